This design comes from an exercise in tuning for small area on the open sky130 flow, not from production work. The RTL was checked by simulation tests, not by an equivalence proof against the original design. Order is by start time. A run may have started before the one above it ended, and the first run may already hold edits. The series may have gaps, and a smaller design here may also do less where the tests do not look. Power is estimated from default activity; no workload was simulated.

### design/flow/config.mk
export PLATFORM = sky130hd
export DESIGN_NAME = isa_cov_monitor
export DESIGN_NICKNAME = isa_cov_monitor
export VERILOG_FILES = /design/flow/design.v
export SDC_FILE = /design/flow/constraint.sdc
export NUM_CORES = 4
export LEC_CHECK = 0
export CAP_MARGIN = 20
export CORE_MARGIN = 2
export CORE_UTILIZATION = 40
export SLEW_MARGIN = 20
### design/flow/constraint.sdc
create_clock -name core_clock -period 5.0 [get_ports {i_clk}]
set_input_delay 1.0000 -clock core_clock [delete_from_list [all_inputs] [get_ports {i_clk}]]
set_output_delay 1.0000 -clock core_clock [all_outputs]
set_load 0.01 [all_outputs]
### design/flow/design.v
package isa_cov_pkg;
    localparam logic [6:0] OPC_LUI       = 7'b0110111;
    localparam logic [6:0] OPC_AUIPC     = 7'b0010111;
    localparam logic [6:0] OPC_JAL       = 7'b1101111;
    localparam logic [6:0] OPC_JALR      = 7'b1100111;
    localparam logic [6:0] OPC_BRANCH    = 7'b1100011;
    localparam logic [6:0] OPC_LOAD      = 7'b0000011;
    localparam logic [6:0] OPC_STORE     = 7'b0100011;
    localparam logic [6:0] OPC_OP_IMM    = 7'b0010011;
    localparam logic [6:0] OPC_OP_IMM_32 = 7'b0011011;  
    localparam logic [6:0] OPC_OP        = 7'b0110011;
    localparam logic [6:0] OPC_OP_32     = 7'b0111011;
    localparam logic [6:0] OPC_AMO       = 7'b0101111;
    localparam logic [6:0] OPC_MISC_MEM  = 7'b0001111;  
    localparam logic [6:0] OPC_SYSTEM    = 7'b1110011;
    localparam logic [6:0] F7_BASE   = 7'b0000000;
    localparam logic [6:0] F7_ALT    = 7'b0100000;  
    localparam logic [6:0] F7_MULDIV = 7'b0000001;  
    typedef enum logic [3:0] {
        CLS_OTHER     = 4'd0,
        CLS_LUI       = 4'd1,
        CLS_AUIPC     = 4'd2,
        CLS_JAL       = 4'd3,
        CLS_JALR      = 4'd4,
        CLS_BRANCH    = 4'd5,
        CLS_LOAD      = 4'd6,
        CLS_STORE     = 4'd7,
        CLS_OP_IMM    = 4'd8,
        CLS_OP_IMM_32 = 4'd9,
        CLS_OP        = 4'd10,
        CLS_OP_32     = 4'd11,
        CLS_MULDIV    = 4'd12,
        CLS_AMO       = 4'd13,
        CLS_MISC_MEM  = 4'd14,
        CLS_SYSTEM    = 4'd15
    } class_t;
    localparam int NUM_CLASSES = 16;
    localparam int CNT_W       = 32;
    typedef logic [4:0] rd_idx_t;
    localparam rd_idx_t IDX_TOTAL = rd_idx_t'(NUM_CLASSES);
    localparam int AXI_ADDR_W = 8;
    localparam int AXI_DATA_W = 32;
    localparam logic [AXI_ADDR_W-1:0] ADDR_TOTAL = 8'h40;
    localparam logic [AXI_ADDR_W-1:0] ADDR_CTRL  = 8'h44;  
    localparam logic [1:0] RESP_OKAY   = 2'b00;
    localparam logic [1:0] RESP_SLVERR = 2'b10;
endpackage
import isa_cov_pkg::*;
module insn_classifier (
    input  logic        i_clk,
    input  logic        i_rst_n,
    input  logic        i_valid,
    input  logic [31:0] i_insn,
    output logic        o_hit,
    output isa_cov_pkg::class_t      o_class
);
    logic [6:0] opcode;
    logic [6:0] funct7;
    isa_cov_pkg::class_t     cls_next;
    assign opcode = i_insn[6:0];
    assign funct7 = i_insn[31:25];
    always_comb begin
        case (opcode)
            OPC_LUI:       cls_next = CLS_LUI;
            OPC_AUIPC:     cls_next = CLS_AUIPC;
            OPC_JAL:       cls_next = CLS_JAL;
            OPC_JALR:      cls_next = CLS_JALR;
            OPC_BRANCH:    cls_next = CLS_BRANCH;
            OPC_LOAD:      cls_next = CLS_LOAD;
            OPC_STORE:     cls_next = CLS_STORE;
            OPC_OP_IMM:    cls_next = CLS_OP_IMM;
            OPC_OP_IMM_32: cls_next = CLS_OP_IMM_32;
            OPC_AMO:       cls_next = CLS_AMO;
            OPC_MISC_MEM:  cls_next = CLS_MISC_MEM;
            OPC_SYSTEM:    cls_next = CLS_SYSTEM;
            OPC_OP: begin
                if (funct7 == F7_MULDIV) begin
                    cls_next = CLS_MULDIV;
                end else if (funct7 == F7_BASE || funct7 == F7_ALT) begin
                    cls_next = CLS_OP;
                end else begin
                    cls_next = CLS_OTHER;
                end
            end
            OPC_OP_32: begin
                if (funct7 == F7_MULDIV) begin
                    cls_next = CLS_MULDIV;
                end else if (funct7 == F7_BASE || funct7 == F7_ALT) begin
                    cls_next = CLS_OP_32;
                end else begin
                    cls_next = CLS_OTHER;
                end
            end
            default:       cls_next = CLS_OTHER;  
        endcase
    end
    always_ff @(posedge i_clk or negedge i_rst_n) begin
        if (!i_rst_n) begin
            o_hit   <= 1'b0;
            o_class <= CLS_OTHER;
        end else begin
            o_hit <= i_valid;
            if (i_valid) begin
                o_class <= cls_next;  
            end
        end
    end
endmodule
import isa_cov_pkg::*;
module hit_counter_bank (
    input  logic             i_clk,
    input  logic             i_rst_n,
    input  logic             i_hit,
    input  isa_cov_pkg::class_t           i_class,
    input  logic             i_clear,
    input  logic             i_we,
    input  isa_cov_pkg::rd_idx_t          i_widx,
    input  logic [CNT_W-1:0] i_wdata,
    input  logic [3:0]       i_wstrb,
    input  isa_cov_pkg::rd_idx_t          i_rd_idx,
    output logic [CNT_W-1:0] o_rd_data
);
    logic [CNT_W-1:0] cnt_q [NUM_CLASSES];
    logic [CNT_W-1:0] total_q;
    logic [CNT_W-1:0] wmask;
    assign wmask = {{8{i_wstrb[3]}}, {8{i_wstrb[2]}}, {8{i_wstrb[1]}}, {8{i_wstrb[0]}}};
    always_ff @(posedge i_clk or negedge i_rst_n) begin
        if (!i_rst_n) begin
            for (int i = 0; i < NUM_CLASSES; i++) begin
                cnt_q[i] <= '0;
            end
            total_q <= '0;
        end else if (i_clear) begin
            for (int i = 0; i < NUM_CLASSES; i++) begin
                cnt_q[i] <= '0;
            end
            total_q <= '0;
        end else begin
            for (int i = 0; i < NUM_CLASSES; i++) begin
                if (i_we && i_widx == i) begin
                    cnt_q[i] <= (cnt_q[i] & ~wmask) | (i_wdata & wmask);
                end else if (i_hit && i_class == i && cnt_q[i] != '1) begin
                    cnt_q[i] <= cnt_q[i] + 1'b1;
                end
            end
            if (i_we && i_widx == IDX_TOTAL) begin
                total_q <= (total_q & ~wmask) | (i_wdata & wmask);
            end else if (i_hit && total_q != '1) begin
                total_q <= total_q + 1'b1;  
            end
        end
    end
    always_comb begin
        if (i_rd_idx == IDX_TOTAL) begin
            o_rd_data = total_q;
        end else if (i_rd_idx < IDX_TOTAL) begin
            o_rd_data = cnt_q[i_rd_idx[3:0]];
        end else begin
            o_rd_data = '0;  
        end
    end
endmodule
import isa_cov_pkg::*;
module cov_csr_axil (
    input  logic                  i_clk,
    input  logic                  i_rst_n,
    input  logic                  i_awvalid,
    input  logic [AXI_ADDR_W-1:0] i_awaddr,
    output logic                  o_awready,
    input  logic                  i_wvalid,
    input  logic [AXI_DATA_W-1:0] i_wdata,
    input  logic [3:0]            i_wstrb,
    output logic                  o_wready,
    output logic                  o_bvalid,
    output logic [1:0]            o_bresp,
    input  logic                  i_bready,
    input  logic                  i_arvalid,
    input  logic [AXI_ADDR_W-1:0] i_araddr,
    output logic                  o_arready,
    output logic                  o_rvalid,
    output logic [AXI_DATA_W-1:0] o_rdata,
    output logic [1:0]            o_rresp,
    input  logic                  i_rready,
    output logic                  o_clear,
    output logic                  o_cnt_we,
    output isa_cov_pkg::rd_idx_t               o_cnt_widx,
    output logic [CNT_W-1:0]      o_cnt_wdata,
    output logic [3:0]            o_cnt_wstrb,
    output isa_cov_pkg::rd_idx_t               o_rd_idx,
    input  logic [CNT_W-1:0]      i_rd_data
);
    logic                  wr_hs;
    logic                  rd_hs;
    logic                  rd_mapped;
    logic                  bvalid_q;
    logic                  rvalid_q;
    logic [AXI_DATA_W-1:0] rdata_q;
    logic [1:0]            rresp_q;
    assign wr_hs     = i_awvalid && i_wvalid && !bvalid_q;
    assign o_awready = wr_hs;
    assign o_wready  = wr_hs;
    assign o_clear = wr_hs && (i_awaddr == ADDR_CTRL) && i_wstrb[0] && i_wdata[0];
    assign o_cnt_we    = wr_hs && (i_awaddr[1:0] == 2'b00) && (i_awaddr <= ADDR_TOTAL);
    assign o_cnt_widx  = i_awaddr[6:2];
    assign o_cnt_wdata = i_wdata;
    assign o_cnt_wstrb = i_wstrb;
    always_ff @(posedge i_clk or negedge i_rst_n) begin
        if (!i_rst_n) begin
            bvalid_q <= 1'b0;
        end else if (wr_hs) begin
            bvalid_q <= 1'b1;
        end else if (i_bready) begin
            bvalid_q <= 1'b0;
        end
    end
    assign o_bvalid = bvalid_q;
    assign o_bresp  = RESP_OKAY;  
    assign o_arready = !rvalid_q;
    assign rd_hs     = i_arvalid && !rvalid_q;
    assign rd_mapped = (i_araddr[1:0] == 2'b00) && (i_araddr <= ADDR_TOTAL);
    assign o_rd_idx  = i_araddr[6:2];
    always_ff @(posedge i_clk or negedge i_rst_n) begin
        if (!i_rst_n) begin
            rvalid_q <= 1'b0;
            rdata_q  <= '0;
            rresp_q  <= RESP_OKAY;
        end else if (rd_hs) begin
            rvalid_q <= 1'b1;
            if (rd_mapped) begin
                rdata_q <= i_rd_data;  
                rresp_q <= RESP_OKAY;
            end else begin
                rdata_q <= '0;
                rresp_q <= RESP_SLVERR;
            end
        end else if (i_rready) begin
            rvalid_q <= 1'b0;  
        end
    end
    assign o_rvalid = rvalid_q;
    assign o_rdata  = rdata_q;
    assign o_rresp  = rresp_q;
endmodule
import isa_cov_pkg::*;
module isa_cov_monitor (
    input  logic                  i_clk,
    input  logic                  i_rst_n,
    input  logic                  i_commit_valid,
    input  logic [31:0]           i_commit_insn,
    input  logic                  i_awvalid,
    input  logic [AXI_ADDR_W-1:0] i_awaddr,
    output logic                  o_awready,
    input  logic                  i_wvalid,
    input  logic [AXI_DATA_W-1:0] i_wdata,
    input  logic [3:0]            i_wstrb,
    output logic                  o_wready,
    output logic                  o_bvalid,
    output logic [1:0]            o_bresp,
    input  logic                  i_bready,
    input  logic                  i_arvalid,
    input  logic [AXI_ADDR_W-1:0] i_araddr,
    output logic                  o_arready,
    output logic                  o_rvalid,
    output logic [AXI_DATA_W-1:0] o_rdata,
    output logic [1:0]            o_rresp,
    input  logic                  i_rready
);
    logic             hit;
    isa_cov_pkg::class_t           hit_class;
    logic             clear;
    logic             cnt_we;
    isa_cov_pkg::rd_idx_t          cnt_widx;
    logic [CNT_W-1:0] cnt_wdata;
    logic [3:0]       cnt_wstrb;
    isa_cov_pkg::rd_idx_t          rd_idx;
    logic [CNT_W-1:0] rd_data;
    insn_classifier insn_classifier_i (
        .i_clk   (i_clk),
        .i_rst_n (i_rst_n),
        .i_valid (i_commit_valid),
        .i_insn  (i_commit_insn),
        .o_hit   (hit),
        .o_class (hit_class)
    );
    hit_counter_bank hit_counter_bank_i (
        .i_clk     (i_clk),
        .i_rst_n   (i_rst_n),
        .i_hit     (hit),
        .i_class   (hit_class),
        .i_clear   (clear),
        .i_we      (cnt_we),
        .i_widx    (cnt_widx),
        .i_wdata   (cnt_wdata),
        .i_wstrb   (cnt_wstrb),
        .i_rd_idx  (rd_idx),
        .o_rd_data (rd_data)
    );
    cov_csr_axil cov_csr_axil_i (
        .i_clk     (i_clk),
        .i_rst_n   (i_rst_n),
        .i_awvalid (i_awvalid),
        .i_awaddr  (i_awaddr),
        .o_awready (o_awready),
        .i_wvalid  (i_wvalid),
        .i_wdata   (i_wdata),
        .i_wstrb   (i_wstrb),
        .o_wready  (o_wready),
        .o_bvalid  (o_bvalid),
        .o_bresp   (o_bresp),
        .i_bready  (i_bready),
        .i_arvalid (i_arvalid),
        .i_araddr  (i_araddr),
        .o_arready (o_arready),
        .o_rvalid  (o_rvalid),
        .o_rdata   (o_rdata),
        .o_rresp   (o_rresp),
        .i_rready  (i_rready),
        .o_clear   (clear),
        .o_cnt_we    (cnt_we),
        .o_cnt_widx  (cnt_widx),
        .o_cnt_wdata (cnt_wdata),
        .o_cnt_wstrb (cnt_wstrb),
        .o_rd_idx  (rd_idx),
        .i_rd_data (rd_data)
    );
endmodule
### design/flow/run.sh
#!/bin/bash
# synth_recipe.tcl (not shown) runs the flow's synth.tcl, then flattens the netlist and writes it again
# the make line also repeats each setting of config.mk as NAME=value (left out here)
make -C /OpenROAD-flow-scripts/flow DESIGN_CONFIG=/design/flow/config.mk WORK_HOME=/design/flow/orfs CLKGATE_MAP_FILE= SYNTH_SCRIPT=/design/flow/synth_recipe.tcl finish
==> results.py, run 1 <==
metrics = {
    "run_status": {
        "outcome": "no timing/DRC/antenna violations",
    },
    "synth": {
        "syn_area_per_cell_um2": 7.611,
        "mappedNetlistArea_um2": 45840,
        "synth_edf_count": 0,
        "ys_ff_latch": 584,
        "ys_dominant_reg_cell": "sky130_fd_sc_hd__dfrtp_1",
        "postSynth.asyncResetShare_pct": 100.0,
        "instance_count_of_the_mapped_netlist": 6022,
        "sequential_area_share_after_synthesis_pct": 31.88,
        "ys_warn_count": 4,
        "synth.distinct_cells": 108,
    },
    "critical_path": {
        "critical_path_peak_fanout": 18,
        "regToRegStartpoint": "hit_counter_bank_i.cnt_q[12][7]$_DFFE_PN0P_",
        "critPathKind": "input pin to flip-flop",
        "worst_path_largest_cell_delay_ns": 0.99,
        "crit_required_ns": 5.59,
        "critical_path.startpoint_type": "input pin",
        "worst_path_arrival_time_ns": 4.64,
        "worst_setup_path_startpoint": "i_awaddr[6]",
        "ff2ff_setup_slack_ns": 1.22,
        "cp_num_buf_inv": 1,
        "worst_path_dominant_cell_family": "simple AND/OR/NAND/NOR gates",
        "endpoint_kind": "flip-flop",
        "crit_path_top_delay_cell": "sky130_fd_sc_hd__nand3b_1",
        "timing.critical_path.cells": "clkdlybuf4s50_1 -> nand3b_1 -> nor2_1 -> o21ai_0 -> and2_1 -> a22oi_1 -> nand2_1",
    },
    "pwr": {
        "design_power_total_w": 0.01392,
        "leakage_nw": 19.35,
        "vdd_drop_max_v": 0.0002934,
        "p_per_area_nw_per_um2": 264.5,
    },
    "timing": {
        "unrepaired_setup_endpoints_after_global_routing": "false",
        "worst_max_slew_margin_expressed_relative_to_the_limit_pct": 13.22,
        "final-setup-viol-count": 0,
        "worst_case_setup_margin_in_the_final_layout_ns": 0.9451,
        "worst-slew-pin-transition_ns": 1.297,
        "fin_crit_ns": 4.055,
        "fin_setup_tns_ns": 0,
        "layout_worst_path_cycle_share_pct": 81.10,
        "max_freq_ghz": 0.2466,
        "report.final.hold_viol_count": 0,
        "maximum_clock_skew_at_final_layout_ns": 0.04352,
        "finalMaxSlewViolations": 0,
    },
    "clock_tree": {
        "clkTransAtPathRegs_ns": 0.06,
        "worstSkewPairLatency_ns": 0.73,
        "clock_tree_from_tritoncts": "built",
        "cts_hold_buffers": 0,
        "clockBufferDepth": 3,
        "cts_root_buf": "sky130_fd_sc_hd__clkbuf_16",
        "tritoncts.num_buffers": 80,
        "cts.sink_count": 584,
        "post-cts-setup-buffers": 0,
        "resize_count_post_cts": 0,
        "cts_max_level": 3,
    },
    "drt": {
        "post-route-drc-count": 0,
        "viasPerCell": 7.633,
        "drt_wl_total_um": 331600,
        "wl_per_cell_um": 43.13,
        "detail_route.iter0.violations": 10376,
        "drt_pre_antenna_iters": 7,
        "antenna_viol_nets_final": 0,
        "vias": 58677,
    },
    "grt": {
        "global_routing_usage_summed_across_all_routing_layers_pct": 54.71,
        "grt.overflow.total": 0,
        "grt_pass1_wl_um": 442400,
        "antenna_violations_before_repair": 88,
        "grt_pass1_vias": 51360,
        "maximum_number_of_pins_on_one_net_before_global_route_repair": 89,
    },
    "cells_and_area": {
        "leading_cell_type_in_the_layout_fill_and_taps_excluded": "sky130_fd_sc_hd__a21oi_1",
        "multi_input_area_um2": 28780,
        "finalNonFillerCells": 7687,
        "most_frequent_cells_in_the_layout": "sky130_fd_sc_hd__a21oi_1, sky130_fd_sc_hd__nand2_1, sky130_fd_sc_hd__dfrtp_1, sky130_fd_sc_hd__o21ai_0, sky130_fd_sc_hd__nor2_1",
        "post_layout_net_count": 6156,
        "register_area_um2": 14610,
        "layout.core_utilization_pct": 46.16,
        "areaGrowthSynthToFinish_pct": 14.84,
        "final.fill_count": 11470,
        "drive_above_1_share_pct": 11.19,
    },
    "placed_design": {
        "dpl.cell_count": 7475,
        "place.port_buffers": 111,
        "dp_hpwl_um": 245600,
        "pre_cts_ws_ns": 0.4806,
        "finalWeightedCongestion": 1.191,
    },
    "floorplan": {
        "fp.coreArea_um2": 114000,
        "die_x_um": 342.5,
        "floorplan.rows": 124,
        "initial_utilization_pct": 40.19,
        "dieArea_um2": 117300,
        "dieHeight_um": 342.5,
        "ioPinCount": 133,
    },
    "hold_path": {
        "hp-class": "input pin to async pin",
    },
    "flow_run": {
        "maximum_capacitance_violations": 0,
    },
}
state kept, by name, summed over array words and instances (netlist names):
signal,cells
cov_csr_axil_i.bvalid_q,1
cov_csr_axil_i.rdata_q,32
cov_csr_axil_i.rresp_q,1
cov_csr_axil_i.rvalid_q,1
hit_counter_bank_i.cnt_q,512
hit_counter_bank_i.total_q,32
insn_classifier_i.o_class,4
insn_classifier_i.o_hit,1
cells in the mapped netlist, types with 18 or more instances:
library cell	number	share of area (%)
sky130_fd_sc_hd__a32o_1	23	0.50
sky130_fd_sc_hd__nor2_1	409	3.3
sky130_fd_sc_hd__clkbuf_1	329	2.7
sky130_fd_sc_hd__o211ai_1	102	1.7
sky130_fd_sc_hd__or2_2	18	0.25
sky130_fd_sc_hd__nor4_1	73	1.0
sky130_fd_sc_hd__and2_1	40	0.55
sky130_fd_sc_hd__nor3_1	147	1.6
sky130_fd_sc_hd__xnor2_1	23	0.44
sky130_fd_sc_hd__o221ai_1	47	0.90
sky130_fd_sc_hd__or3_1	31	0.42
sky130_fd_sc_hd__dfrtp_1	584	32
sky130_fd_sc_hd__a211oi_1	78	1.3
sky130_fd_sc_hd__a21boi_0	23	0.38
sky130_fd_sc_hd__nand4_1	206	2.8
sky130_fd_sc_hd__buf_1	39	0.32
sky130_fd_sc_hd__nand3_1	311	3.4
sky130_fd_sc_hd__o22ai_1	105	1.4
sky130_fd_sc_hd__mux2_2	29	0.71
sky130_fd_sc_hd__buf_4	18	0.29
sky130_fd_sc_hd__nand2_1	652	5.3
sky130_fd_sc_hd__a221oi_1	38	0.73
sky130_fd_sc_hd__o31ai_1	63	1.0
sky130_fd_sc_hd__a22oi_1	128	2.1
sky130_fd_sc_hd__nand2b_1	51	0.70
sky130_fd_sc_hd__nor2b_1	33	0.45
sky130_fd_sc_hd__buf_2	121	1.3
sky130_fd_sc_hd__a31oi_1	83	1.1
sky130_fd_sc_hd__o41ai_1	24	0.46
sky130_fd_sc_hd__o311ai_0	35	0.67
sky130_fd_sc_hd__a21oi_1	758	8.3
sky130_fd_sc_hd__a22o_1	41	0.78
sky130_fd_sc_hd__mux2i_1	57	1.2
sky130_fd_sc_hd__a32oi_1	39	0.75
sky130_fd_sc_hd__o32ai_1	27	0.52
sky130_fd_sc_hd__o21ai_0	487	5.3
sky130_fd_sc_hd__a21o_1	19	0.31
sky130_fd_sc_hd__a2bb2oi_1	21	0.40
sky130_fd_sc_hd__o21a_1	28	0.46
sky130_fd_sc_hd__o22a_1	39	0.75
sky130_fd_sc_hd__and3_1	89	1.2
sky130_fd_sc_hd__and4_1	65	1.2
sky130_fd_sc_hd__inv_1	123	1.0
sky130_fd_sc_hd__a311oi_1	20	0.38
worst paths after layout:
check,to,depth (start not counted)
worst max-delay path,hit_counter_bank_i.cnt_q[12][22]$_DFFE_PN0P_,7
worst min-delay path,hit_counter_bank_i.cnt_q[5][23]$_DFFE_PN0P_,1
worst max register to register,hit_counter_bank_i.cnt_q[12][7]$_DFFE_PN0P_,6
worst min register to register,cov_csr_axil_i.rdata_q[8]$_DFFE_PN0P_,2
max in group asynchronous,hit_counter_bank_i.cnt_q[11][16]$_DFFE_PN0P_,2
min in group core_clock,cov_csr_axil_i.rdata_q[8]$_DFFE_PN0P_,2
layer usage:
metal	global-route usage [%]	routed length, um	up-vias
li1	-	-	23347
met2	70.12	124500	5263
met1	67.29	120400	28593
met5	0.7612	703	-
met4	47.79	34190	76
met3	26.08	51830	1398
per-stage QoR:
stage / area [um^2] / hold slack [ns]
2_1_floorplan: 45840 / 0.4622
3_3_place_gp: 49740 / 0.4709
3_5_place_dp: 49760 / 0.4829
4_1_cts: 52410 / 0.3753
5_1_grt: 52520 / 0.3938
6_report: 52640 / 0.3391
worst reg2reg max path, cell delays in order (launching register included):
cell                      delay, ns
sky130_fd_sc_hd__dfrtp_1       0.85
sky130_fd_sc_hd__nand4_1       0.32
sky130_fd_sc_hd__or4_1         0.79
sky130_fd_sc_hd__o31ai_4       0.58
sky130_fd_sc_hd__and2_1        0.81
sky130_fd_sc_hd__a21oi_1       0.08
sky130_fd_sc_hd__o22a_1        0.24
cells by family (layout without fill, tap and decap cells):
kind of cell | count (synthesis) | count (layout) | synth area share (%)
other | 1 | 72 | 0.008181
buffers and inverters | 645 | 727 | 5.861
xor gates and xnor gates | 26 | 26 | 0.4968
DFF | 584 | 584 | 31.88
muxes | 93 | 93 | 2.301
AOI/OAI and AO/OA | 2429 | 2429 | 34.40
adders and majority gates | 17 | 17 | 0.4641
and+or+nand+nor | 2227 | 2227 | 24.59
power breakdown:
part / switching [W] / total (W) / internal, W
clock: 0.00258 / 0.00607 / 0.00349
combinational: 0.00164 / 0.00230 / 0.000658
sequential: 0.000628 / 0.00555 / 0.00493
cell type report:
class / count / area share (%)
flip-flops and latches: 584 / 27.76
multi-input cells: 4795 / 54.67
clock buffers: 114 / 4.488
diodes: 69 / 0.3280
well taps: 1512 / 3.594
clock inverters: 27 / 0.5586
repair buffers: 460 / 7.699
inverters: 126 / 0.8985
==> run 2, diff against run 1 <==
--- a/design/flow/design.v
+++ b/design/flow/design.v
@@ -101,6 +101,4 @@
         end else begin
-            o_hit <= i_valid;
-            if (i_valid) begin
-                o_class <= cls_next;  
-            end
+            o_hit   <= i_valid;
+            o_class <= cls_next;
         end
@@ -109,2 +107,85 @@
 import isa_cov_pkg::*;
+module tot_bit (
+    input  logic i_q,
+    input  logic i_c,
+    input  logic i_w,
+    input  logic i_k,
+    input  logic i_wd,
+    output logic o_d,
+    output logic o_c
+);
+    logic s;
+    assign s   = i_q ^ i_c;
+    assign o_c = i_q & i_c;
+    assign o_d = (i_w & i_wd) | (i_k & s);
+endmodule
+module cls_bit (
+    input  logic i_w,
+    input  logic i_wd,
+    input  logic i_i,
+    input  logic i_iv,
+    input  logic i_h,
+    input  logic i_x,
+    output logic o_x
+);
+    assign o_x = !((i_w & i_wd) | (i_i & i_iv) | (i_h & i_x));
+endmodule
+module aoi3 (
+    input  logic [2:0] i_sel,
+    input  logic [2:0] i_d,
+    output logic       o_n
+);
+    assign o_n = !(|(i_sel & i_d));
+endmodule
+module sel_bit (
+    input  logic [15:0] i_sel,
+    input  logic [15:0] i_d,
+    output logic        o_d
+);
+    logic [5:0] n;
+    genvar g;
+    generate
+        for (g = 0; g < 5; g++) begin : g_aoi
+            aoi3 u_aoi (
+                .i_sel (i_sel[3*g +: 3]),
+                .i_d   (i_d[3*g +: 3]),
+                .o_n   (n[g])
+            );
+        end
+    endgenerate
+    assign n[5] = !(i_sel[15] && i_d[15]);
+    assign o_d  = !(&n);
+endmodule
+module sat_inc (
+    input  logic             i_ph,
+    input  logic [CNT_W-1:0] i_x,
+    output logic [CNT_W-1:0] o_x
+);
+    logic [CNT_W-1:0] v;    
+    logic [7:0]       g;    
+    logic [8:0]       gp;   
+    logic [CNT_W-1:0] p;    
+    assign v = i_x ^ {CNT_W{i_ph}};
+    genvar j, i;
+    generate
+        for (j = 0; j < 8; j++) begin : g_grp
+            assign g[j] = &v[4*j +: 4];
+        end
+        for (j = 0; j <= 8; j++) begin : g_gp
+            if (j == 0) begin : g_z
+                assign gp[j] = 1'b1;
+            end else begin : g_nz
+                assign gp[j] = &g[j-1:0];
+            end
+        end
+        for (i = 0; i < CNT_W; i++) begin : g_p
+            if (i % 4 == 0) begin : g_z
+                assign p[i] = gp[i/4];
+            end else begin : g_nz
+                assign p[i] = gp[i/4] & (&v[i-1:(i/4)*4]);
+            end
+        end
+    endgenerate
+    assign o_x = gp[8] ? i_x : (i_x ^ p);
+endmodule
 module hit_counter_bank (
@@ -119,43 +200,117 @@
     input  logic [3:0]       i_wstrb,
-    input  isa_cov_pkg::rd_idx_t          i_rd_idx,
-    output logic [CNT_W-1:0] o_rd_data
+    output logic             o_ph,
+    output logic [NUM_CLASSES:0][CNT_W-1:0] o_cnt
 );
-    logic [CNT_W-1:0] cnt_q [NUM_CLASSES];
-    logic [CNT_W-1:0] total_q;
-    logic [CNT_W-1:0] wmask;
-    assign wmask = {{8{i_wstrb[3]}}, {8{i_wstrb[2]}}, {8{i_wstrb[1]}}, {8{i_wstrb[0]}}};
+    logic ph;
     always_ff @(posedge i_clk or negedge i_rst_n) begin
         if (!i_rst_n) begin
-            for (int i = 0; i < NUM_CLASSES; i++) begin
-                cnt_q[i] <= '0;
-            end
-            total_q <= '0;
-        end else if (i_clear) begin
-            for (int i = 0; i < NUM_CLASSES; i++) begin
-                cnt_q[i] <= '0;
-            end
-            total_q <= '0;
+            ph <= 1'b0;
         end else begin
-            for (int i = 0; i < NUM_CLASSES; i++) begin
-                if (i_we && i_widx == i) begin
-                    cnt_q[i] <= (cnt_q[i] & ~wmask) | (i_wdata & wmask);
-                end else if (i_hit && i_class == i && cnt_q[i] != '1) begin
-                    cnt_q[i] <= cnt_q[i] + 1'b1;
-                end
-            end
-            if (i_we && i_widx == IDX_TOTAL) begin
-                total_q <= (total_q & ~wmask) | (i_wdata & wmask);
-            end else if (i_hit && total_q != '1) begin
-                total_q <= total_q + 1'b1;  
+            ph <= !ph || i_clear;
+        end
+    end
+    assign o_ph = ph;
+    logic [NUM_CLASSES-1:0] cls_sel;
+    logic [CNT_W-1:0]       wdp;    
+    logic [CNT_W-1:0]       cur;    
+    logic [CNT_W-1:0]       nxt;    
+    genvar k, b, i;
+    for (i = 0; i < CNT_W; i++) begin : g_wds
+        assign wdp[i] = i_wstrb[i/8] && (i_wdata[i] ^ ph);
+    end
+    for (k = 0; k < NUM_CLASSES; k++) begin : g_sel
+        assign cls_sel[k] = (i_class == k);
+    end
+    for (i = 0; i < CNT_W; i++) begin : g_cur
+        logic [NUM_CLASSES-1:0] d;
+        for (k = 0; k < NUM_CLASSES; k++) begin : g_d
+            assign d[k] = o_cnt[k][i];
+        end
+        sel_bit u_sel (
+            .i_sel (cls_sel),
+            .i_d   (d),
+            .o_d   (cur[i])
+        );
+    end
+    sat_inc u_inc (
+        .i_ph (ph),
+        .i_x  (cur),
+        .o_x  (nxt)
+    );
+    for (k = 0; k < NUM_CLASSES; k++) begin : g_cnt
+        logic             sel;
+        logic             ld;
+        logic             inc;
+        logic [3:0]       hold;
+        logic [CNT_W-1:0] d;
+        logic [CNT_W-1:0] q;
+        assign sel = i_we && (i_widx == k);
+        assign ld  = sel;
+        assign inc = i_hit && cls_sel[k] && !sel && !i_clear;
+        for (b = 0; b < 4; b++) begin : g_byte
+            assign hold[b] = !(inc || (sel && i_wstrb[b]) || i_clear);
+        end
+        for (i = 0; i < CNT_W; i++) begin : g_bit
+            cls_bit u_bit (
+                .i_w  (ld),
+                .i_wd (wdp[i]),
+                .i_i  (inc),
+                .i_iv (nxt[i]),
+                .i_h  (hold[i/8]),
+                .i_x  (q[i]),
+                .o_x  (d[i])
+            );
+        end
+        always_ff @(posedge i_clk or negedge i_rst_n) begin
+            if (!i_rst_n) begin
+                q <= '0;
+            end else begin
+                q <= d;
             end
         end
+        assign o_cnt[k] = q;
     end
-    always_comb begin
-        if (i_rd_idx == IDX_TOTAL) begin
-            o_rd_data = total_q;
-        end else if (i_rd_idx < IDX_TOTAL) begin
-            o_rd_data = cnt_q[i_rd_idx[3:0]];
-        end else begin
-            o_rd_data = '0;  
+    begin : g_tot
+        logic             sel;
+        logic [3:0]       w;
+        logic [3:0]       keep;
+        logic [CNT_W:0]   c;
+        logic [CNT_W-1:0] d;
+        logic [CNT_W-1:0] q;
+        assign sel = i_we && (i_widx == IDX_TOTAL);
+        for (b = 0; b < 4; b++) begin : g_byte
+            assign w[b]    = sel && i_wstrb[b];
+            assign keep[b] = !(w[b] || i_clear);
         end
+        logic [3:0] ones;
+        for (b = 0; b < 4; b++) begin : g_ones
+            assign ones[b] = &q[8*b +: 8];
+        end
+        assign c[0]  = i_hit && !sel && !(&ones);
+        assign c[8]  = c[0] && ones[0];
+        assign c[16] = c[8] && ones[1];
+        assign c[24] = c[16] && ones[2];
+        for (i = 0; i < CNT_W; i++) begin : g_bit
+            logic co;
+            tot_bit u_bit (
+                .i_q  (q[i]),
+                .i_c  (c[i]),
+                .i_w  (w[i/8]),
+                .i_k  (keep[i/8]),
+                .i_wd (i_wdata[i]),
+                .o_d  (d[i]),
+                .o_c  (co)
+            );
+            if (i % 8 != 7) begin : g_rip
+                assign c[i+1] = co;
+            end
+        end
+        always_ff @(posedge i_clk or negedge i_rst_n) begin
+            if (!i_rst_n) begin
+                q <= '0;
+            end else begin
+                q <= d;
+            end
+        end
+        assign o_cnt[NUM_CLASSES] = q;
     end
@@ -163,2 +318,98 @@
 import isa_cov_pkg::*;
+module rd_aoi3 (
+    input  logic [2:0] i_sel,
+    input  logic [2:0] i_d,
+    output logic       o_n
+);
+    assign o_n = !(|(i_sel & i_d));
+endmodule
+module rd_bit (
+    input  logic [15:0] i_sel,
+    input  logic [15:0] i_x,
+    input  logic        i_cls1,
+    input  logic        i_cls0,
+    input  logic        i_tsel,
+    input  logic        i_tot,
+    input  logic        i_hold,
+    input  logic        i_q,
+    output logic        o_d
+);
+    logic [5:0] n;
+    genvar g;
+    generate
+        for (g = 0; g < 5; g++) begin : g_aoi
+            rd_aoi3 u_aoi (
+                .i_sel (i_sel[3*g +: 3]),
+                .i_d   (i_x[3*g +: 3]),
+                .o_n   (n[g])
+            );
+        end
+    endgenerate
+    assign n[5] = !(i_sel[15] && i_x[15]);
+    rd_tail u_tail (
+        .i_n    (n),
+        .i_cls1 (i_cls1),
+        .i_cls0 (i_cls0),
+        .i_tsel (i_tsel),
+        .i_tot  (i_tot),
+        .i_hold (i_hold),
+        .i_q    (i_q),
+        .o_d    (o_d)
+    );
+endmodule
+module rd_tail (
+    input  logic [5:0] i_n,
+    input  logic       i_cls1,
+    input  logic       i_cls0,
+    input  logic       i_tsel,
+    input  logic       i_tot,
+    input  logic       i_hold,
+    input  logic       i_q,
+    output logic       o_d
+);
+    logic a;  
+    logic m;
+    rd_and6 u_and (
+        .i_n (i_n),
+        .o_a (a)
+    );
+    rd_mux u_mux (
+        .i_s  (a),
+        .i_d1 (i_cls1),
+        .i_d0 (i_cls0),
+        .o_m  (m)
+    );
+    rd_or u_or (
+        .i_m    (m),
+        .i_tsel (i_tsel),
+        .i_tot  (i_tot),
+        .i_hold (i_hold),
+        .i_q    (i_q),
+        .o_d    (o_d)
+    );
+endmodule
+module rd_and6 (
+    input  logic [5:0] i_n,
+    output logic       o_a
+);
+    assign o_a = &i_n;
+endmodule
+module rd_mux (
+    input  logic i_s,
+    input  logic i_d1,
+    input  logic i_d0,
+    output logic o_m
+);
+    assign o_m = i_s ? i_d1 : i_d0;
+endmodule
+module rd_or (
+    input  logic i_m,
+    input  logic i_tsel,
+    input  logic i_tot,
+    input  logic i_hold,
+    input  logic i_q,
+    output logic o_d
+);
+    assign o_d = i_m | (i_tsel & i_tot) | (i_hold & i_q);
+endmodule
 module cov_csr_axil (
@@ -188,5 +439,6 @@
     output logic [3:0]            o_cnt_wstrb,
-    output isa_cov_pkg::rd_idx_t               o_rd_idx,
-    input  logic [CNT_W-1:0]      i_rd_data
+    input  logic                  i_ph,
+    input  logic [NUM_CLASSES:0][CNT_W-1:0] i_cnt    
 );
+    localparam int NCNT = NUM_CLASSES + 1;
     logic                  wr_hs;
@@ -197,3 +449,8 @@
     logic [AXI_DATA_W-1:0] rdata_q;
-    logic [1:0]            rresp_q;
+    logic [AXI_DATA_W-1:0] rdata_d;
+    logic                  rresp_q;
+    logic [NCNT-1:0]       rsel;
+    logic                  rcls1;
+    logic                  rcls0;
+    logic                  rhold;
     assign wr_hs     = i_awvalid && i_wvalid && !bvalid_q;
@@ -220,3 +477,30 @@
     assign rd_mapped = (i_araddr[1:0] == 2'b00) && (i_araddr <= ADDR_TOTAL);
-    assign o_rd_idx  = i_araddr[6:2];
+    genvar k, i;
+    generate
+        for (k = 0; k < NCNT; k++) begin : g_rsel
+            assign rsel[k] = rd_hs && rd_mapped && (i_araddr[6:2] == k);
+        end
+    endgenerate
+    assign rcls1 = rd_hs && rd_mapped && !i_araddr[6] && i_ph;
+    assign rcls0 = rd_hs && rd_mapped && !i_araddr[6] && !i_ph;
+    assign rhold = !rd_hs;
+    generate
+        for (i = 0; i < AXI_DATA_W; i++) begin : g_rd
+            logic [NUM_CLASSES-1:0] x;
+            for (k = 0; k < NUM_CLASSES; k++) begin : g_t
+                assign x[k] = i_cnt[k][i];
+            end
+            rd_bit u_rd (
+                .i_sel  (rsel[NUM_CLASSES-1:0]),
+                .i_x    (x),
+                .i_cls1 (rcls1),
+                .i_cls0 (rcls0),
+                .i_tsel (rsel[NUM_CLASSES]),
+                .i_tot  (i_cnt[NUM_CLASSES][i]),
+                .i_hold (rhold),
+                .i_q    (rdata_q[i]),
+                .o_d    (rdata_d[i])
+            );
+        end
+    endgenerate
     always_ff @(posedge i_clk or negedge i_rst_n) begin
@@ -224,13 +508,6 @@
             rvalid_q <= 1'b0;
-            rdata_q  <= '0;
-            rresp_q  <= RESP_OKAY;
+            rresp_q  <= 1'b0;
         end else if (rd_hs) begin
             rvalid_q <= 1'b1;
-            if (rd_mapped) begin
-                rdata_q <= i_rd_data;  
-                rresp_q <= RESP_OKAY;
-            end else begin
-                rdata_q <= '0;
-                rresp_q <= RESP_SLVERR;
-            end
+            rresp_q  <= !rd_mapped;
         end else if (i_rready) begin
@@ -239,5 +516,12 @@
     end
+    always_ff @(posedge i_clk or negedge i_rst_n) begin
+        if (!i_rst_n) begin
+            rdata_q <= '0;
+        end else begin
+            rdata_q <= rdata_d;  
+        end
+    end
     assign o_rvalid = rvalid_q;
     assign o_rdata  = rdata_q;
-    assign o_rresp  = rresp_q;
+    assign o_rresp  = {rresp_q, 1'b0};  
 endmodule
@@ -274,4 +558,4 @@
     logic [3:0]       cnt_wstrb;
-    isa_cov_pkg::rd_idx_t          rd_idx;
-    logic [CNT_W-1:0] rd_data;
+    logic             ph;
+    logic [NUM_CLASSES:0][CNT_W-1:0] cnt;
     insn_classifier insn_classifier_i (
@@ -294,4 +578,4 @@
         .i_wstrb   (cnt_wstrb),
-        .i_rd_idx  (rd_idx),
-        .o_rd_data (rd_data)
+        .o_ph      (ph),
+        .o_cnt     (cnt)
     );
@@ -322,4 +606,4 @@
         .o_cnt_wstrb (cnt_wstrb),
-        .o_rd_idx  (rd_idx),
-        .i_rd_data (rd_data)
+        .i_ph      (ph),
+        .i_cnt     (cnt)
     );
==> design/flow/flow/run.sh (new file) <==
#!/bin/bash
# The standard ORFS layout (standard.sh), with two changes:
# - abc's assumed output load is set to a realistic value, so that the
#   hierarchical synthesis does not upsize every small leaf module's cells;
# - the port buffers are the smallest buffer, not a 10 um2 delay buffer.
# Every tool's output goes to the ORFS logs under orfs/logs; make's own
# output goes to run_standard.log.
set -euo pipefail
bash standard.sh ABC_LOAD_IN_FF=0.01 \
    "BUFFER_PORTS_ARGS=-buffer_cell sky130_fd_sc_hd__buf_1" \
    finish > run_standard.log 2>&1
==> design/flow/standard.sh (new file) <==
#!/bin/bash
# synth_recipe.tcl (not shown) runs the flow's synth.tcl, then flattens the netlist and writes it again
# the make line also repeats each setting of config.mk as NAME=value (left out here)
make -C /OpenROAD-flow-scripts/flow DESIGN_CONFIG=/design/flow/config.mk WORK_HOME=/design/flow/orfs CLKGATE_MAP_FILE= SYNTH_SCRIPT=/design/flow/synth_recipe.tcl "${@:-finish}"
--- a/design/flow/config.mk
+++ b/design/flow/config.mk
@@ -10,2 +10,8 @@
 export CORE_UTILIZATION = 40
+export CTS_BUF_LIST = sky130_fd_sc_hd__clkbuf_16
+export CTS_CLUSTER_DIAMETER = 60
+export CTS_CLUSTER_SIZE = 20
+export PLACE_DENSITY = 0.5
+export SETUP_SLACK_MARGIN = 0.1
 export SLEW_MARGIN = 20
+export SYNTH_HIERARCHICAL = 1
removed: design/flow/run.sh
==> run 2 against run 1 <==
Largest power group is now registers. Final area fell by 34%. Critical endpoint is now hit_counter_bank_i.g_cnt[9].q[2]$_DFF_PN0_. Critical path depth rose by 8. Worst setup slack got worse by 0.82 ns. Via count fell by 49%. Sequential power rose by 8.5%. Sequential share of layout area rose by 14 points. Synthesized area fell by 36%.
==> results.py, run 2 <==
metrics = {
    "critical_path": {
        "worstReg2RegEnd": "hit_counter_bank_i.g_cnt[9].q[2]$_DFF_PN0_",
        "worst_path_largest_cell_delay_ns": 0.73,
        "ff2ff_setup_slack_ns": 0.12,
        "critical_path.startpoint_type": "flip-flop",
        "cp_num_buf_inv": 4,
        "critPathKind": "flip-flop to flip-flop",
        "critical_path_peak_fanout": 16,
        "cp_common_cell": "sky130_fd_sc_hd__buf_4",
        "reg2reg_depth": 15,
        "worst_path_arrival_time_ns": 5.32,
        "timing.critical_path.cells": "or2_1 -> nor3_4 -> buf_4 -> buf_4 -> a222oi_1 -> and3_1 -> nand4_1 -> or4b_2 -> mux2i_2 -> nand4_1 -> buf_4 -> o21ai_0 -> xnor2_1 -> buf_4 -> a222oi_1",
        "crit_required_ns": 5.44,
        "crit_path_top_delay_cell": "sky130_fd_sc_hd__or4b_2",
        "regToRegStartpoint": "insn_classifier_i.o_class[1]$_DFF_PN0_",
        "endpoint_kind": "flip-flop",
        "worst_path_dominant_cell_family": "simple AND/OR/NAND/NOR gates",
    },
    "cells_and_area": {
        "drive_above_1_share_pct": 17.33,
        "fin_area_um2": 34970,
        "finalNonFillerCells": 3643,
        "most_frequent_cells_in_the_layout": "sky130_fd_sc_hd__a222oi_1, sky130_fd_sc_hd__dfrtp_1, sky130_fd_sc_hd__buf_4, sky130_fd_sc_hd__nand2_1, sky130_fd_sc_hd__buf_1",
        "top_register": "hit_counter_bank_i.g_cnt.q",
        "biggestRegsByFlops": "hit_counter_bank_i.g_cnt.q: 512 flops, cov_csr_axil_i.rdata_q: 32 flops, hit_counter_bank_i.g_tot.q: 32 flops",
        "layout.core_utilization_pct": 48.66,
        "final.fill_count": 6529,
        "areaGrowthSynthToFinish_pct": 19.94,
        "post_layout_net_count": 2769,
        "leading_cell_type_in_the_layout_fill_and_taps_excluded": "sky130_fd_sc_hd__a222oi_1",
        "number_of_flip_flops_in_the_largest_register": 512,
    },
    "clock_tree": {
        "clock_tree_from_tritoncts": "built",
        "cts_root_buf": "sky130_fd_sc_hd__clkbuf_16",
        "cts.sink_count": 585,
        "worstSkewPairLatency_ns": 0.66,
        "clkTransAtPathRegs_ns": 0.07,
        "cts_hold_buffers": 0,
        "cts_max_level": 2,
        "clockBufferDepth": 3,
        "tritoncts.num_buffers": 54,
    },
    "drt": {
        "antenna_viol_nets_final": 0,
        "drt_pre_antenna_iters": 15,
        "detail_route.iter0.violations": 8840,
        "drt_wl_total_um": 140000,
        "viasPerCell": 8.212,
        "vias": 29918,
        "post-route-drc-count": 0,
        "wl_per_cell_um": 38.43,
    },
    "synth": {
        "ys_warn_count": 9,
        "mappedNetlistArea_um2": 29150,
        "postSynth.asyncResetShare_pct": 100.0,
        "ys_ff_latch": 585,
        "sequential_area_share_after_synthesis_pct": 50.21,
        "ys_dominant_reg_cell": "sky130_fd_sc_hd__dfrtp_1",
        "synth_edf_count": 0,
        "instance_count_of_the_mapped_netlist": 2323,
        "syn_area_per_cell_um2": 12.55,
        "synthMostInstantiatedCell": "sky130_fd_sc_hd__a222oi_1",
        "synth.distinct_cells": 76,
        "synth_area_leaders": "sky130_fd_sc_hd__dfrtp_1, sky130_fd_sc_hd__a222oi_1, sky130_fd_sc_hd__a211oi_1, sky130_fd_sc_hd__nand4_1, sky130_fd_sc_hd__nand2_1",
        "synthTopCellsByCount": "sky130_fd_sc_hd__a222oi_1, sky130_fd_sc_hd__dfrtp_1, sky130_fd_sc_hd__nand2_1, sky130_fd_sc_hd__nand4_1, sky130_fd_sc_hd__nor2_1",
        "yosysTopAreaCellShare_pct": 50.21,
        "post-synth-top-area-cell": "sky130_fd_sc_hd__dfrtp_1",
    },
    "floorplan": {
        "ioPinCount": 133,
        "dieHeight_um": 274.0,
        "dieArea_um2": 75060,
        "fp.coreArea_um2": 71850,
        "die_x_um": 274.0,
        "floorplan.rows": 98,
        "initial_utilization_pct": 40.57,
    },
    "timing": {
        "worst-slew-pin-transition_ns": 1.258,
        "final-setup-viol-count": 0,
        "worst_case_setup_margin_in_the_final_layout_ns": 0.1218,
        "worst_max_slew_margin_expressed_relative_to_the_limit_pct": 16.09,
        "fin_crit_ns": 4.878,
        "max_freq_ghz": 0.2050,
        "unrepaired_setup_endpoints_after_global_routing": "false",
        "report.final.hold_viol_count": 0,
        "finalMaxSlewViolations": 0,
        "maximum_clock_skew_at_final_layout_ns": 0.04297,
        "layout_worst_path_cycle_share_pct": 97.56,
    },
    "flow_run": {
        "maximum_capacitance_violations": 0,
    },
    "placed_design": {
        "pre_cts_ws_ns": -0.03300,
        "dpl.cell_count": 3528,
        "place.port_buffers": 111,
        "finalWeightedCongestion": 0.9402,
        "placement.cell_area_um2": 32930,
        "dp_hpwl_um": 93340,
    },
    "hold_path": {
        "worstHoldEndpoint": "insn_classifier_i.o_hit$_DFF_PN0_",
        "worst_hold_path.num_cells": 1,
        "holdCritStartpoint": "i_commit_valid",
        "hp-class": "input pin to flip-flop",
    },
    "pwr": {
        "leakage_nw": 13.94,
        "design_power_total_w": 0.01349,
        "p_per_area_nw_per_um2": 385.9,
        "vdd_drop_max_v": 0.0002612,
    },
    "grt": {
        "global_routing_usage_summed_across_all_routing_layers_pct": 36.31,
        "maximum_number_of_pins_on_one_net_before_global_route_repair": 104,
        "grt_pass1_wl_um": 201500,
        "grt_pass1_vias": 28813,
        "antenna_violations_before_repair": 1,
        "grt.overflow.total": 0,
    },
    "run_status": {
        "outcome": "no timing/DRC/antenna violations",
    },
}
run 2: cell count changes after synthesis, moves of 128 or more:
cell,before,now
sky130_fd_sc_hd__a222oi_1,1,832
sky130_fd_sc_hd__a21oi_1,758,8
sky130_fd_sc_hd__nand2_1,652,129
sky130_fd_sc_hd__o21ai_0,487,21
sky130_fd_sc_hd__nor2_1,409,82
sky130_fd_sc_hd__nand3_1,311,9
sky130_fd_sc_hd__clkbuf_1,329,28
sky130_fd_sc_hd__nor3_1,147,17
sky130_fd_sc_hd__a22oi_1,128,0
run 2: routing by layer:
| metal | vias up | share of wire (%) | track usage [%] |
|---|---|---|---|
| met3 | 381 | 14 | 10.14 |
| met5 | - | 0 | 0 |
| met4 | 0 | 5.4 | 18.49 |
| met1 | 15151 | 37 | 48.23 |
| met2 | 2576 | 44 | 54.24 |
| li1 | 11810 | - | - |
run 2: per-module statistics from Yosys, one instance, submodules excluded, excerpt:
module | flops+latches | cell area (um^2) | cells inside | copies in the design
hit_counter_bank | 545 | 15390 | 801 | 1
cls_bit | 0 | 10.01 | 1 | 512
insn_classifier | 5 | 436.7 | 49 | 1
rd_aoi3 | 0 | 10.01 | 1 | 160
tot_bit | 0 | 21.27 | 2 | 32
rd_bit | 0 | 3.754 | 1 | 32
rd_mux | 0 | 11.26 | 1 | 32
rd_and6 | 0 | 13.76 | 3 | 32
run 2: cells by family (layout without fill, tap and decap cells):
group                      Yosys count  count (layout)  share of synthesized area [%]
other                                1               7                        0.01286
muxes                               40              40                          1.532
xor gates and xnor gates            73              73                          2.193
adders and majority gates           32              32                          1.373
AOI/OAI and AO/OA                 1029            1029                          33.94
DFF                                585             585                          50.21
and+or+nand+nor                    465             465                          8.729
buffers and inverters               98             462                          2.008
run 2: layout make-up:
cell class	instances	area [um^2]	share of cell area (%)
multi-input cells	1642	14670	41.96
flip-flops and latches	585	14650	41.89
repair buffers	353	2590	7.407
clock buffers	57	1426	4.079
well taps	950	1189	3.399
clock inverters	43	397.9	1.138
inverters	9	33.78	0.09661
diodes	4	10.01	0.02863
run 2: how the worst max path moves through the flow:
| stage | start | to | slack [ns] | cells after the start |
|---|---|---|---|---|
| floorplan | insn_classifier_i.o_class[1]$_DFF_PN0_ | hit_counter_bank_i.g_cnt[11].q[27]$_DFF_PN0_ | 0.13 | 13 |
| global placement | insn_classifier_i.o_class[1]$_DFF_PN0_ | hit_counter_bank_i.g_cnt[9].q[2]$_DFF_PN0_ | -0.008 | 14 |
| detailed placement | insn_classifier_i.o_class[2]$_DFF_PN0_ | hit_counter_bank_i.g_cnt[12].q[2]$_DFF_PN0_ | -0.03 | 14 |
| CTS | insn_classifier_i.o_class[3]$_DFF_PN0_ | hit_counter_bank_i.g_cnt[9].q[2]$_DFF_PN0_ | 0.10 | 14 |
| global route | insn_classifier_i.o_class[1]$_DFF_PN0_ | hit_counter_bank_i.g_cnt[9].q[2]$_DFF_PN0_ | 0.06 | 15 |
| finish | insn_classifier_i.o_class[1]$_DFF_PN0_ | hit_counter_bank_i.g_cnt[9].q[2]$_DFF_PN0_ | 0.12 | 15 |
run 2: power by group:
| group | leakage (nW) | internal, W | switching, W | total (W) |
|---|---|---|---|---|
| clock network | 0.895 | 0.00221 | 0.00218 | 0.00439 |
| registers | 8.01 | 0.00543 | 0.000592 | 0.00602 |
| logic | 5.04 | 0.00121 | 0.00187 | 0.00309 |
| total | 13.9 | 0.00885 | 0.00464 | 0.0135 |
run 2: metrics by stage:
step / hold WS, ns / setup TNS (ns)
after floorplan: 0.4667 / 0
after global placement: 0.4766 / -0.03638
after detailed placement: 0.4859 / -0.3177
after CTS: 0.4468 / 0
after global routing: 0.4556 / 0
final: 0.4717 / 0
run 2: what timing repair did:
item                                    4_1_cts  5_1_grt
resized for setup                             7       14
endpoints found under the setup margin      250      318
pin swaps                                     3        6
hold endpoints to repair                      0        0
setup buffers                                 5        1
==> run 3, diff against run 2 <==
--- a/design/flow/design.v
+++ b/design/flow/design.v
@@ -370,45 +370,4 @@
     logic a;  
-    logic m;
-    rd_and6 u_and (
-        .i_n (i_n),
-        .o_a (a)
-    );
-    rd_mux u_mux (
-        .i_s  (a),
-        .i_d1 (i_cls1),
-        .i_d0 (i_cls0),
-        .o_m  (m)
-    );
-    rd_or u_or (
-        .i_m    (m),
-        .i_tsel (i_tsel),
-        .i_tot  (i_tot),
-        .i_hold (i_hold),
-        .i_q    (i_q),
-        .o_d    (o_d)
-    );
-endmodule
-module rd_and6 (
-    input  logic [5:0] i_n,
-    output logic       o_a
-);
-    assign o_a = &i_n;
-endmodule
-module rd_mux (
-    input  logic i_s,
-    input  logic i_d1,
-    input  logic i_d0,
-    output logic o_m
-);
-    assign o_m = i_s ? i_d1 : i_d0;
-endmodule
-module rd_or (
-    input  logic i_m,
-    input  logic i_tsel,
-    input  logic i_tot,
-    input  logic i_hold,
-    input  logic i_q,
-    output logic o_d
-);
-    assign o_d = i_m | (i_tsel & i_tot) | (i_hold & i_q);
+    assign a   = &i_n;
+    assign o_d = (a ? i_cls1 : i_cls0) | (i_tsel & i_tot) | (i_hold & i_q);
 endmodule
--- a/design/flow/config.mk
+++ b/design/flow/config.mk
@@ -10,7 +10,4 @@
 export CORE_UTILIZATION = 40
-export CTS_BUF_LIST = sky130_fd_sc_hd__clkbuf_16
-export CTS_CLUSTER_DIAMETER = 60
-export CTS_CLUSTER_SIZE = 20
 export PLACE_DENSITY = 0.5
-export SETUP_SLACK_MARGIN = 0.1
+export SETUP_SLACK_MARGIN = 0.2
 export SLEW_MARGIN = 20
==> run 3 against run 2 <==
Critical endpoint is now hit_counter_bank_i.g_cnt[0].q[31]$_DFF_PN0_. Worst hold slack better by 0.012 ns. Wire length down 1.7%. Critical path depth down 2. First-iteration DRC count down 13%. Worst setup slack better by 0.17 ns. Synthesized area up 0.41%. Non-clock buffer count up 8. Flip-flop and latch count unchanged. Die area up 0.41%. Register-to-register slack better by 0.17 ns. Synthesized cell count up 2.8%. Clock power up 22%.
==> results.py, run 3 <==
metrics = {
    "run_status": {
        "outcome": "no timing/DRC/antenna violations",
    },
    "timing": {
        "final-setup-viol-count": 0,
        "finalMaxSlewViolations": 0,
        "worst-slew-pin-transition_ns": 1.224,
        "fin_crit_ns": 4.707,
        "fin_setup_tns_ns": 0,
        "unrepaired_setup_endpoints_after_global_routing": "false",
        "report.final.hold_viol_count": 0,
        "layout_worst_path_cycle_share_pct": 94.14,
        "tightest_hold_margin_ns": 0.4838,
        "max_freq_ghz": 0.2125,
        "worst_max_slew_margin_expressed_relative_to_the_limit_pct": 18.38,
        "maximum_clock_skew_at_final_layout_ns": 0.01755,
    },
    "clock_tree": {
        "clockBufferDepth": 3,
        "tritoncts.num_buffers": 69,
        "clkTransAtPathRegs_ns": 0.06,
        "cts_max_level": 3,
        "worstSkewPairLatency_ns": 0.62,
        "clock_tree_from_tritoncts": "built",
        "cts.sink_count": 585,
        "cts_root_buf": "sky130_fd_sc_hd__clkbuf_16",
    },
    "cells_and_area": {
        "most_frequent_cells_in_the_layout": "sky130_fd_sc_hd__a222oi_1, sky130_fd_sc_hd__dfrtp_1, sky130_fd_sc_hd__buf_4, sky130_fd_sc_hd__nand2_1, sky130_fd_sc_hd__buf_1",
        "number_of_flip_flops_in_the_largest_register": 512,
        "drive_above_1_share_pct": 17.65,
        "post_layout_net_count": 2857,
        "areaGrowthSynthToFinish_pct": 21.38,
        "biggestRegsByFlops": "hit_counter_bank_i.g_cnt.q: 512 flops, cov_csr_axil_i.rdata_q: 32 flops, hit_counter_bank_i.g_tot.q: 32 flops",
        "leading_cell_type_in_the_layout_fill_and_taps_excluded": "sky130_fd_sc_hd__a222oi_1",
        "diodes": 0,
        "top_register": "hit_counter_bank_i.g_cnt.q",
    },
    "drt": {
        "post-route-drc-count": 0,
        "wl_per_cell_um": 36.73,
        "viasPerCell": 8.066,
        "detail_route.iter0.violations": 7654,
        "drt_wl_total_um": 137600,
        "vias": 30224,
        "drt_pre_antenna_iters": 29,
        "antenna_viol_nets_final": 0,
    },
    "synth": {
        "ys_warn_count": 9,
        "postSynth.asyncResetShare_pct": 100.0,
        "post-synth-top-area-cell": "sky130_fd_sc_hd__dfrtp_1",
        "synthTopCellsByCount": "sky130_fd_sc_hd__a222oi_1, sky130_fd_sc_hd__dfrtp_1, sky130_fd_sc_hd__nand2_1, sky130_fd_sc_hd__nand4_1, sky130_fd_sc_hd__a211oi_1",
        "yosysTopAreaCellShare_pct": 50.01,
        "syn_area_per_cell_um2": 12.26,
        "ys_ff_latch": 585,
        "synth_area_leaders": "sky130_fd_sc_hd__dfrtp_1, sky130_fd_sc_hd__a222oi_1, sky130_fd_sc_hd__a211oi_1, sky130_fd_sc_hd__nand4_1, sky130_fd_sc_hd__nand2_1",
        "ys_dominant_reg_cell": "sky130_fd_sc_hd__dfrtp_1",
        "synthMostInstantiatedCell": "sky130_fd_sc_hd__a222oi_1",
        "synth_edf_count": 0,
        "instance_count_of_the_mapped_netlist": 2387,
        "synth.distinct_cells": 75,
        "sequential_area_share_after_synthesis_pct": 50.01,
        "mappedNetlistArea_um2": 29270,
    },
    "pwr": {
        "vdd_drop_max_v": 0.0002526,
        "leakage_nw": 14.16,
        "switching_power_w": 0.004459,
        "design_power_total_w": 0.01422,
        "clockPowerShare_pct": 37.7,
        "p_per_area_nw_per_um2": 400.1,
        "switching_share_pct": 31.36,
        "p_int_w": 0.009759,
        "p_comb_share_pct": 19.9,
        "power_frac_seq_pct": 42.4,
    },
    "critical_path": {
        "crit_required_ns": 5.50,
        "regToRegStartpoint": "insn_classifier_i.o_class[0]$_DFF_PN0_",
        "worst_setup_path_startpoint": "insn_classifier_i.o_class[0]$_DFF_PN0_",
        "critical_path_peak_fanout": 16,
        "critPathKind": "flip-flop to flip-flop",
        "critical_path.startpoint_type": "flip-flop",
        "ff2ff_setup_slack_ns": 0.29,
        "worstReg2RegEnd": "hit_counter_bank_i.g_cnt[0].q[31]$_DFF_PN0_",
        "endpoint": "hit_counter_bank_i.g_cnt[0].q[31]$_DFF_PN0_",
        "reg2reg_depth": 13,
        "worst_path_arrival_time_ns": 5.21,
        "endpoint_kind": "flip-flop",
    },
    "floorplan": {
        "initial_utilization_pct": 40.26,
        "floorplan.rows": 99,
        "ioPinCount": 133,
        "die_x_um": 274.5,
        "dieArea_um2": 75370,
        "dieHeight_um": 274.5,
        "fp.coreArea_um2": 72710,
    },
    "placed_design": {
        "finalWeightedCongestion": 0.9325,
        "place.port_buffers": 111,
        "dp_hpwl_um": 95750,
    },
    "grt": {
        "grt.overflow.total": 0,
        "grt_pass1_wl_um": 200000,
        "grt_pass1_vias": 29357,
        "global_routing_usage_summed_across_all_routing_layers_pct": 35.57,
        "maximum_number_of_pins_on_one_net_before_global_route_repair": 128,
        "antenna_violations_before_repair": 4,
    },
    "hold_path": {
        "hp-class": "input pin to flip-flop",
    },
    "flow_run": {
        "maximum_capacitance_violations": 0,
    },
}
[run 3: cell count changes after synthesis, sizes merged]
cell	delta
a22oi	+32
o21ai	+64
nand2b	+32
mux2	-32
nor2	-32
nand3	+32
a221o	-32
[run 3: critical path, cell delays in order (launching register included)]
cell                        delay (ns)
sky130_fd_sc_hd__dfrtp_1          0.41
sky130_fd_sc_hd__nand2b_4         0.28
sky130_fd_sc_hd__nor3_4           0.11
sky130_fd_sc_hd__buf_8            0.18
sky130_fd_sc_hd__a222oi_1         0.46
sky130_fd_sc_hd__and3_1           0.28
sky130_fd_sc_hd__nand4_1          0.23
sky130_fd_sc_hd__or4b_1           0.60
sky130_fd_sc_hd__mux2_4           0.34
sky130_fd_sc_hd__or4_4            0.53
sky130_fd_sc_hd__or4b_1           0.54
sky130_fd_sc_hd__o2bb2ai_1        0.16
sky130_fd_sc_hd__buf_4            0.21
sky130_fd_sc_hd__a222oi_1         0.26
[run 3: power by group through the flow]
stage               Combinational [W]  Sequential [W]  Clock (W)
floorplan                     0.00158         0.00591          0
global placement              0.00258         0.00603          0
detailed placement            0.00266         0.00608          0
CTS                           0.00267         0.00600    0.00543
global route                  0.00300         0.00610    0.00562
finish                        0.00283         0.00603    0.00535
[run 3: cell type report]
type | instances | area [um^2]
Sequential cell | 585 | 14650
Fill cell | 6551 | 37180
Multi-Input combinational cell | 1707 | 14800
Inverter | 9 | 33.78
Tap cell | 959 | 1200
Clock buffer | 98 | 1997
Clock inverter | 28 | 377.9
Timing Repair Buffer | 361 | 2479
[run 3: worst min path at each step]
stage                                                         endpoint  depth (start not counted)  slack [ns]                                    startpoint
after floorplan             hit_counter_bank_i.g_cnt[0].q[0]$_DFF_PN0_                          1        0.47    hit_counter_bank_i.g_cnt[0].q[0]$_DFF_PN0_
after global placement      hit_counter_bank_i.g_cnt[0].q[4]$_DFF_PN0_                          1        0.48    hit_counter_bank_i.g_cnt[0].q[4]$_DFF_PN0_
after detailed placement  hit_counter_bank_i.g_cnt[15].q[19]$_DFF_PN0_                          1        0.49  hit_counter_bank_i.g_cnt[15].q[19]$_DFF_PN0_
after CTS                            insn_classifier_i.o_hit$_DFF_PN0_                          1        0.46                                i_commit_valid
after global routing                 insn_classifier_i.o_hit$_DFF_PN0_                          1        0.47                                i_commit_valid
final                                insn_classifier_i.o_hit$_DFF_PN0_                          1        0.48                                i_commit_valid
[run 3: what timing repair did]
action                     CTS  global route
resized for setup            5            22
hold buffers                 0             0
gates cloned                 0             1
setup buffers                2            14
setup endpoints to repair  130           424
pin swaps                    4            15
[run 3: logic make-up (layout without fill, tap and decap cells)]
logic type | Yosys count | count (layout) | share of synthesized area [%]
adder cells (fa/ha/maj) | 32 | 32 | 1.368
multiplexers | 8 | 8 | 0.2949
XOR/XNOR | 73 | 73 | 2.184
other | 1 | 3 | 0.01281
flip-flops | 585 | 585 | 50.01
AO/OA/AOI/OAI | 1093 | 1093 | 34.62
buffers and inverters | 98 | 496 | 2.000
AND/OR/NAND/NOR | 497 | 498 | 9.514
[run 3: metrics by stage]
step | util (%) | std cells | cell area (um^2) | setup WS (ns)
after CTS | 48.44 | 3729 | 35220 | 0.2107
after global routing | 48.87 | 3747 | 35530 | 0.1936
after floorplan | - | 2389 | 29350 | 0.2031
after detailed placement | 45.12 | 3601 | 32810 | 0.07638
after global placement | 44.99 | 3599 | 32710 | 0.09211
final | 48.87 | 3747 | 35530 | 0.2932
[run 3: layer usage]
layer,GRT usage [%],wire length (um),vias up
li1,-,-,12073
met1,44.50,50300,15403
met2,58.67,64370,2286
met3,7.873,15120,458
met4,16.60,7732,4
met5,0,114,-
[run 3: Yosys stat by module, one instance, submodules excluded, excerpt]
module / flip-flops and latches / cell area [um^2]
rd_tail: 0 / 38.79
rd_aoi3: 0 / 10.01
aoi3: 0 / 10.01
hit_counter_bank: 545 / 15390
cov_csr_axil: 35 / 1506
sel_bit: 0 / 16.27
rd_bit: 0 / 3.754
insn_classifier: 5 / 436.7
sat_inc: 0 / 1051
cls_bit: 0 / 10.01
tot_bit: 0 / 21.27
==> run 4, diff against run 3 <==
--- a/design/flow/design.v
+++ b/design/flow/design.v
@@ -370,4 +370,45 @@
     logic a;  
-    assign a   = &i_n;
-    assign o_d = (a ? i_cls1 : i_cls0) | (i_tsel & i_tot) | (i_hold & i_q);
+    logic m;
+    rd_and6 u_and (
+        .i_n (i_n),
+        .o_a (a)
+    );
+    rd_mux u_mux (
+        .i_s  (a),
+        .i_d1 (i_cls1),
+        .i_d0 (i_cls0),
+        .o_m  (m)
+    );
+    rd_or u_or (
+        .i_m    (m),
+        .i_tsel (i_tsel),
+        .i_tot  (i_tot),
+        .i_hold (i_hold),
+        .i_q    (i_q),
+        .o_d    (o_d)
+    );
+endmodule
+module rd_and6 (
+    input  logic [5:0] i_n,
+    output logic       o_a
+);
+    assign o_a = &i_n;
+endmodule
+module rd_mux (
+    input  logic i_s,
+    input  logic i_d1,
+    input  logic i_d0,
+    output logic o_m
+);
+    assign o_m = i_s ? i_d1 : i_d0;
+endmodule
+module rd_or (
+    input  logic i_m,
+    input  logic i_tsel,
+    input  logic i_tot,
+    input  logic i_hold,
+    input  logic i_q,
+    output logic o_d
+);
+    assign o_d = i_m | (i_tsel & i_tot) | (i_hold & i_q);
 endmodule
--- a/design/flow/config.mk
+++ b/design/flow/config.mk
@@ -10,4 +10,7 @@
 export CORE_UTILIZATION = 40
+export CTS_BUF_LIST = sky130_fd_sc_hd__clkbuf_16
+export CTS_CLUSTER_DIAMETER = 80
+export CTS_CLUSTER_SIZE = 25
 export PLACE_DENSITY = 0.5
-export SETUP_SLACK_MARGIN = 0.2
+export SETUP_SLACK_MARGIN = 0.1
 export SLEW_MARGIN = 20
==> run 4 against run 3 <==
Final cell count down 3.7%. Utilization shrank 0.89 points. Combinational power grew 9.2%. Global-route usage is 0.59 points higher. Worst setup slack worse by 0.13 ns. Wire length grew 1.1%. Clock power down 33%. Clock-buffer cell count is 57 lower. Non-clock buffer count down 7. Sequential share of layout area grew 1.3 points. Via count is 2.1% lower.
==> results.py, run 4 <==
metrics = {
    "run_status": {
        "outcome": "no timing/DRC/antenna violations",
    },
    "critical_path": {
        "worst_path_dominant_cell_family": "simple AND/OR/NAND/NOR gates",
        "critical_path.startpoint_type": "flip-flop",
        "cp_common_cell": "sky130_fd_sc_hd__buf_4",
        "crit_path_top_delay_cell": "sky130_fd_sc_hd__nor3_4",
        "endpoint_kind": "flip-flop",
        "critPathKind": "flip-flop to flip-flop",
        "timing.critical_path.cells": "buf_4 -> nor3_4 -> a222oi_1 -> and3_1 -> nand4_1 -> and4b_1 -> mux2i_1 -> or4_4 -> buf_4 -> o21ai_0 -> xnor2_1 -> buf_4 -> a222oi_1",
        "critical_path_peak_fanout": 18,
        "cp_num_buf_inv": 3,
        "worst_path_largest_cell_delay_ns": 0.97,
        "crit_required_ns": 5.42,
        "worst_path_arrival_time_ns": 5.26,
    },
    "synth": {
        "yosys.area_share.adder_pct": 1.373,
        "synthesized_area_fraction_occupied_by_ao_oa_aoi_and_oai_cells_pct": 33.94,
        "syn_area_per_cell_um2": 12.55,
        "synth_area_leaders": "sky130_fd_sc_hd__dfrtp_1, sky130_fd_sc_hd__a222oi_1, sky130_fd_sc_hd__a211oi_1, sky130_fd_sc_hd__nand4_1, sky130_fd_sc_hd__nand2_1",
        "dominant_combinational_cell_family_by_area_after_synthesis": "compound AO/OA/AOI/OAI gates",
        "muxShareOfSynthArea_pct": 1.532,
        "postSynth.asyncResetShare_pct": 100.0,
        "ys_ff_latch": 585,
        "ys_dominant_reg_cell": "sky130_fd_sc_hd__dfrtp_1",
        "ys_warn_count": 9,
        "synthMostInstantiatedCell": "sky130_fd_sc_hd__a222oi_1",
        "post_synth_xor_area_fraction_pct": 2.193,
        "yosysTopAreaCellShare_pct": 50.21,
        "synth.distinct_cells": 76,
        "instance_count_of_the_mapped_netlist": 2323,
        "synth_edf_count": 0,
        "synthTopCellsByCount": "sky130_fd_sc_hd__a222oi_1, sky130_fd_sc_hd__dfrtp_1, sky130_fd_sc_hd__nand2_1, sky130_fd_sc_hd__nand4_1, sky130_fd_sc_hd__nor2_1",
        "yosys.area_share.simple_pct": 8.729,
        "mappedNetlistArea_um2": 29150,
        "sequential_area_share_after_synthesis_pct": 50.21,
        "post-synth-top-area-cell": "sky130_fd_sc_hd__dfrtp_1",
    },
    "cells_and_area": {
        "top_register": "hit_counter_bank_i.g_cnt.q",
        "drive_above_1_share_pct": 16.57,
        "biggestRegsByFlops": "hit_counter_bank_i.g_cnt.q: 512 flops, cov_csr_axil_i.rdata_q: 32 flops, hit_counter_bank_i.g_tot.q: 32 flops",
        "finalNonFillerCells": 3607,
        "most_frequent_cells_in_the_layout": "sky130_fd_sc_hd__a222oi_1, sky130_fd_sc_hd__dfrtp_1, sky130_fd_sc_hd__buf_4, sky130_fd_sc_hd__nand2_1, sky130_fd_sc_hd__buf_1",
        "number_of_flip_flops_in_the_largest_register": 512,
        "leading_cell_type_in_the_layout_fill_and_taps_excluded": "sky130_fd_sc_hd__a222oi_1",
        "post_layout_net_count": 2754,
        "areaGrowthSynthToFinish_pct": 18.26,
        "layout.core_utilization_pct": 47.98,
    },
    "floorplan": {
        "die_x_um": 274.0,
        "dieHeight_um": 274.0,
        "initial_utilization_pct": 40.57,
        "fp.coreArea_um2": 71850,
        "dieArea_um2": 75060,
        "ioPinCount": 133,
        "floorplan.rows": 98,
    },
    "grt": {
        "grt_pass1_vias": 28518,
        "grt_pass1_wl_um": 200700,
        "global_routing_usage_summed_across_all_routing_layers_pct": 36.17,
        "antenna_violations_before_repair": 1,
        "maximum_number_of_pins_on_one_net_before_global_route_repair": 104,
        "grt.overflow.total": 0,
    },
    "pwr": {
        "design_power_total_w": 0.01271,
        "leakage_nw": 13.70,
        "p_per_area_nw_per_um2": 368.7,
        "vdd_drop_max_v": 0.0002529,
    },
    "drt": {
        "vias": 29602,
        "detail_route.iter0.violations": 8957,
        "post-route-drc-count": 0,
        "wl_per_cell_um": 38.58,
        "antenna_viol_nets_final": 0,
        "viasPerCell": 8.207,
        "drt_pre_antenna_iters": 15,
        "drt_wl_total_um": 139200,
    },
    "clock_tree": {
        "cts_max_level": 2,
        "tritoncts.num_buffers": 38,
        "cts.sink_count": 585,
        "cts_root_buf": "sky130_fd_sc_hd__clkbuf_16",
        "worstSkewPairLatency_ns": 0.63,
        "clockBufferDepth": 3,
        "clock_tree_from_tritoncts": "built",
        "clkTransAtPathRegs_ns": 0.09,
    },
    "timing": {
        "final-setup-viol-count": 0,
        "tightest_hold_margin_ns": 0.4968,
        "maximum_clock_skew_at_final_layout_ns": 0.03705,
        "fin_crit_ns": 4.837,
        "report.final.hold_viol_count": 0,
        "unrepaired_setup_endpoints_after_global_routing": "false",
        "max_freq_ghz": 0.2067,
        "worst_max_slew_margin_expressed_relative_to_the_limit_pct": 18.88,
        "worst-slew-pin-transition_ns": 1.216,
        "fin_setup_tns_ns": 0,
        "finalMaxSlewViolations": 0,
        "layout_worst_path_cycle_share_pct": 96.74,
    },
    "placed_design": {
        "dp_hpwl_um": 93340,
        "finalWeightedCongestion": 0.9402,
        "dpl.cell_count": 3528,
        "place.port_buffers": 111,
    },
    "flow_run": {
        "maximum_capacitance_violations": 0,
    },
    "hold_path": {
        "hp-class": "flip-flop to flip-flop",
    },
}
-- run 4: layer usage --
layer  part of all wire (%)  track usage [%]  routed length (um)
met2                     44            54.75               60830
met3                     13            8.679               18340
met1                     38            48.86               52520
met5                      0                0                   0
met4                    5.4            17.08                7459
-- run 4: modules after synthesis (local to each module, per instance), a selection --
| module | cells | times used | flops+latches | cell area [um^2] |
|---|---|---|---|---|
| aoi3 | 1 | 160 | 0 | 10.01 |
| hit_counter_bank | 801 | 1 | 545 | 15390 |
| insn_classifier | 49 | 1 | 5 | 436.7 |
| rd_and6 | 3 | 32 | 0 | 13.76 |
| rd_bit | 1 | 32 | 0 | 3.754 |
| rd_mux | 1 | 32 | 0 | 11.26 |
| sat_inc | 157 | 1 | 0 | 1051 |
| tot_bit | 2 | 32 | 0 | 21.27 |
-- run 4: stage by stage --
step                      instance area [um^2]  setup slack (ns)
after floorplan                          29220            0.1252
after global placement                   32870         -0.008410
after detailed placement                 32930          -0.03300
after CTS                                34290            0.1343
after global routing                     34470           0.09572
final                                    34480            0.1630
-- run 4: cell families (layout without fill, tap and decap cells) --
kind of cell,after synthesis,after routing
AOI/OAI and AO/OA,1029,1029
and+or+nand+nor,465,465
other,1,4
DFF,585,585
adders and majority gates,32,32
xor gates and xnor gates,73,73
buffers and inverters,98,429
muxes,40,40
-- run 4: cell type report --
| cell class | count | area (um^2) |
|---|---|---|
| Multi-Input combinational cell | 1642 | 14690 |
| Timing Repair Buffer | 354 | 2604 |
| Inverter | 9 | 33.78 |
| Antenna cell | 1 | 2.502 |
| Clock inverter | 25 | 286.5 |
| Tap cell | 950 | 1189 |
| Sequential cell | 585 | 14650 |
| Clock buffer | 41 | 1026 |
| Fill cell | 6558 | 37380 |
-- run 4: path summary, 6_finish.rpt --
kind,from,to,slack (ns),cells after the start
worst min-delay path,hit_counter_bank_i.g_cnt[4].q[22]$_DFF_PN0_,hit_counter_bank_i.g_cnt[4].q[22]$_DFF_PN0_,0.50,1
min in group asynchronous,i_rst_n,hit_counter_bank_i.g_cnt[4].q[18]$_DFF_PN0_,0.52,1
worst min register to register,hit_counter_bank_i.g_cnt[4].q[22]$_DFF_PN0_,hit_counter_bank_i.g_cnt[4].q[22]$_DFF_PN0_,0.50,1
worst max-delay path,insn_classifier_i.o_class[3]$_DFF_PN0_,hit_counter_bank_i.g_cnt[12].q[2]$_DFF_PN0_,0.16,13
max in group asynchronous,i_rst_n,insn_classifier_i.o_class[3]$_DFF_PN0_,3.28,2
worst max register to register,insn_classifier_i.o_class[3]$_DFF_PN0_,hit_counter_bank_i.g_cnt[12].q[2]$_DFF_PN0_,0.16,13
-- run 4: where the power goes --
| group | switching (W) | leakage (nW) | total [W] | internal, W |
|---|---|---|---|---|
| sequential | 0.000596 | 8.01 | 0.00602 | 0.00542 |
| clock | 0.00199 | 0.645 | 0.00360 | 0.00161 |
| combinational | 0.00187 | 5.05 | 0.00309 | 0.00122 |
-- run 4: repair_timing --
action	4_1_cts	5_1_grt
hold buffers	0	0
resized for setup	7	14
setup endpoints to repair	247	308
setup buffers	3	4
pin swaps	1	4

==> separate check: timing with driven ports <==
How much do the figures lean on ideal ports? The routed layouts below were timed once more, with nothing changed but the port constraints. Step 1, drivers: a clkbuf_16 drives i_clk and a buf_2 each remaining input, both assumed. Step 2 moves the port delays by t, midway between the first and last clock arrival at a register: inputs arrive t later, outputs are due t later. That takes back most of the time a late clock gives input paths. Three values: no drivers, after step 1, after step 2; two values: the first two.
run	shift t [ns]	slack for setup (ns)	hold WS [ns]	worst setup path after step 2	latest minus earliest clock arrival (ns)
run 1	0.797	0.945 / 0.974 / 0.211	0.339 / 0.301 / 0.509	input to register	0.044 / 0.044
run 2	0.705	0.122 / 0.122 / 0.122	0.472 / 0.433 / 0.496	register to register	0.043 / 0.043
run 3	0.680	0.293 / 0.293 / 0.290	0.484 / 0.451 / 0.492	input to register	0.018 / 0.018
run 4	0.673	0.163 / 0.163 / 0.163	0.497 / 0.456 / 0.497	register to register	0.037 / 0.037
After both steps setup and hold are still met in every run listed. The setup slack of run 1, which loses most, moves by +0.029 ns with the drivers and by -0.734 ns with both steps.
